This design comes from an exercise in tuning for a short achievable clock period and few clock cycles on the open sky130 flow, not from production work. Only simulation tests tie the RTL to the original design; equivalence was not proved. Order is by start time. A run may have started before the one above it ended, and the first run may already hold edits. The series may have gaps, and a smaller design here may also do less where the tests do not look.

[design/flow/config.mk]
export PLATFORM = sky130hd
export DESIGN_NAME = edf_and_weighted_round_robin_scheduler_core
export DESIGN_NICKNAME = edf_and_weighted_round_robin_scheduler_core
export VERILOG_FILES = /design/flow/design.v
export SDC_FILE = /design/flow/constraint.sdc
export NUM_CORES = 4
export LEC_CHECK = 0
export CAP_MARGIN = 20
export CORE_MARGIN = 2
export CORE_UTILIZATION = 40
export SLEW_MARGIN = 20
[design/flow/constraint.sdc]
create_clock -name core_clock -period 10.0 [get_ports {clk_i}]
set_input_delay 2.0000 -clock core_clock [delete_from_list [all_inputs] [get_ports {clk_i}]]
set_output_delay 2.0000 -clock core_clock [all_outputs]
set_load 0.01 [all_outputs]
[design/flow/design.v]
`timescale 1ns / 1ps
package edfwrr_pkg;
  localparam int unsigned MaxTasksDef = 16;
  localparam logic [15:0] InitPrioReset = 16'd257;
  localparam logic [7:0] CreditMask = 8'hff;
  localparam int unsigned CreditShift = 8;
  localparam logic [2:0] OpAdd = 3'd0;
  localparam logic [2:0] OpTick = 3'd1;
  localparam logic [2:0] OpYield = 3'd2;
  localparam logic [2:0] OpDelay = 3'd3;
  localparam logic [2:0] OpSuspend = 3'd4;
  localparam logic [2:0] OpResume = 3'd5;
  localparam logic [2:0] ModeStopped = 3'd0;
  localparam logic [2:0] ModeReady = 3'd1;
  localparam logic [2:0] ModeRunning = 3'd2;
  localparam logic [2:0] ModeBlocked = 3'd3;
  localparam logic [2:0] ModeSuspended = 3'd4;
  localparam logic [1:0] StatOk = 2'd0;
  localparam logic [1:0] StatReject = 2'd1;
  localparam logic [1:0] StatNoReady = 2'd2;
  typedef struct packed {
    logic [2:0]  op;
    logic [3:0]  target_task;
    logic [15:0] delay_ticks;
    logic [15:0] task_period;
    logic [15:0] task_deadline;
  } cmd_t;
  typedef struct packed {
    logic [1:0]  status;
    logic [3:0]  running_task;
    logic        chosen_by_deadline;
    logic [31:0] switch_count;
  } res_t;
  typedef struct packed {
    logic [15:0] delay_left;
    logic [15:0] period_length;
    logic [15:0] period_left;
    logic [15:0] deadline_length;
    logic [15:0] deadline_left;
    logic [15:0] priority_word;
  } task_rec_t;
  typedef struct packed {
    logic tick;
    logic is_rt;
    logic is_cur;
    logic load_delay;
  } upd_ctl_t;
endpackage
`timescale 1ns / 1ps
module edfwrr_ram #(
  parameter int unsigned Width = 8,
  parameter int unsigned Depth = 16
) (
  input  logic                     clk_i,
  input  logic                     we_i,
  input  logic [$clog2(Depth)-1:0] waddr_i,
  input  logic [Width-1:0]         wdata_i,
  input  logic [$clog2(Depth)-1:0] raddr_i,
  output logic [Width-1:0]         rdata_o
);
  logic [Width-1:0] mem_q [Depth];
  logic [Width-1:0] rdata_q;
  always_ff @(posedge clk_i) begin
    if (we_i) begin
      mem_q[waddr_i] <= wdata_i;
    end
    rdata_q <= mem_q[raddr_i];
  end
  assign rdata_o = rdata_q;
endmodule
`timescale 1ns / 1ps
import edfwrr_pkg::*;
module edfwrr_upd (
  input  edfwrr_pkg::task_rec_t rec_i,
  input  logic [2:0]            mode_i,
  input  edfwrr_pkg::upd_ctl_t  ctl_i,
  input  logic [15:0]           new_delay_i,
  output edfwrr_pkg::task_rec_t rec_o,
  output logic [2:0]            mode_o,
  output logic                  cand_o
);
  always_comb begin
    rec_o  = rec_i;
    mode_o = mode_i;
    if (ctl_i.load_delay) begin
      rec_o.delay_left = new_delay_i;
    end
    if (mode_o == ModeBlocked && rec_o.delay_left != 16'd0) begin
      rec_o.delay_left = rec_o.delay_left - 16'd1;
      if (rec_o.delay_left == 16'd0) begin
        mode_o = ModeReady;
      end
    end
    if (ctl_i.tick && ctl_i.is_rt && (mode_o == ModeReady || mode_o == ModeRunning)) begin
      if (rec_o.deadline_left != 16'd0) begin
        rec_o.deadline_left = rec_o.deadline_left - 16'd1;
      end
      if (rec_o.period_left <= 16'd1) begin
        rec_o.period_left   = rec_o.period_length;
        rec_o.deadline_left = rec_o.deadline_length;
      end else begin
        rec_o.period_left = rec_o.period_left - 16'd1;
      end
    end
    if (ctl_i.is_cur && mode_o == ModeRunning) begin
      mode_o = ModeReady;
    end
    cand_o = ctl_i.is_rt && mode_o == ModeReady;
  end
endmodule
`timescale 1ns / 1ps
import edfwrr_pkg::*;
module edf_and_weighted_round_robin_scheduler_core #(
  parameter int unsigned MAX_TASKS = edfwrr_pkg::MaxTasksDef
) (
  input  logic              clk_i,
  input  logic              rst_ni,
  input  logic              in_valid_i,
  output logic              in_stall_o,
  input  logic [54:0]       in_data_i,
  output logic              out_valid_o,
  input  logic              out_stall_i,
  output logic [38:0]       out_data_o,
  input  logic              cfg_we_i,
  input  logic [15:0]       cfg_wdata_i
);
  edfwrr_pkg::cmd_t in_cmd;
  assign in_cmd = in_data_i;
  localparam int unsigned IW = $clog2(MAX_TASKS);
  localparam int unsigned TW = $clog2(MAX_TASKS + 1);
  localparam int unsigned CW = 8;
  localparam logic [2:0] StIdle = 3'd0;
  localparam logic [2:0] StSwRd = 3'd1;
  localparam logic [2:0] StSwWr = 3'd2;
  localparam logic [2:0] StPick = 3'd3;
  localparam logic [2:0] StRrStart = 3'd4;
  localparam logic [2:0] StRrStep = 3'd5;
  localparam logic [2:0] StRrWr = 3'd6;
  localparam logic [2:0] StEmit = 3'd7;
  logic [2:0]    state_q, state_d;
  logic [MAX_TASKS-1:0][2:0] mode_q;
  logic [MAX_TASKS-1:0][2:0] mode_d;
  logic [MAX_TASKS-1:0] rt_q, rt_d;
  logic [IW-1:0] cur_q, cur_d;
  logic [TW-1:0] total_q, total_d;
  logic [31:0]   cnt_q, cnt_d;
  logic [15:0]   prio_q;
  edfwrr_pkg::cmd_t          cmd_q, cmd_d;
  logic [IW-1:0] idx_q, idx_d;
  logic [IW-1:0] best_q, best_d;
  logic [15:0]   best_dl_q, best_dl_d;
  logic          found_q, found_d;
  logic [1:0]    st_q, st_d;
  logic          byd_q, byd_d;
  logic          out_vld_q, out_vld_d;
  edfwrr_pkg::res_t          out_q, out_d;
  logic          ram_we;
  logic [IW-1:0] ram_waddr, ram_raddr;
  edfwrr_pkg::task_rec_t     ram_wdata, ram_rdata, upd_rec, add_rec;
  edfwrr_pkg::upd_ctl_t      upd_ctl;
  logic [2:0]    upd_mode;
  logic          upd_cand;
  logic [CW-1:0] tgt_w, total_w;
  logic [IW-1:0] tgt_idx, n_idx, nxt_idx;
  logic          tgt_ok, cur_ok, any_rr, last_row;
  logic [7:0]    credit;
  edfwrr_ram #(
    .Width (96),
    .Depth (MAX_TASKS)
  ) u_ram (
    .clk_i   (clk_i),
    .we_i    (ram_we),
    .waddr_i (ram_waddr),
    .wdata_i (ram_wdata),
    .raddr_i (ram_raddr),
    .rdata_o (ram_rdata)
  );
  assign upd_ctl.tick       = (cmd_q.op == OpTick);
  assign upd_ctl.is_rt      = rt_q[idx_q];
  assign upd_ctl.is_cur     = (idx_q == cur_q);
  assign upd_ctl.load_delay = (cmd_q.op == OpDelay) && (idx_q == cur_q);
  edfwrr_upd u_upd (
    .rec_i       (ram_rdata),
    .mode_i      (mode_q[idx_q]),
    .ctl_i       (upd_ctl),
    .new_delay_i (cmd_q.delay_ticks),
    .rec_o       (upd_rec),
    .mode_o      (upd_mode),
    .cand_o      (upd_cand)
  );
  assign tgt_w    = CW'(in_cmd.target_task);
  assign total_w  = CW'(total_q);
  assign tgt_idx  = IW'(tgt_w);
  assign n_idx    = total_q[IW-1:0];
  assign tgt_ok   = tgt_w < total_w;
  assign cur_ok   = (CW'(cur_q) < total_w) &&
                    (mode_q[cur_q] == ModeReady || mode_q[cur_q] == ModeRunning);
  assign last_row = (TW'(idx_q) + TW'(1)) == total_q;
  assign nxt_idx  = ((TW'(idx_q) + TW'(1)) == total_q) ? '0 : idx_q + IW'(1);
  assign credit   = ram_rdata.priority_word[7:0] - 8'd1;
  always_comb begin
    add_rec.delay_left      = 16'd0;
    add_rec.period_length   = in_cmd.task_period;
    add_rec.period_left     = in_cmd.task_period;
    add_rec.deadline_length = in_cmd.task_deadline;
    add_rec.deadline_left   = in_cmd.task_deadline;
    add_rec.priority_word   = prio_q;
  end
  always_comb begin
    any_rr = 1'b0;
    for (int i = 0; i < MAX_TASKS; i++) begin
      if (CW'(i) < total_w && mode_q[i] == ModeReady && !rt_q[i]) begin
        any_rr = 1'b1;
      end
    end
  end
  always_comb begin
    state_d   = state_q;
    mode_d    = mode_q;
    rt_d      = rt_q;
    cur_d     = cur_q;
    total_d   = total_q;
    cnt_d     = cnt_q;
    cmd_d     = cmd_q;
    idx_d     = idx_q;
    best_d    = best_q;
    best_dl_d = best_dl_q;
    found_d   = found_q;
    st_d      = st_q;
    byd_d     = byd_q;
    out_vld_d = out_vld_q && out_stall_i;
    out_d     = out_q;
    ram_we    = 1'b0;
    ram_waddr = idx_q;
    ram_wdata = upd_rec;
    ram_raddr = idx_q;
    unique case (state_q)
      StIdle: begin
        if (in_valid_i) begin
          cmd_d   = in_cmd;
          byd_d   = 1'b0;
          st_d    = StatReject;
          idx_d   = '0;
          found_d = 1'b0;
          state_d = StEmit;
          case (in_cmd.op)
            OpAdd: begin
              if (total_q < TW'(MAX_TASKS)) begin
                ram_we        = 1'b1;
                ram_waddr     = n_idx;
                ram_wdata     = add_rec;
                mode_d[n_idx] = ModeReady;
                rt_d[n_idx]   = in_cmd.task_deadline != 16'd0;
                cur_d         = n_idx;
                total_d       = total_q + TW'(1);
                st_d          = StatOk;
              end
            end
            OpTick, OpYield: begin
              if (total_q == '0) begin
                st_d = StatNoReady;
              end else begin
                state_d = StSwRd;
              end
            end
            OpDelay: begin
              if (cur_ok) begin
                mode_d[cur_q] = ModeBlocked;
                state_d       = StSwRd;
              end
            end
            OpSuspend: begin
              if (tgt_ok && (mode_q[tgt_idx] == ModeReady ||
                             mode_q[tgt_idx] == ModeRunning)) begin
                mode_d[tgt_idx] = ModeSuspended;
                st_d            = StatOk;
                if (tgt_idx == cur_q) begin
                  state_d = StSwRd;
                end
              end
            end
            OpResume: begin
              if (tgt_ok && mode_q[tgt_idx] == ModeSuspended) begin
                mode_d[tgt_idx] = ModeReady;
                st_d            = StatOk;
                if (tgt_idx == cur_q) begin
                  state_d = StSwRd;
                end
              end
            end
            default: st_d = StatReject;
          endcase
        end
      end
      StSwRd: begin
        state_d = StSwWr;
      end
      StSwWr: begin
        ram_we        = 1'b1;
        mode_d[idx_q] = upd_mode;
        if (upd_ctl.tick && upd_cand &&
            (!found_q || upd_rec.deadline_left < best_dl_q)) begin
          found_d   = 1'b1;
          best_d    = idx_q;
          best_dl_d = upd_rec.deadline_left;
        end
        if (last_row) begin
          state_d = upd_ctl.tick ? StPick : StRrStart;
        end else begin
          idx_d   = idx_q + IW'(1);
          state_d = StSwRd;
        end
      end
      StPick: begin
        if (found_q) begin
          mode_d[best_q] = ModeRunning;
          cur_d          = best_q;
          cnt_d          = cnt_q + 32'd1;
          st_d           = StatOk;
          byd_d          = 1'b1;
          state_d        = StEmit;
        end else begin
          state_d = StRrStart;
        end
      end
      StRrStart: begin
        if (any_rr) begin
          idx_d   = cur_q;
          state_d = StRrStep;
        end else begin
          st_d    = StatNoReady;
          state_d = StEmit;
        end
      end
      StRrStep: begin
        idx_d     = nxt_idx;
        ram_raddr = nxt_idx;
        if (mode_q[nxt_idx] == ModeReady && !rt_q[nxt_idx]) begin
          state_d = StRrWr;
        end
      end
      StRrWr: begin
        ram_we    = 1'b1;
        ram_wdata = ram_rdata;
        if (credit == 8'd0) begin
          ram_wdata.priority_word[7:0] =
            8'((ram_rdata.priority_word >> CreditShift) & 16'(CreditMask));
          mode_d[idx_q] = ModeRunning;
          cur_d         = idx_q;
          cnt_d         = cnt_q + 32'd1;
          st_d          = StatOk;
          state_d       = StEmit;
        end else begin
          ram_wdata.priority_word[7:0] = credit;
          state_d = StRrStep;
        end
      end
      StEmit: begin
        if (!out_vld_q || !out_stall_i) begin
          out_vld_d                = 1'b1;
          out_d.status             = st_q;
          out_d.running_task       = 4'(cur_q);
          out_d.chosen_by_deadline = byd_q;
          out_d.switch_count       = cnt_q;
          state_d                  = StIdle;
        end
      end
      default: state_d = StIdle;
    endcase
  end
  always_ff @(posedge clk_i or negedge rst_ni) begin
    if (!rst_ni) begin
      state_q   <= StIdle;
      for (int i = 0; i < MAX_TASKS; i++) begin
        mode_q[i] <= ModeStopped;
      end
      rt_q      <= '0;
      cur_q     <= '0;
      total_q   <= '0;
      cnt_q     <= '0;
      prio_q    <= InitPrioReset;
      out_vld_q <= 1'b0;
    end else begin
      state_q   <= state_d;
      mode_q    <= mode_d;
      rt_q      <= rt_d;
      cur_q     <= cur_d;
      total_q   <= total_d;
      cnt_q     <= cnt_d;
      out_vld_q <= out_vld_d;
      if (cfg_we_i) begin
        prio_q <= cfg_wdata_i;
      end
    end
  end
  always_ff @(posedge clk_i) begin
    cmd_q     <= cmd_d;
    idx_q     <= idx_d;
    best_q    <= best_d;
    best_dl_q <= best_dl_d;
    found_q   <= found_d;
    st_q      <= st_d;
    byd_q     <= byd_d;
    out_q     <= out_d;
  end
  assign in_stall_o  = state_q != StIdle;
  assign out_valid_o = out_vld_q;
  assign out_data_o  = out_q;
endmodule
[design/flow/run.sh]
#!/bin/bash
# synth_recipe.tcl (not shown) runs the flow's synth.tcl, then flattens the netlist and writes it again
# the make line also repeats each setting of config.mk as NAME=value (left out here)
make -C /OpenROAD-flow-scripts/flow DESIGN_CONFIG=/design/flow/config.mk WORK_HOME=/design/flow/orfs CLKGATE_MAP_FILE= SYNTH_SCRIPT=/design/flow/synth_recipe.tcl finish
==> qor.txt, run 1 <==
Status -> finished clean
Vias per std cell -> 5.95
# DRC -> 0
Clock buffer count from CTS -> 189
WL final -> 234 mm
Clock Latency Late Sink -> 0.83 ns
Core area -> 0.200 mm^2
First DRT Iteration DRCs -> 6165
Biggest area consumer among synthesized cells -> edfxtp_1
Final nets -> 6571
Post-CTS resize count -> 0
TritonRoute pass-1 iters -> 8
Ys async rst share -> 0.0678
Routed WL per cell -> 25.2 um
Post-Synthesis Cell Area -> 0.0808 mm^2
Post-synth top flop -> edfxtp_1
Max Cap Viol -> 0
Synth top area cells -> edfxtp_1, nand2_1, a211oi_1
Setup TNS -> 0 ns
Slew Limit Headroom -> 0.235
Hold Buf Count CTS -> 0
Yosys cell types -> 93
Setup bufs post-CTS -> 0
Grt ovf -> 0
Die Span X -> 453 um
Synth Area per Inst -> 12.5 um^2
Number of synthesized flops with an enable pin -> 1622
Vias -> 55144
Top post-synthesis cells by count -> edfxtp_1, nand2_1, a211oi_1, and2_1, clkbuf_1
Pin count of the biggest net entering global routing -> 219
Worst-path maximum fanout -> 16
RSZ-0062 raised after global routing -> no
H-Tree Depth -> 4
Die height -> 453 um
Area growth syn-to-layout -> 13.0%
# rows -> 164
Gr usage total -> 0.222
I/O Buffers -> 116
CTS tree -> built
Hold Path Class -> reg -> reg
Worst slew pin tran -> 1.15 ns
CP required -> 10.51 ns
Clock root buffer -> clkbuf_16
Hold Vio Cnt, Final -> 0
Period utilization -> 0.823
Critical path class -> reg -> reg
Max Freq -> 121 MHz
Synth warn -> 3
Initial antenna violation count -> 5
Io pins -> 117
Post-Syn Instances -> 6470
Die area -> 0.206 mm^2
Sequential fraction of the synthesis area -> 0.665
Clock Path Buffers -> 3
Worst setup EP type -> flip-flop
Ratio of cells with drive above 1 in the final layout -> 0.0868
Min Tclk post-route -> 8.23 ns
Share of the synthesized area in the top cell type -> 0.603
Type of origin of the critical path -> flip-flop
Flops & latches, synth -> 1843
Routed Antenna Nets -> 0
# clock sinks -> 1843
Final HPWL DP -> 129 mm
Clock skew -> 0.0463 ns
Vias in the first global route -> 52478
CTS clk-pin slew, worst paths -> 0.06 ns
Initial core utilization -> 0.403
Max-slew violation count -> 0
Final setup vio count -> 0
First-pass GRT wire length -> 347 mm
GPL Wtd Cong -> 0.972
Count leader, synth -> edfxtp_1
Arrival time of the worst setup path -> 8.75 ns
Post-synth net total -> 6598
routing by layer:
metal	track usage	up-vias	wire, um
met5	0	-	13
met4	0.0687	2	7060
met2	0.347	2317	108000
li1	-	24629	-
met3	0.0413	428	18500
met1	0.314	27768	101000
critical path, cell delays in order, from the launching register on:
cell      delay, ns
edfxtp_1       0.64
xnor2_1        0.30
and4_1         0.42
nand2_1        0.17
mux2i_1        0.35
ha_1           0.54
nand4_1        0.17
xor2_1         0.21
nand3_1        0.11
a2111o_1       0.50
nor3_2         0.70
a31oi_1        0.28
nand2_1        0.51
a21oi_1        0.17
nor2_1         0.18
ha_1           0.27
a21o_1         0.16
a21o_1         0.18
a21o_1         0.18
a21o_1         0.18
a21o_1         0.17
a211oi_1       0.30
nand2_1        0.08
mux2i_1        0.18
nand3_1        0.14
o21ai_2        0.48
buf_4          0.36
path summary, 6_finish.rpt:
check	start	to	slack (ns)	cells past startpoint
hold / removal	st_q[0]	out_q[37]	0.42	0
min in group asynchronous	rst_ni	cnt_q[20]	1.21	1
hold reg to reg	st_q[0]	out_q[37]	0.42	0
setup / recovery	idx_q[3]	best_dl_q[13]	1.77	26
max in group asynchronous	rst_ni	mode_q[45]	7.38	2
setup reg to reg	idx_q[3]	best_dl_q[13]	1.77	26
cell type report:
type	instances	area, um^2
fill	18003	109000
sequential	1843	53800
multi-input combinational	4081	25200
clock buffer	266	5310
tap	2656	3320
timing repair buffer	253	2550
clock inverter	92	928
inverter	75	282
antenna	3	7.51
sequential cells by signal, indices dropped and copies added, names as in the netlist, 16 cells and up:
name           flops
prio_q            16
best_dl_q         16
u_ram.rdata_q     96
out_q             39
rt_q              16
mode_q            48
u_ram.mem_q     1536
cnt_q             32
cmd_q             19
cells by family (layout without fill, tap and decap cells):
logic type	count (synthesis)	in the layout	share of synthesized area
multiplexers	123	123	0.0221
adder cells (fa/ha/maj)	53	53	0.00818
buffers and inverters	546	686	0.0272
XOR/XNOR	83	83	0.00909
AO/OA/AOI/OAI	1771	1771	0.151
other	0	3	0
flip-flops	1843	1843	0.665
AND/OR/NAND/NOR	2051	2051	0.117
placed cells by master (no fill, tap or decap), types with 123 or more instances in the layout:
cell type	instances
a311oi_1	192
clkbuf_16	191
o21ai_0	166
a21oi_1	350
edfxtp_1	1622
dfrtp_1	123
nand2_1	1107
nor2_1	198
a31oi_1	219
a211oi_1	489
and2_1	415
metrics by stage:
step	utilization	hold slack, ns	instance area (um^2)	setup WS (ns)	instances
floorplan	-	0.400	80800	1.74	6470
global placement	0.424	0.404	84900	1.95	8899
detailed placement	0.424	0.413	84900	1.90	8900
CTS	0.455	0.426	91200	1.90	9258
global route	0.456	0.444	91300	1.26	9266
finish	0.456	0.423	91300	1.77	9269
Testbench counts, summed over its fixed seeds: cycles 452,025.
Power of run 1 is not shown: the default activity estimate is doubtful for this run.
==> run 2, diff against run 1 <==
==> design/flow/design.v (replaced) <==
`timescale 1ns / 1ps
package edfwrr_pkg;
  localparam int unsigned MaxTasksDef = 16;
  localparam logic [15:0] InitPrioReset = 16'd257;
  localparam logic [7:0] CreditMask = 8'hff;
  localparam int unsigned CreditShift = 8;
  localparam logic [2:0] OpAdd = 3'd0;
  localparam logic [2:0] OpTick = 3'd1;
  localparam logic [2:0] OpYield = 3'd2;
  localparam logic [2:0] OpDelay = 3'd3;
  localparam logic [2:0] OpSuspend = 3'd4;
  localparam logic [2:0] OpResume = 3'd5;
  localparam logic [2:0] ModeStopped = 3'd0;
  localparam logic [2:0] ModeReady = 3'd1;
  localparam logic [2:0] ModeRunning = 3'd2;
  localparam logic [2:0] ModeBlocked = 3'd3;
  localparam logic [2:0] ModeSuspended = 3'd4;
  localparam logic [1:0] StatOk = 2'd0;
  localparam logic [1:0] StatReject = 2'd1;
  localparam logic [1:0] StatNoReady = 2'd2;
  typedef struct packed {
    logic [2:0]  op;
    logic [3:0]  target_task;
    logic [15:0] delay_ticks;
    logic [15:0] task_period;
    logic [15:0] task_deadline;
  } cmd_t;
  typedef struct packed {
    logic [1:0]  status;
    logic [3:0]  running_task;
    logic        chosen_by_deadline;
    logic [31:0] switch_count;
  } res_t;
  typedef struct packed {
    logic [15:0] delay_left;
    logic [15:0] period_length;
    logic [15:0] period_left;
    logic [15:0] deadline_length;
    logic [15:0] deadline_left;
    logic [15:0] priority_word;
  } task_rec_t;
  typedef struct packed {
    logic tick;
    logic is_rt;
    logic is_cur;
    logic load_delay;
  } upd_ctl_t;
endpackage
`timescale 1ns / 1ps
module edfwrr_ram #(
  parameter int unsigned Width = 8,
  parameter int unsigned Depth = 16
) (
  input  logic                     clk_i,
  input  logic                     we_i,
  input  logic [$clog2(Depth)-1:0] waddr_i,
  input  logic [Width-1:0]         wdata_i,
  input  logic [$clog2(Depth)-1:0] raddr_i,
  output logic [Width-1:0]         rdata_o
);
  logic [Width-1:0] mem_q [Depth];
  logic [Width-1:0] rdata_q;
  always_ff @(posedge clk_i) begin
    if (we_i) begin
      mem_q[waddr_i] <= wdata_i;
    end
    rdata_q <= mem_q[raddr_i];
  end
  assign rdata_o = rdata_q;
endmodule
`timescale 1ns / 1ps
import edfwrr_pkg::*;
module edfwrr_upd (
  input  edfwrr_pkg::task_rec_t rec_i,
  input  logic [2:0]            mode_i,
  input  edfwrr_pkg::upd_ctl_t  ctl_i,
  input  logic [15:0]           new_delay_i,
  output edfwrr_pkg::task_rec_t rec_o,
  output logic [2:0]            mode_o,
  output logic                  cand_o
);
  always_comb begin
    rec_o  = rec_i;
    mode_o = mode_i;
    if (ctl_i.load_delay) begin
      rec_o.delay_left = new_delay_i;
    end
    if (mode_o == ModeBlocked && rec_o.delay_left != 16'd0) begin
      rec_o.delay_left = rec_o.delay_left - 16'd1;
      if (rec_o.delay_left == 16'd0) begin
        mode_o = ModeReady;
      end
    end
    if (ctl_i.tick && ctl_i.is_rt && (mode_o == ModeReady || mode_o == ModeRunning)) begin
      if (rec_o.deadline_left != 16'd0) begin
        rec_o.deadline_left = rec_o.deadline_left - 16'd1;
      end
      if (rec_o.period_left <= 16'd1) begin
        rec_o.period_left   = rec_o.period_length;
        rec_o.deadline_left = rec_o.deadline_length;
      end else begin
        rec_o.period_left = rec_o.period_left - 16'd1;
      end
    end
    if (ctl_i.is_cur && mode_o == ModeRunning) begin
      mode_o = ModeReady;
    end
    cand_o = ctl_i.is_rt && mode_o == ModeReady;
  end
endmodule
`timescale 1ns / 1ps
import edfwrr_pkg::*;
module edf_and_weighted_round_robin_scheduler_core #(
  parameter int unsigned MAX_TASKS = edfwrr_pkg::MaxTasksDef
) (
  input  logic              clk_i,
  input  logic              rst_ni,
  input  logic              in_valid_i,
  output logic              in_stall_o,
  input  logic [54:0]       in_data_i,
  output logic              out_valid_o,
  input  logic              out_stall_i,
  output logic [38:0]       out_data_o,
  input  logic              cfg_we_i,
  input  logic [15:0]       cfg_wdata_i
);
  localparam int N = 16;
  logic              stall_q;
  logic              vld_q;
  edfwrr_pkg::cmd_t  cmd_q;
  logic [2:0]        fv_q;             
  logic [2:0][38:0]  fd_q;             
  logic [N-1:0]      rdy_q, run_q, blk_q, sus_q, rt_q;
  logic [N-1:0]      cur_q;            
  logic [N-1:0]      gtc_q;            
  logic [3:0]        curb_q;           
  logic [N:0]        tot_q;            
  logic [31:0]       cnt_q;
  logic [15:0]       prio_q;
  logic [N-1:0][15:0] dly_q;
  logic [N-1:0][15:0] plen_q, dlen_q;
  logic [N-1:0][15:0] plt_q, dlt_q;    
  logic [N-1:0][7:0]  dd_q;            
  logic [N-1:0][7:0]  hm_q;            
  logic [2:0]  op;
  logic [3:0]  tgt;
  logic [15:0] dlyv;
  logic [N-1:0] tgt_oh, add_oh;
  logic is_add, is_tick, is_yield, is_delay, is_sus, is_res;
  logic nz, full, cur_ok, tgt_sok, tgt_rok, tgt_cur;
  logic add_ok, do_dly, do_sus, do_res, sweep, tk;
  assign op   = cmd_q.op;
  assign tgt  = cmd_q.target_task;
  assign dlyv = cmd_q.delay_ticks;
  always_comb begin
    for (int i = 0; i < N; i++) tgt_oh[i] = (tgt == 4'(i));
  end
  assign add_oh = tot_q[N-1:0];
  assign is_add   = vld_q && op == OpAdd;
  assign is_tick  = vld_q && op == OpTick;
  assign is_yield = vld_q && op == OpYield;
  assign is_delay = vld_q && op == OpDelay;
  assign is_sus   = vld_q && op == OpSuspend;
  assign is_res   = vld_q && op == OpResume;
  assign nz      = !tot_q[0];
  assign full    = tot_q[N];
  assign cur_ok  = |(cur_q & (rdy_q | run_q));
  assign tgt_sok = |(tgt_oh & (rdy_q | run_q));
  assign tgt_rok = |(tgt_oh & sus_q);
  assign tgt_cur = (tgt == curb_q);
  assign add_ok = is_add && !full;
  assign do_dly = is_delay && cur_ok;
  assign do_sus = is_sus && tgt_sok;
  assign do_res = is_res && tgt_rok;
  assign tk     = is_tick && nz;
  assign sweep  = tk || (is_yield && nz) || do_dly ||
                  ((do_sus || do_res) && tgt_cur);
  logic [N-1:0] sus_m, res_m, dly_m;
  logic [N-1:0] rdy_p, run_p, blk_p, sus_p;
  logic [N-1:0] wake, rdy_b, run_b, blk_a, tkr, cand_e, cand_r;
  logic [N-1:0][15:0] dly_src, dly_n;
  always_comb begin
    for (int i = 0; i < N; i++) begin
      sus_m[i] = do_sus && tgt_oh[i];
      res_m[i] = do_res && tgt_oh[i];
      dly_m[i] = do_dly && cur_q[i];
      rdy_p[i] = (rdy_q[i] && !sus_m[i] && !dly_m[i]) || res_m[i];
      run_p[i] = run_q[i] && !sus_m[i] && !dly_m[i];
      sus_p[i] = (sus_q[i] && !res_m[i]) || sus_m[i];
      blk_p[i] = blk_q[i] || dly_m[i];
      dly_src[i] = dly_m[i] ? dlyv : dly_q[i];
      wake[i]  = sweep && blk_p[i] && dly_src[i] == 16'd1;
      dly_n[i] = (sweep && blk_p[i] && dly_src[i] != 16'd0) ? dly_src[i] - 16'd1 : dly_src[i];
      blk_a[i] = blk_p[i] && !wake[i];
      tkr[i]   = tk && rt_q[i] && (rdy_p[i] || wake[i] || run_p[i]);
      rdy_b[i] = rdy_p[i] || wake[i] || (sweep && cur_q[i] && run_p[i]);
      run_b[i] = run_p[i] && !(sweep && cur_q[i]);
      cand_e[i] = tk && rt_q[i] && rdy_b[i];
      cand_r[i] = sweep && !rt_q[i] && rdy_b[i];
    end
  end
  logic [N-1:0] win_e;
  logic         found_e;
  always_comb begin
    for (int i = 0; i < N; i++) begin
      logic beaten;
      beaten = 1'b0;
      for (int j = 0; j < N; j++) begin
        if (j < i) begin
          if (cand_e[j] && dlt_q[j] <= dlt_q[i]) beaten = 1'b1;
        end else if (j > i) begin
          if (cand_e[j] && dlt_q[j] < dlt_q[i]) beaten = 1'b1;
        end
      end
      win_e[i] = cand_e[i] && !beaten;
    end
  end
  assign found_e = |cand_e;
  logic [N-1:0]       win_r;
  logic               any_r;
  logic [N-1:0][N-1:0] bef;            
  logic [N-1:0][N-1:0] ltd;            
  logic [N-1:0][N-1:0][7:0] dif;       
  logic [N-1:0][7:0]  dd_w;
  always_comb begin
    for (int i = 0; i < N; i++) begin
      for (int j = 0; j < N; j++) begin
        logic [8:0] s;
        s = {1'b0, dd_q[i]} - {1'b0, dd_q[j]};
        dif[i][j] = s[7:0];
        ltd[i][j] = s[8];
        if (gtc_q[i] != gtc_q[j]) bef[i][j] = gtc_q[i];
        else                      bef[i][j] = (i < j);
      end
    end
  end
  always_comb begin
    for (int i = 0; i < N; i++) begin
      logic beaten;
      beaten = 1'b0;
      for (int j = 0; j < N; j++) begin
        if (j != i) begin
          if (cand_r[j] && (bef[j][i] ? !ltd[i][j] : ltd[j][i])) beaten = 1'b1;
        end
      end
      win_r[i] = cand_r[i] && !beaten;
    end
  end
  assign any_r = |cand_r;
  always_comb begin
    for (int i = 0; i < N; i++) begin
      logic [7:0] acc;
      acc = hm_q[i] & {8{win_r[i]}};
      for (int j = 0; j < N; j++) begin
        if (j != i) begin
          acc = acc | ({8{win_r[j]}} & (bef[i][j] ? ~dif[j][i] : dif[i][j]));
        end
      end
      dd_w[i] = acc;
    end
  end
  logic [N-1:0] win;
  logic         disp, walk_upd;
  logic [N-1:0] cur_n, gtc_n;
  logic [3:0]   curb_n, win_b;
  logic [31:0]  cnt_n;
  logic [1:0]   stat;
  logic         byd;
  assign win      = win_e | (win_r & {N{!found_e}});
  assign disp     = found_e || (sweep && !(tk && found_e) && any_r);
  assign walk_upd = !found_e;
  always_comb begin
    win_b = '0;
    for (int i = 0; i < N; i++) if (win[i]) win_b = win_b | 4'(i);
  end
  always_comb begin
    cur_n  = cur_q;
    gtc_n  = gtc_q;
    curb_n = curb_q;
    if (add_ok) begin
      cur_n  = add_oh;
      curb_n = '0;
      for (int i = 0; i < N; i++) begin
        gtc_n[i] = 1'b0;
        for (int j = 0; j < i; j++) if (add_oh[j]) gtc_n[i] = 1'b1;
        if (add_oh[i]) curb_n = 4'(i);
      end
    end else if (disp) begin
      cur_n  = win;
      curb_n = win_b;
      for (int i = 0; i < N; i++) begin
        gtc_n[i] = 1'b0;
        for (int j = 0; j < i; j++) if (win[j]) gtc_n[i] = 1'b1;
      end
    end
  end
  assign cnt_n = cnt_q + {31'd0, disp};
  assign byd   = found_e;
  always_comb begin
    if (sweep) begin
      stat = disp ? StatOk : StatNoReady;
    end else if ((is_tick || is_yield) && !nz) begin
      stat = StatNoReady;
    end else if (add_ok || do_sus || do_res) begin
      stat = StatOk;
    end else begin
      stat = StatReject;
    end
  end
  logic        pop;
  logic [38:0] res;
  assign pop = fv_q[0] && !out_stall_i;
  assign res = {stat, curb_n, byd, cnt_n};
  function automatic logic [31:0] tick_upd(input logic [15:0] pl, input logic [15:0] dl,
                                          input logic [15:0] plen, input logic [15:0] dlen);
    if (pl <= 16'd1) tick_upd = {plen, dlen};
    else tick_upd = {pl - 16'd1, (dl == 16'd0) ? 16'd0 : dl - 16'd1};
  endfunction
  always_ff @(posedge clk_i or negedge rst_ni) begin
    if (!rst_ni) begin
      stall_q <= 1'b0;
      vld_q   <= 1'b0;
      fv_q    <= '0;
      rdy_q   <= '0;
      run_q   <= '0;
      blk_q   <= '0;
      sus_q   <= '0;
      cur_q   <= 16'd1;
      gtc_q   <= 16'hfffe;
      curb_q  <= '0;
      tot_q   <= 17'd1;
      cnt_q   <= '0;
      prio_q  <= InitPrioReset;
    end else begin
      logic       acc;
      logic [1:0] n_after;
      acc   = in_valid_i && !stall_q;
      vld_q <= acc;
      n_after = 2'(fv_q[0]) + 2'(fv_q[1]) + 2'(fv_q[2]) - 2'(pop) + 2'(vld_q);
      stall_q <= (3'(n_after) + 3'(acc)) >= 3'd3;
      if (pop) fv_q <= {1'b0, fv_q[2:1]};
      if (vld_q) begin
        if (pop) begin
          if (!fv_q[1])      fv_q[0] <= 1'b1;
          else if (!fv_q[2]) fv_q[1] <= 1'b1;
          else               fv_q[2] <= 1'b1;
        end else begin
          if (!fv_q[0])      fv_q[0] <= 1'b1;
          else if (!fv_q[1]) fv_q[1] <= 1'b1;
          else               fv_q[2] <= 1'b1;
        end
      end
      if (vld_q) begin
        rdy_q <= (rdy_b & ~win) | (add_oh & {N{add_ok}});
        run_q <= run_b | win;
        blk_q <= blk_a;
        sus_q <= sus_p;
        cur_q  <= cur_n;
        gtc_q  <= gtc_n;
        curb_q <= curb_n;
        cnt_q  <= cnt_n;
        if (add_ok) tot_q <= {tot_q[N-1:0], 1'b0};
      end
      if (cfg_we_i) prio_q <= cfg_wdata_i;
    end
  end
  always_ff @(posedge clk_i) begin
    if (pop) begin
      fd_q[0] <= fd_q[1];
      fd_q[1] <= fd_q[2];
    end
    if (vld_q) begin
      if (pop) begin
        if (!fv_q[1])      fd_q[0] <= res;
        else if (!fv_q[2]) fd_q[1] <= res;
        else               fd_q[2] <= res;
      end else begin
        if (!fv_q[0])      fd_q[0] <= res;
        else if (!fv_q[1]) fd_q[1] <= res;
        else               fd_q[2] <= res;
      end
    end
  end
  always_ff @(posedge clk_i) begin
    if (!stall_q) cmd_q <= in_data_i;
  end
  always_ff @(posedge clk_i) begin
    for (int i = 0; i < N; i++) begin
      if (add_ok && add_oh[i]) begin
        rt_q[i]   <= cmd_q.task_deadline != 16'd0;
        plen_q[i] <= cmd_q.task_period;
        dlen_q[i] <= cmd_q.task_deadline;
        {plt_q[i], dlt_q[i]} <= tick_upd(cmd_q.task_period, cmd_q.task_deadline,
                                         cmd_q.task_period, cmd_q.task_deadline);
        dd_q[i]   <= prio_q[7:0] - 8'd1;
        hm_q[i]   <= prio_q[15:8] - 8'd1;
        dly_q[i]  <= 16'd0;
      end else begin
        dly_q[i] <= dly_n[i];
        if (tkr[i]) begin
          {plt_q[i], dlt_q[i]} <= tick_upd(plt_q[i], dlt_q[i], plen_q[i], dlen_q[i]);
        end
        if (cand_r[i] && walk_upd) dd_q[i] <= dd_w[i];
      end
    end
  end
  assign in_stall_o  = stall_q;
  assign out_valid_o = fv_q[0];
  assign out_data_o  = fd_q[0];
endmodule
==> run 2 against run 1 <==
Now fails the layout checks on max-capacitance violations, max-slew violations. Global-route usage up 33 points. Setup slack worse by 1.5 ns. Sequential share of layout area down 37 points. Synthesized cell count rose to 3.8 times the previous value. Critical path type unchanged. Highest routed layer unchanged.
==> qor.txt, run 2 <==
Setup TNS -> 0 ns
Worst slack, placed -> 0.579 ns
Synth Area per Inst -> 8.74 um^2
Synth top area cells -> ha_1, edfxtp_1, a21o_1
CP dominant cell by count -> and3_1
Hold Path Class -> reg -> reg
Count leader, synth -> ha_1
Core area -> 0.541 mm^2
Final nets -> 29723
Post-Syn Instances -> 24864
CTS clk-pin slew, worst paths -> 0.08 ns
Biggest area consumer among synthesized cells -> ha_1
CP max stage delay -> 0.85 ns
Sequential fraction of the synthesis area -> 0.242
Ratio of cells with drive above 1 in the final layout -> 0.0828
GPL Wtd Cong -> 1.22
Routed Antenna Nets -> 0
Share of the synthesized area in the top cell type -> 0.227
First DRT Iteration DRCs -> 45463
Clock skew -> 0.148 ns
Final HPWL DP -> 1200 mm
Critical path class -> reg -> reg
Area growth syn-to-layout -> 12.5%
Min Tclk post-route -> 9.76 ns
Slew Limit Headroom -> -0.0151
Post-synth net total -> 29119
Synth warn -> 1
Ys async rst share -> 0.0888
Checks that blocked a clean result -> max-capacitance violations, max-slew violations
Arrival time of the worst setup path -> 10.59 ns
Initial core utilization -> 0.402
Max Cap Viol -> 1
# rows -> 270
Die height -> 741 um
Max Freq -> 102 MHz
Hold Vio Cnt, Final -> 0
Routed WL per cell -> 47.7 um
I/O Buffers -> 116
H-Tree Depth -> 4
# fillers -> 52537
Vias -> 239976
Die Span X -> 741 um
Status -> finished with violations
Die area -> 0.549 mm^2
Grt ovf -> 0
Worst-path maximum fanout -> 28
Post-CTS resize count -> 0
Io pins -> 117
Setup bufs post-CTS -> 0
Clock buffer count from CTS -> 237
Worst slew pin tran -> 1.52 ns
First-pass GRT wire length -> 2020 mm
Max-slew violation count -> 19
# clock sinks -> 1892
Period utilization -> 0.976
Most common cell after layout, fill and taps aside -> ha_1
TritonRoute pass-1 iters -> 10
Commonest non-fill, non-tap cells in the layout -> ha_1, a21oi_1, nor2_1
Crit-path slowest cell -> or4_1
CTS tree -> built
Final setup margin -> 0.244 ns
Placed Cells -> 32404
Hold Buf Count CTS -> 0
Yosys cell types -> 118
Post-Synthesis Cell Area -> 0.217 mm^2
Gr usage total -> 0.554
Top post-synthesis cells by count -> ha_1, a21oi_1, nor2_1, nand2_1, a21o_1
Worst setup EP type -> flip-flop
Clock root buffer -> clkbuf_16
Clock Latency Late Sink -> 1.11 ns
Initial antenna violation count -> 291
Final non-filler cell total -> 33301
# DRC -> 0
Post-synth top flop -> edfxtp_1
RSZ-0062 raised after global routing -> no
Flops & latches, synth -> 1892
CP required -> 10.83 ns
Final setup vio count -> 0
WL final -> 1590 mm
Pin count of the biggest net entering global routing -> 93
Type of origin of the critical path -> flip-flop
Clock Path Buffers -> 4
Vias per std cell -> 7.21
Number of synthesized flops with an enable pin -> 1390
Vias in the first global route -> 204292
==> run 2: changes by cell type after synthesis, moves of 417 or more <==
cell | previous run | this run
a21oi_1 | 354 | 2184
nand2_1 | 1108 | 1692
inv_1 | 71 | 994
a21o_1 | 19 | 1647
o21ai_0 | 171 | 1506
nand4_1 | 22 | 473
nor2_1 | 218 | 2046
ha_1 | 52 | 3938
clkbuf_1 | 363 | 780
xnor2_1 | 55 | 1148
==> run 2: path summary, 6_finish.rpt <==
| check | start | endpoint | slack [ns] | depth (start not counted) |
|---|---|---|---|---|
| min reg2reg | fd_q[54] | fd_q[15] | 0.45 | 2 |
| min in group asynchronous | rst_ni | cnt_q[16] | 0.97 | 1 |
| max | run_q[3] | fd_q[30] | 0.24 | 36 |
| min | fd_q[54] | fd_q[15] | 0.45 | 2 |
| max reg2reg | run_q[3] | fd_q[30] | 0.24 | 36 |
| max in group asynchronous | rst_ni | prio_q[14] | 7.45 | 2 |
==> run 2: routing by layer <==
layer	GRT usage	up-vias	share of wire
met4	0.443	124	0.10
met3	0.351	6209	0.18
li1	-	94482	-
met5	0.0432	-	0.0023
met1	0.669	116230	0.37
met2	0.672	22931	0.35
==> run 2: logic make-up (layout without fill, tap and decap cells) <==
family | count (synthesis) | in the layout | share of synthesized area
adder cells (fa/ha/maj) | 4179 | 4179 | 0.249
flip-flops | 1892 | 1892 | 0.242
AND/OR/NAND/NOR | 6392 | 6392 | 0.139
AO/OA/AOI/OAI | 8455 | 8455 | 0.254
buffers and inverters | 2016 | 2818 | 0.0362
other | 0 | 427 | 0
multiplexers | 340 | 340 | 0.0158
XOR/XNOR | 1590 | 1590 | 0.0641
==> run 2: through the flow <==
step           hold slack (ns)  utilization  area [um^2]
5_1_grt                  0.478        0.451       244000
3_3_place_gp             0.452        0.433       234000
4_1_cts                  0.472        0.448       242000
3_5_place_dp             0.462        0.433       234000
2_1_floorplan            0.438            -       217000
6_report                 0.448        0.452       244000
==> run 2: layout make-up <==
| type | count | area [um^2] | share of cell area |
|---|---|---|---|
| Antenna cell | 427 | 1070 | 0.00437 |
| Tap cell | 7208 | 9020 | 0.0369 |
| Multi-Input combinational cell | 20956 | 159000 | 0.650 |
| Clock buffer | 292 | 6340 | 0.0260 |
| Sequential cell | 1892 | 52700 | 0.215 |
| Inverter | 1010 | 3840 | 0.0157 |
| Clock inverter | 145 | 1540 | 0.00631 |
| Timing Repair Buffer | 1371 | 11200 | 0.0459 |
==> run 2: worst max-delay path, delay by kind of cell, from the launching register on <==
| kind | cells | cell delay, ns |
|---|---|---|
| compound gates | 8 | 1.97 |
| xor+xnor | 1 | 0.10 |
| flops | 1 | 0.42 |
| fa+ha+maj | 3 | 0.75 |
| mux | 1 | 0.22 |
| simple gates | 19 | 5.13 |
| buf+inv | 4 | 0.95 |
Testbench counts for the RTL of run 2, summed over its fixed seeds: cycles 16,893.
Power of run 2 is not shown: the default activity estimate is doubtful for this run.
==> run 3, diff against run 2 <==
--- a/design/flow/design.v
+++ b/design/flow/design.v
@@ -127,2 +127,45 @@
   localparam int N = 16;
+  function automatic logic lt16(input logic [15:0] a, input logic [15:0] b);
+    logic [15:0] l, g;
+    l = ~a & b;
+    g = a & ~b;
+    for (int s = 0; s < 4; s++) begin
+      for (int k = 0; k < 16; k += (2 << s)) begin
+        l[k] = l[k + (1 << s)] | (~g[k + (1 << s)] & l[k]);
+        g[k] = g[k + (1 << s)] | (~l[k + (1 << s)] & g[k]);
+      end
+    end
+    lt16 = l[0];
+  endfunction
+  function automatic logic [7:0] sub8(input logic [7:0] a, input logic [7:0] b,
+                                      input logic bin);
+    logic [7:0] gg, pp, x, c;
+    gg = a & ~b;
+    pp = a | ~b;
+    x  = a ^ ~b;
+    for (int s = 0; s < 3; s++) begin
+      for (int k = 7; k >= (1 << s); k--) begin
+        gg[k] = gg[k] | (pp[k] & gg[k - (1 << s)]);
+        pp[k] = pp[k] & pp[k - (1 << s)];
+      end
+    end
+    c[0] = ~bin;
+    for (int k = 1; k < 8; k++) c[k] = gg[k-1] | (pp[k-1] & ~bin);
+    sub8 = x ^ c;
+  endfunction
+  function automatic logic [15:0] dec16(input logic [15:0] x);
+    for (int k = 0; k < 16; k++) begin
+      dec16[k] = x[k] ^ ((x & ((16'd1 << k) - 16'd1)) == 16'd0);
+    end
+  endfunction
+  function automatic logic [31:0] inc32(input logic [31:0] x);
+    for (int k = 0; k < 32; k++) begin
+      inc32[k] = x[k] ^ ((x | ~((32'd1 << k) - 32'd1)) == 32'hffffffff);
+    end
+  endfunction
+  function automatic logic [31:0] tick_upd(input logic [15:0] pl, input logic [15:0] dl,
+                                          input logic [15:0] plen, input logic [15:0] dlen);
+    if (pl[15:1] == 15'd0) tick_upd = {plen, dlen};
+    else tick_upd = {dec16(pl), (dl == 16'd0) ? 16'd0 : dec16(dl)};
+  endfunction
   logic              stall_q;
@@ -133,2 +176,3 @@
   logic [N-1:0]      rdy_q, run_q, blk_q, sus_q, rt_q;
+  logic [N-1:0]      dly1_q;           
   logic [N-1:0]      cur_q;            
@@ -147,3 +191,4 @@
   logic [15:0] dlyv;
-  logic [N-1:0] tgt_oh, add_oh;
+  logic        dlyv1;
+  logic [N-1:0] tgt_oh, add_oh, add_row;
   logic is_add, is_tick, is_yield, is_delay, is_sus, is_res;
@@ -151,5 +196,6 @@
   logic add_ok, do_dly, do_sus, do_res, sweep, tk;
-  assign op   = cmd_q.op;
-  assign tgt  = cmd_q.target_task;
-  assign dlyv = cmd_q.delay_ticks;
+  assign op    = cmd_q.op;
+  assign tgt   = cmd_q.target_task;
+  assign dlyv  = cmd_q.delay_ticks;
+  assign dlyv1 = dlyv == 16'd1;
   always_comb begin
@@ -170,13 +216,17 @@
   assign tgt_cur = (tgt == curb_q);
-  assign add_ok = is_add && !full;
-  assign do_dly = is_delay && cur_ok;
-  assign do_sus = is_sus && tgt_sok;
-  assign do_res = is_res && tgt_rok;
-  assign tk     = is_tick && nz;
-  assign sweep  = tk || (is_yield && nz) || do_dly ||
-                  ((do_sus || do_res) && tgt_cur);
+  assign add_ok  = is_add && !full;
+  assign add_row = add_oh & {N{add_ok}};
+  assign do_dly  = is_delay && cur_ok;
+  assign do_sus  = is_sus && tgt_sok;
+  assign do_res  = is_res && tgt_rok;
+  assign tk      = is_tick && nz;
+  assign sweep   = tk || (is_yield && nz) || do_dly ||
+                   ((do_sus || do_res) && tgt_cur);
   logic [N-1:0] sus_m, res_m, dly_m;
-  logic [N-1:0] rdy_p, run_p, blk_p, sus_p;
+  logic [N-1:0] rdy_p, run_p, sus_p;
   logic [N-1:0] wake, rdy_b, run_b, blk_a, tkr, cand_e, cand_r;
-  logic [N-1:0][15:0] dly_src, dly_n;
+  logic [N-1:0][15:0] dly_n;
+  logic [N-1:0] dly1_n;
+  logic [15:0]  dlyv_n;
+  assign dlyv_n = (dlyv != 16'd0) ? dec16(dlyv) : 16'd0;
   always_comb begin
@@ -189,8 +239,15 @@
       sus_p[i] = (sus_q[i] && !res_m[i]) || sus_m[i];
-      blk_p[i] = blk_q[i] || dly_m[i];
-      dly_src[i] = dly_m[i] ? dlyv : dly_q[i];
-      wake[i]  = sweep && blk_p[i] && dly_src[i] == 16'd1;
-      dly_n[i] = (sweep && blk_p[i] && dly_src[i] != 16'd0) ? dly_src[i] - 16'd1 : dly_src[i];
-      blk_a[i] = blk_p[i] && !wake[i];
-      tkr[i]   = tk && rt_q[i] && (rdy_p[i] || wake[i] || run_p[i]);
+      wake[i]  = (dly_m[i] && dlyv1) || (sweep && blk_q[i] && dly1_q[i]);
+      blk_a[i] = (blk_q[i] || dly_m[i]) && !wake[i];
+      if (dly_m[i]) begin
+        dly_n[i]  = dlyv_n;
+        dly1_n[i] = dlyv == 16'd2;
+      end else if (sweep && blk_q[i]) begin
+        dly_n[i]  = (dly_q[i] != 16'd0) ? dec16(dly_q[i]) : 16'd0;
+        dly1_n[i] = dly_q[i] == 16'd2;
+      end else begin
+        dly_n[i]  = dly_q[i];
+        dly1_n[i] = dly1_q[i];
+      end
+      tkr[i]   = tk && rt_q[i] && (rdy_q[i] || run_q[i] || (blk_q[i] && dly1_q[i]));
       rdy_b[i] = rdy_p[i] || wake[i] || (sweep && cur_q[i] && run_p[i]);
@@ -203,2 +260,10 @@
   logic         found_e;
+  logic [N-1:0][N-1:0] dlo;            
+  always_comb begin
+    for (int a = 0; a < N; a++) begin
+      for (int b = 0; b < N; b++) begin
+        dlo[a][b] = (a < b) ? lt16(dlt_q[b], dlt_q[a]) : 1'b0;
+      end
+    end
+  end
   always_comb begin
@@ -209,5 +274,5 @@
         if (j < i) begin
-          if (cand_e[j] && dlt_q[j] <= dlt_q[i]) beaten = 1'b1;
+          if (cand_e[j] && !dlo[j][i]) beaten = 1'b1;
         end else if (j > i) begin
-          if (cand_e[j] && dlt_q[j] < dlt_q[i]) beaten = 1'b1;
+          if (cand_e[j] && dlo[i][j]) beaten = 1'b1;
         end
@@ -218,2 +283,17 @@
   assign found_e = |cand_e;
+  logic [N-1:0][15:0] plt_n, dlt_n;
+  logic [31:0] add_tu;
+  assign add_tu = tick_upd(cmd_q.task_period, cmd_q.task_deadline,
+                           cmd_q.task_period, cmd_q.task_deadline);
+  always_comb begin
+    for (int i = 0; i < N; i++) begin
+      if (add_row[i]) begin
+        {plt_n[i], dlt_n[i]} = add_tu;
+      end else if (tkr[i]) begin
+        {plt_n[i], dlt_n[i]} = tick_upd(plt_q[i], dlt_q[i], plen_q[i], dlen_q[i]);
+      end else begin
+        {plt_n[i], dlt_n[i]} = {plt_q[i], dlt_q[i]};
+      end
+    end
+  end
   logic [N-1:0]       win_r;
@@ -222,3 +302,2 @@
   logic [N-1:0][N-1:0] ltd;            
-  logic [N-1:0][N-1:0][7:0] dif;       
   logic [N-1:0][7:0]  dd_w;
@@ -227,6 +306,3 @@
       for (int j = 0; j < N; j++) begin
-        logic [8:0] s;
-        s = {1'b0, dd_q[i]} - {1'b0, dd_q[j]};
-        dif[i][j] = s[7:0];
-        ltd[i][j] = s[8];
+        ltd[i][j] = lt16({8'd0, dd_q[i]}, {8'd0, dd_q[j]});
         if (gtc_q[i] != gtc_q[j]) bef[i][j] = gtc_q[i];
@@ -255,3 +331,3 @@
         if (j != i) begin
-          acc = acc | ({8{win_r[j]}} & (bef[i][j] ? ~dif[j][i] : dif[i][j]));
+          acc = acc | ({8{win_r[j]}} & sub8(dd_q[i], dd_q[j], bef[i][j]));
         end
@@ -269,3 +345,3 @@
   assign win      = win_e | (win_r & {N{!found_e}});
-  assign disp     = found_e || (sweep && !(tk && found_e) && any_r);
+  assign disp     = found_e || any_r;
   assign walk_upd = !found_e;
@@ -296,3 +372,3 @@
   end
-  assign cnt_n = cnt_q + {31'd0, disp};
+  assign cnt_n = disp ? inc32(cnt_q) : cnt_q;
   assign byd   = found_e;
@@ -313,7 +389,2 @@
   assign res = {stat, curb_n, byd, cnt_n};
-  function automatic logic [31:0] tick_upd(input logic [15:0] pl, input logic [15:0] dl,
-                                          input logic [15:0] plen, input logic [15:0] dlen);
-    if (pl <= 16'd1) tick_upd = {plen, dlen};
-    else tick_upd = {pl - 16'd1, (dl == 16'd0) ? 16'd0 : dl - 16'd1};
-  endfunction
   always_ff @(posedge clk_i or negedge rst_ni) begin
@@ -353,6 +424,6 @@
       if (vld_q) begin
-        rdy_q <= (rdy_b & ~win) | (add_oh & {N{add_ok}});
-        run_q <= run_b | win;
-        blk_q <= blk_a;
-        sus_q <= sus_p;
+        rdy_q  <= (rdy_b & ~win) | add_row;
+        run_q  <= run_b | win;
+        blk_q  <= blk_a;
+        sus_q  <= sus_p;
         cur_q  <= cur_n;
@@ -388,3 +459,5 @@
     for (int i = 0; i < N; i++) begin
-      if (add_ok && add_oh[i]) begin
+      plt_q[i] <= plt_n[i];
+      dlt_q[i] <= dlt_n[i];
+      if (add_row[i]) begin
         rt_q[i]   <= cmd_q.task_deadline != 16'd0;
@@ -392,4 +465,2 @@
         dlen_q[i] <= cmd_q.task_deadline;
-        {plt_q[i], dlt_q[i]} <= tick_upd(cmd_q.task_period, cmd_q.task_deadline,
-                                         cmd_q.task_period, cmd_q.task_deadline);
         dd_q[i]   <= prio_q[7:0] - 8'd1;
@@ -397,7 +468,6 @@
         dly_q[i]  <= 16'd0;
+        dly1_q[i] <= 1'b0;
       end else begin
-        dly_q[i] <= dly_n[i];
-        if (tkr[i]) begin
-          {plt_q[i], dlt_q[i]} <= tick_upd(plt_q[i], dlt_q[i], plen_q[i], dlen_q[i]);
-        end
+        dly_q[i]  <= dly_n[i];
+        dly1_q[i] <= dly1_n[i];
         if (cand_r[i] && walk_upd) dd_q[i] <= dd_w[i];
==> design/flow/flow/run.sh (new file) <==
#!/bin/bash
set -o pipefail
cp standard.sh standard_copy.log
bash standard.sh SETUP_SLACK_MARGIN=6.5 finish > standard.log 2>&1
==> design/flow/standard.sh (new file) <==
#!/bin/bash
# synth_recipe.tcl (not shown) runs the flow's synth.tcl, then flattens the netlist and writes it again
# the make line also repeats each setting of config.mk as NAME=value (left out here)
make -C /OpenROAD-flow-scripts/flow DESIGN_CONFIG=/design/flow/config.mk WORK_HOME=/design/flow/orfs CLKGATE_MAP_FILE= SYNTH_SCRIPT=/design/flow/synth_recipe.tcl "${@:-finish}"
--- a/design/flow/config.mk
+++ b/design/flow/config.mk
@@ -7,5 +7,7 @@
 export LEC_CHECK = 0
-export CAP_MARGIN = 20
+export CAP_MARGIN = 40
 export CORE_MARGIN = 2
 export CORE_UTILIZATION = 40
-export SLEW_MARGIN = 20
+export SETUP_SLACK_MARGIN = 5
+export SLEW_MARGIN = 40
+export TNS_END_PERCENT = 5
removed: design/flow/run.sh
==> run 3 against run 2 <==
The flow now stops in global routing (5_1_grt). Synthesized area is 6.6% lower. Synthesized cell count is 0.65% higher.
==> qor.txt, run 3 <==
Clock Path Buffers -> 4
GPL Wtd Cong -> 1.35
Post-Synthesis Cell Area -> 0.203 mm^2
Post-Syn Instances -> 25025
Error -> [ERROR GRT-0116] Global routing finished with congestion. Check the congestion regions in the DRC Viewer.
Flops & latches, synth -> 1908
Share of the synthesized area in the top cell type -> 0.206
Initial core utilization -> 0.402
Number of synthesized flops with an enable pin -> 1390
H-Tree Depth -> 4
First-pass GRT wire length -> 2920 mm
Post-synth top flop -> edfxtp_1
Die height -> 716 um
Synth top area cells -> edfxtp_1, ha_1, a21oi_1
Synth warn -> 1
Exit stage -> global routing (5_1_grt)
Yosys cell types -> 125
Count leader, synth -> nor2_1
Top post-synthesis cells by count -> nor2_1, a21oi_1, ha_1, o21ai_0, nand2_1
Gr usage total -> 0.815
Die Span X -> 716 um
Clock root buffer -> clkbuf_16
Clock buffer count from CTS -> 229
Pin count of the biggest net entering global routing -> 119
Biggest area consumer among synthesized cells -> edfxtp_1
Synth Area per Inst -> 8.11 um^2
Final HPWL DP -> 1370 mm
Post-synth net total -> 27379
# clock sinks -> 1908
Hold Buf Count CTS -> 0
Grt ovf -> 4355
Sequential fraction of the synthesis area -> 0.261
Ys async rst share -> 0.0881
# rows -> 261
Vias in the first global route -> 274764
Io pins -> 117
Status -> aborted with a tool error
I/O Buffers -> 116
==> run 3: changes by cell type after synthesis, sizes merged, moves of 363 or more <==
cell and change:
a21o -1528, clkbuf +519, ha -1785, inv +424
maj3 +486, nand4 -363, nor2 +747
==> run 3: worst max-delay path by stage <==
stage | startpoint | depth (start not counted) | endpoint | slack [ns]
after floorplan | dd_q[112] | 19 | dd_q[50] | 4.92
after global placement | dd_q[44] | 18 | fd_q[33] | 0.96
after detailed placement | cmd_q[51] | 18 | dd_q[111] | 2.11
after CTS | cmd_q[50] | 19 | fd_q[33] | 4.60
==> run 3: logic make-up after synthesis <==
kind of cell    share of synthesized area
compound gates                      0.281
xor+xnor                           0.0807
fa+ha+maj                           0.169
buf+inv                            0.0604
flops                               0.261
mux                               0.00242
simple gates                        0.146
==> run 3: metrics by stage <==
stage | std cells | hold WS [ns] | util | setup slack, ns | cell area [um^2]
CTS | 33279 | 0.466 | 0.496 | 4.60 | 250000
floorplan | 25025 | 0.437 | - | 4.92 | 203000
global placement | 31719 | 0.454 | 0.434 | 0.962 | 219000
detailed placement | 31776 | 0.457 | 0.438 | 2.11 | 221000
==> run 3: per-layer routing <==
metal  GRT overflow  track usage
met1            182        0.850
met2           2466        0.923
met3            198        0.715
met4           1487        0.728
met5             22        0.492
==> run 3: timing repair <==
item | 4_1_cts
gates cloned | 91
setup endpoints to repair | 2182
pin swaps | 448
resized for setup | 2242
setup buffers | 987
Testbench counts for the RTL of run 3, summed over its fixed seeds: cycles 16,893.
==> run 4, diff against run 3 <==
--- a/design/flow/design.v
+++ b/design/flow/design.v
@@ -155,2 +155,21 @@
   endfunction
+  function automatic logic [17:0] pair8(input logic [7:0] a, input logic [7:0] b);
+    logic [7:0] gg, pp, h, c0, c1;
+    gg = a & ~b;
+    pp = a | ~b;
+    h  = a ^ ~b;
+    for (int s = 0; s < 3; s++) begin
+      for (int k = 7; k >= (1 << s); k--) begin
+        gg[k] = gg[k] | (pp[k] & gg[k - (1 << s)]);
+        pp[k] = pp[k] & pp[k - (1 << s)];
+      end
+    end
+    c0[0] = 1'b0;
+    c1[0] = 1'b1;
+    for (int k = 1; k < 8; k++) begin
+      c0[k] = gg[k-1];
+      c1[k] = gg[k-1] | pp[k-1];
+    end
+    pair8 = {!(gg[7] | pp[7]), gg[7], h ^ c1, h ^ c0};
+  endfunction
   function automatic logic [15:0] dec16(input logic [15:0] x);
@@ -303,2 +322,3 @@
   logic [N-1:0][7:0]  dd_w;
+  logic [N-1:0][N-1:0][7:0] sdif;     
   always_comb begin
@@ -306,3 +326,2 @@
       for (int j = 0; j < N; j++) begin
-        ltd[i][j] = lt16({8'd0, dd_q[i]}, {8'd0, dd_q[j]});
         if (gtc_q[i] != gtc_q[j]) bef[i][j] = gtc_q[i];
@@ -311,2 +330,14 @@
     end
+    for (int i = 0; i < N; i++) begin
+      ltd[i][i]  = 1'b0;
+      sdif[i][i] = hm_q[i];
+      for (int j = i + 1; j < N; j++) begin
+        logic [17:0] pr;
+        pr = pair8(dd_q[i], dd_q[j]);
+        ltd[i][j]  = pr[17];
+        ltd[j][i]  = pr[16];
+        sdif[i][j] = bef[i][j] ? pr[7:0] : pr[15:8];
+        sdif[j][i] = bef[j][i] ? ~pr[15:8] : ~pr[7:0];
+      end
+    end
   end
@@ -325,2 +356,3 @@
   assign any_r = |cand_r;
+  logic [N-1:0] dd_keep;
   always_comb begin
@@ -328,9 +360,6 @@
       logic [7:0] acc;
-      acc = hm_q[i] & {8{win_r[i]}};
-      for (int j = 0; j < N; j++) begin
-        if (j != i) begin
-          acc = acc | ({8{win_r[j]}} & sub8(dd_q[i], dd_q[j], bef[i][j]));
-        end
-      end
-      dd_w[i] = acc;
+      dd_keep[i] = !(cand_r[i] && !found_e);
+      acc = '0;
+      for (int j = 0; j < N; j++) acc = acc | ({8{win_r[j]}} & sdif[i][j]);
+      dd_w[i] = (acc & {8{!dd_keep[i]}}) | (dd_q[i] & {8{dd_keep[i]}});
     end
@@ -338,3 +367,3 @@
   logic [N-1:0] win;
-  logic         disp, walk_upd;
+  logic         disp;
   logic [N-1:0] cur_n, gtc_n;
@@ -346,3 +375,2 @@
   assign disp     = found_e || any_r;
-  assign walk_upd = !found_e;
   always_comb begin
@@ -437,17 +465,13 @@
   end
-  always_ff @(posedge clk_i) begin
-    if (pop) begin
-      fd_q[0] <= fd_q[1];
-      fd_q[1] <= fd_q[2];
-    end
-    if (vld_q) begin
-      if (pop) begin
-        if (!fv_q[1])      fd_q[0] <= res;
-        else if (!fv_q[2]) fd_q[1] <= res;
-        else               fd_q[2] <= res;
-      end else begin
-        if (!fv_q[0])      fd_q[0] <= res;
-        else if (!fv_q[1]) fd_q[1] <= res;
-        else               fd_q[2] <= res;
-      end
+  logic [2:0][38:0] fd_n;
+  always_comb begin
+    for (int k = 0; k < 3; k++) begin
+      logic       from_next, from_here, from_res;
+      logic [38:0] nxt;
+      nxt       = (k < 2) ? fd_q[(k < 2) ? k + 1 : k] : '0;
+      from_next = pop && (k < 2) && fv_q[(k < 2) ? k + 1 : k];
+      from_here = !pop && fv_q[k];
+      from_res  = !from_next && !from_here;
+      fd_n[k] = ({39{from_next}} & nxt) | ({39{from_here}} & fd_q[k]) |
+                ({39{from_res}} & res);
     end
@@ -455,2 +479,5 @@
   always_ff @(posedge clk_i) begin
+    fd_q <= fd_n;
+  end
+  always_ff @(posedge clk_i) begin
     if (!stall_q) cmd_q <= in_data_i;
@@ -472,3 +499,3 @@
         dly1_q[i] <= dly1_n[i];
-        if (cand_r[i] && walk_upd) dd_q[i] <= dd_w[i];
+        dd_q[i]   <= dd_w[i];
       end
==> design/flow/run.sh (new file) <==
#!/bin/bash
# synth_recipe.tcl (not shown) runs the flow's synth.tcl, then flattens the netlist and writes it again
# the make line also repeats each setting of config.mk as NAME=value (left out here)
make -C /OpenROAD-flow-scripts/flow DESIGN_CONFIG=/design/flow/config.mk WORK_HOME=/design/flow/orfs CLKGATE_MAP_FILE= SYNTH_SCRIPT=/design/flow/synth_recipe.tcl finish
--- a/design/flow/config.mk
+++ b/design/flow/config.mk
@@ -9,3 +9,4 @@
 export CORE_MARGIN = 2
-export CORE_UTILIZATION = 40
+export CORE_UTILIZATION = 30
+export PLACE_DENSITY = 0.36
 export SETUP_SLACK_MARGIN = 5
removed: design/flow/flow/run.sh
removed: design/flow/standard.sh
==> run 4 against run 3 <==
Now clean on timing, DRC and antenna. Synthesized cell count fell by 11%. Synthesized area fell by 8.0%.
==> qor.txt, run 4 <==
Die height -> 793 um
Share of the synthesized area in the top cell type -> 0.224
# clock sinks -> 1908
Initial core utilization -> 0.301
Flops & latches, synth -> 1908
Gr usage total -> 0.480
Worst reg2reg path startpoint -> dlt_q[16]
First-pass GRT wire length -> 2000 mm
Max Freq -> 158 MHz
# DRC -> 0
Synth warn -> 1
Clock buffer count from CTS -> 272
Type of origin of the critical path -> flip-flop
# rows -> 289
Hold Path Class -> reg -> reg
Setup TNS -> 0 ns
Min Tclk post-route -> 6.33 ns
Final setup vio count -> 0
Clock root buffer -> clkbuf_16
Reg2reg setup slack -> 3.67 ns
Sequential fraction of the synthesis area -> 0.284
Routed WL per cell -> 49.9 um
TritonRoute pass-1 iters -> 9
Worst slew pin tran -> 1.17 ns
Initial antenna violation count -> 237
Post-Syn Instances -> 22218
Area growth syn-to-layout -> 23.3%
Crit-path slowest cell -> a22oi_1
CP required -> 10.93 ns
Post-Synthesis Cell Area -> 0.187 mm^2
Max Cap Viol -> 0
Ratio of cells with drive above 1 in the final layout -> 0.174
Arrival time of the worst setup path -> 7.26 ns
CTS clk-pin slew, worst paths -> 0.06 ns
Worst r2r path cells -> 14
# fillers -> 64198
Vias -> 214749
Post-synth net total -> 24568
H-Tree Depth -> 5
Worst-path maximum fanout -> 7
Slew Limit Headroom -> 0.220
Last element of the critical path -> gtc_q[5]
Status -> finished clean
Synth top area cells -> edfxtp_1, ha_1, a21oi_1
Hold Buf Count CTS -> 0
Grt ovf -> 0
Count leader, synth -> nor2_1
CTS tree -> built
Most common cell after layout, fill and taps aside -> nor2_1
Final nets -> 25462
First DRT Iteration DRCs -> 35150
CP max stage delay -> 0.94 ns
Hold Vio Cnt, Final -> 0
Clock Path Buffers -> 4
Ys async rst share -> 0.0881
Worst setup EP type -> flip-flop
RR Endpoint -> gtc_q[5]
Clock skew -> 0.0838 ns
Die area -> 0.629 mm^2
Routed Antenna Nets -> 0
WL final -> 1590 mm
Synth Area per Inst -> 8.40 um^2
Multi-input logic area -> 0.132 mm^2
I/O Buffers -> 116
Core area -> 0.620 mm^2
GPL Wtd Cong -> 1.11
Top post-synthesis cells by count -> nor2_1, ha_1, nand2_1, a21oi_1, o21ai_0
Worst path cell trace -> inv_1 -> o21ai_0 -> a222oi_1 -> o221ai_1 -> a22oi_1 -> o221ai_2 -> a21oi_4 -> a221oi_1 -> nand4_1 -> o32ai_2 -> nor2_2 -> nand4_4 -> buf_4 -> or4_1
Yosys cell types -> 132
Register area -> 0.0530 mm^2
Max-slew violation count -> 0
Die Span X -> 793 um
Pin count of the biggest net entering global routing -> 96
Commonest non-fill, non-tap cells in the layout -> nor2_1, ha_1, nand2_1
RSZ-0062 raised after global routing -> yes
Post-synth top flop -> edfxtp_1
Io pins -> 117
Biggest area consumer among synthesized cells -> edfxtp_1
Vias per std cell -> 6.74
Critical path class -> reg -> reg
Number of synthesized flops with an enable pin -> 1390
Critical path origin -> dlt_q[16]
Vias in the first global route -> 193798
Period utilization -> 0.633
Clock Latency Late Sink -> 1.07 ns
Final HPWL DP -> 1160 mm
## run 4: how the worst min path moves through the flow
stage                          start   endpoint  slack (ns)  cells past startpoint
after floorplan           dly1_q[10]  blk_q[10]        0.43                      1
after global placement     flip-flop   fd_q[62]        0.45                      2
after detailed placement   flip-flop   fd_q[51]        0.46                      2
after CTS                  flip-flop   fd_q[58]        0.45                      2
after global routing       flip-flop   fd_q[58]        0.49                      2
final                      flip-flop   fd_q[58]        0.45                      2
## run 4: cell type report
cell class	count	area share
Multi-Input combinational cell	17439	0.572
Sequential cell	1908	0.230
Antenna cell	260	0.00283
Timing Repair Buffer	2140	0.0869
Clock inverter	144	0.00771
Tap cell	8293	0.0451
Clock buffer	340	0.0316
Inverter	1351	0.0236
## run 4: per-layer routing
layer | up-vias | global-route usage | wire [um]
li1 | 84230 | - | -
met1 | 107766 | 0.567 | 584000
met2 | 17107 | 0.677 | 628000
met3 | 5600 | 0.168 | 187000
met4 | 46 | 0.446 | 191000
met5 | - | 0.00401 | 808
## run 4: stage by stage
step                cell area (um^2)  setup WS (ns)  utilization  instances  hold slack, ns
detailed placement            206000           2.24        0.332      30409           0.457
global route                  230000           4.12        0.371      31743           0.485
CTS                           225000           4.54        0.364      31395           0.455
global placement              203000           1.40        0.328      30335           0.449
finish                        230000           3.67        0.371      31875           0.449
floorplan                     187000           5.11            -      22218           0.433
## run 4: repair_timing
| item | CTS | global route |
|---|---|---|
| cloned | 34 | 20 |
| gates resized for setup | 1235 | 362 |
| endpoints found under the setup margin | 513 | 485 |
| pin swaps | 217 | 94 |
| setup buffers | 468 | 190 |
## run 4: cells by family (layout without fill, tap and decap cells)
| logic type | Yosys count | count (layout) | synth area share |
|---|---|---|---|
| AO/OA/AOI/OAI | 7317 | 7324 | 0.261 |
| other | 0 | 260 | 0 |
| flip-flops | 1908 | 1908 | 0.284 |
| XOR/XNOR | 1302 | 1302 | 0.0611 |
| multiplexers | 37 | 37 | 0.00208 |
| AND/OR/NAND/NOR | 5986 | 5997 | 0.147 |
| buffers and inverters | 2889 | 3975 | 0.0604 |
| adder cells (fa/ha/maj) | 2779 | 2779 | 0.184 |
## run 4: critical path, delay by kind of cell, from the launching register on
family          cells  cell delay (ns)
buf+inv             2             0.66
compound gates      8             3.75
simple gates        4             1.20
flops               1             0.57
Testbench counts for the RTL of run 4, summed over its fixed seeds: cycles 16,893.
Power of run 4 is not shown: the default activity estimate is doubtful for this run.
==> run 5, diff against run 4 <==
--- a/design/flow/design.v
+++ b/design/flow/design.v
@@ -484,2 +484,13 @@
   end
+  always_ff @(posedge clk_i or negedge rst_ni) begin
+    if (!rst_ni) begin
+      dlt_q <= '0;
+      dd_q  <= '0;
+    end else begin
+      for (int i = 0; i < N; i++) begin
+        dlt_q[i] <= dlt_n[i];
+        dd_q[i]  <= add_row[i] ? prio_q[7:0] - 8'd1 : dd_w[i];
+      end
+    end
+  end
   always_ff @(posedge clk_i) begin
@@ -487,3 +498,2 @@
       plt_q[i] <= plt_n[i];
-      dlt_q[i] <= dlt_n[i];
       if (add_row[i]) begin
@@ -492,3 +502,2 @@
         dlen_q[i] <= cmd_q.task_deadline;
-        dd_q[i]   <= prio_q[7:0] - 8'd1;
         hm_q[i]   <= prio_q[15:8] - 8'd1;
@@ -499,3 +508,2 @@
         dly1_q[i] <= dly1_n[i];
-        dd_q[i]   <= dd_w[i];
       end
==> run 5 against run 4 <==
Worst hold slack improved by 0.015 ns. Sequential cell count unchanged. Register-to-register slack gained 0.33 ns. Routed wire length is 1.0% higher. Global-route usage up 0.37 points. Fmax increased by 5.5%. Count of clock-buffer cells in the layout rose by 49. Clock skew grew 0.022 ns. Still clean. First-iteration DRC count is 4.3% higher. Critical path type unchanged.
==> qor.txt, run 5 <==
Status -> finished clean
Area growth syn-to-layout -> 22.3%
Routed Antenna Nets -> 0
Clock Path Buffers -> 4
Met2 Use GR -> 0.678
Type of origin of the critical path -> flip-flop
Critical path class -> reg -> reg
Hold Buf Count CTS -> 0
TritonRoute pass-1 iters -> 14
I/O Buffers -> 116
Post-synth net total -> 24859
Commonest non-fill, non-tap cells in the layout -> ha_1, nor2_1, nand2_1
Worst-path maximum fanout -> 15
Max-slew violation count -> 0
Post-synth top flop -> edfxtp_1
Initial antenna violation count -> 227
Min Tclk post-route -> 5.99 ns
# clock sinks -> 1908
Synth top area cells -> edfxtp_1, ha_1, dfrtp_1
Share of the synthesized area in the top cell type -> 0.161
Hold Vio Cnt, Final -> 0
# rows -> 290
Die area -> 0.632 mm^2
Max Cap Viol -> 0
Clock buffer count from CTS -> 276
Setup TNS -> 0 ns
CTS clk-pin slew, worst paths -> 0.06 ns
Routed WL per cell -> 50.3 um
Synth Area per Inst -> 8.33 um^2
Pin count of the biggest net entering global routing -> 109
Biggest area consumer among synthesized cells -> edfxtp_1
Worst slew pin tran -> 1.12 ns
First-pass GRT wire length -> 2040 mm
First DRT Iteration DRCs -> 36645
Core area -> 0.623 mm^2
Met1 global-route usage -> 0.563
Sequential fraction of the synthesis area -> 0.272
Clock skew -> 0.106 ns
Final setup vio count -> 0
Post-Synthesis Cell Area -> 0.188 mm^2
Busiest grt layer -> met2
Period utilization -> 0.599
Yosys cell types -> 118
Max Freq -> 167 MHz
CP required -> 10.91 ns
Final HPWL DP -> 1170 mm
Number of synthesized flops with an enable pin -> 1006
Final nets -> 25567
Top post-synthesis cells by count -> ha_1, nor2_1, nand2_1, a21oi_1, inv_1
Post-Syn Instances -> 22509
Most common cell after layout, fill and taps aside -> ha_1
Clock Latency Late Sink -> 1.06 ns
Flops & latches, synth -> 1908
Vias per std cell -> 6.79
GPL Wtd Cong -> 1.09
Arrival time of the worst setup path -> 6.90 ns
Die Span X -> 795 um
H-Tree Depth -> 5
Ys async rst share -> 0.289
Die height -> 795 um
Worst setup EP type -> flip-flop
Ratio of cells with drive above 1 in the final layout -> 0.171
# DRC -> 0
Grt met3 use -> 0.187
Hold Path Class -> reg -> reg
Grt ovf -> 0
Gr usage total -> 0.484
RSZ-0062 raised after global routing -> yes
Vias -> 216851
Initial core utilization -> 0.301
Slew Limit Headroom -> 0.250
Clock root buffer -> clkbuf_16
CTS tree -> built
Synth warn -> 1
Io pins -> 117
WL final -> 1610 mm
Count leader, synth -> ha_1
Vias in the first global route -> 196143
-- run 5: per-stage QoR --
step,setup slack [ns],hold WS [ns],util,cells,instance area [um^2]
after floorplan,5.02,0.416,-,22509,188000
after global placement,1.87,0.448,0.328,30614,204000
after detailed placement,2.31,0.454,0.331,30667,207000
after CTS,4.52,0.462,0.361,31618,225000
after global routing,4.36,0.478,0.368,31788,229000
final,4.01,0.464,0.368,31923,229000
-- run 5: final timing paths --
check,slack (ns),startpoint,cells past startpoint,to
setup / recovery,4.01,dlt_q[11],13,gtc_q[12]
hold / removal,0.46,dly1_q[5],1,blk_q[5]
setup reg to reg,4.01,dlt_q[11],13,gtc_q[12]
hold reg to reg,0.46,dly1_q[5],1,blk_q[5]
max in group asynchronous,6.82,rst_ni,4,cnt_q[21]
min in group asynchronous,0.86,rst_ni,1,dlt_q[131]
-- run 5: cell families after synthesis --
group	synth area share
and+or+nand+nor	0.146
AOI/OAI and AO/OA	0.275
muxes	0.00238
xor gates and xnor gates	0.0607
adders and majority gates	0.181
buffers and inverters	0.0631
DFF	0.272
-- run 5: routing by layer --
metal,vias up,wire [um],part of all wire
met1,108033,588000,0.37
met3,5916,191000,0.12
met2,17623,633000,0.39
li1,85194,-,-
met5,-,919,0.00057
met4,85,194000,0.12
-- run 5: final cells by class --
cell class	instances	area (um^2)
fill	64541	394000
multi-input combinational	17567	133000
sequential	1908	51200
timing repair buffer	2060	19300
tap	8322	10400
clock buffer	389	7720
inverter	1404	5620
clock inverter	117	1330
antenna	156	390
-- run 5: critical path: stages, from the launching register on --
cell and delay (ns):
dfrtp_1 0.82, buf_4 0.45, inv_1 0.19, a221oi_1 0.92
o21ai_2 0.35, a2111oi_4 0.74, a2111o_2 0.45, a2bb2oi_1 0.13
nand4_1 0.13, nor4bb_2 0.08, a32o_2 0.36, nand3b_1 0.27
or3_4 0.45, or4_1 0.50
-- run 5: timing repair --
action / in CTS / in global routing
cloned: 41 / 13
setup buffers: 404 / 127
pin swaps: 176 / 100
gates resized for setup: 1195 / 331
endpoints found under the setup margin: 468 / 395
Testbench counts for the RTL of run 5, summed over its fixed seeds: cycles 16,893.
Power of run 5 is not shown: the default activity estimate is doubtful for this run.
==> run 6, diff against run 5 <==
--- a/design/flow/design.v
+++ b/design/flow/design.v
@@ -193,3 +193,3 @@
   logic [2:0]        fv_q;             
-  logic [2:0][38:0]  fd_q;             
+  logic [2:0][50:0]  fd_q;             
   logic [N-1:0]      rdy_q, run_q, blk_q, sus_q, rt_q;
@@ -198,3 +198,2 @@
   logic [N-1:0]      gtc_q;            
-  logic [3:0]        curb_q;           
   logic [N:0]        tot_q;            
@@ -234,3 +233,9 @@
   assign tgt_rok = |(tgt_oh & sus_q);
-  assign tgt_cur = (tgt == curb_q);
+  assign tgt_cur = |(tgt_oh & cur_q);
+  always_comb begin
+    for (int i = 0; i < N; i++) begin
+      gtc_q[i] = 1'b0;
+      for (int j = 0; j < i; j++) if (cur_q[j]) gtc_q[i] = 1'b1;
+    end
+  end
   assign add_ok  = is_add && !full;
@@ -368,4 +373,3 @@
   logic         disp;
-  logic [N-1:0] cur_n, gtc_n;
-  logic [3:0]   curb_n, win_b;
+  logic [N-1:0] cur_n;
   logic [31:0]  cnt_n;
@@ -376,25 +380,5 @@
   always_comb begin
-    win_b = '0;
-    for (int i = 0; i < N; i++) if (win[i]) win_b = win_b | 4'(i);
-  end
-  always_comb begin
-    cur_n  = cur_q;
-    gtc_n  = gtc_q;
-    curb_n = curb_q;
-    if (add_ok) begin
-      cur_n  = add_oh;
-      curb_n = '0;
-      for (int i = 0; i < N; i++) begin
-        gtc_n[i] = 1'b0;
-        for (int j = 0; j < i; j++) if (add_oh[j]) gtc_n[i] = 1'b1;
-        if (add_oh[i]) curb_n = 4'(i);
-      end
-    end else if (disp) begin
-      cur_n  = win;
-      curb_n = win_b;
-      for (int i = 0; i < N; i++) begin
-        gtc_n[i] = 1'b0;
-        for (int j = 0; j < i; j++) if (win[j]) gtc_n[i] = 1'b1;
-      end
-    end
+    cur_n = cur_q;
+    if (add_ok)    cur_n = add_oh;
+    else if (disp) cur_n = win;
   end
@@ -414,5 +398,5 @@
   logic        pop;
-  logic [38:0] res;
+  logic [50:0] res;
   assign pop = fv_q[0] && !out_stall_i;
-  assign res = {stat, curb_n, byd, cnt_n};
+  assign res = {stat, cur_n, byd, cnt_n};
   always_ff @(posedge clk_i or negedge rst_ni) begin
@@ -427,4 +411,2 @@
       cur_q   <= 16'd1;
-      gtc_q   <= 16'hfffe;
-      curb_q  <= '0;
       tot_q   <= 17'd1;
@@ -457,4 +439,2 @@
         cur_q  <= cur_n;
-        gtc_q  <= gtc_n;
-        curb_q <= curb_n;
         cnt_q  <= cnt_n;
@@ -465,3 +445,3 @@
   end
-  logic [2:0][38:0] fd_n;
+  logic [2:0][50:0] fd_n;
   always_comb begin
@@ -469,3 +449,3 @@
       logic       from_next, from_here, from_res;
-      logic [38:0] nxt;
+      logic [50:0] nxt;
       nxt       = (k < 2) ? fd_q[(k < 2) ? k + 1 : k] : '0;
@@ -474,4 +454,4 @@
       from_res  = !from_next && !from_here;
-      fd_n[k] = ({39{from_next}} & nxt) | ({39{from_here}} & fd_q[k]) |
-                ({39{from_res}} & res);
+      fd_n[k] = ({51{from_next}} & nxt) | ({51{from_here}} & fd_q[k]) |
+                ({51{from_res}} & res);
     end
@@ -513,3 +493,8 @@
   assign out_valid_o = fv_q[0];
-  assign out_data_o  = fd_q[0];
+  logic [3:0] head_task;
+  always_comb begin
+    head_task = '0;
+    for (int i = 0; i < N; i++) if (fd_q[0][33 + i]) head_task = head_task | 4'(i);
+  end
+  assign out_data_o  = {fd_q[0][50:49], head_task, fd_q[0][32:0]};
 endmodule
==> run 6 against run 5 <==
Still clean on timing, DRC and antenna. Via count is 4.6% higher. Sequential cell count up 15. Global-route usage grew 3.3 points. Cell count rose by 3.9%. Fmax shrank 2.9%. Clock skew is 0.057 ns higher. Critical path depth increased by 8. Setup slack got worse by 0.18 ns.
==> qor.txt, run 6 <==
# DRC -> 0
Final setup vio count -> 0
Top post-synthesis cells by count -> ha_1, nor2_1, nand2_1, a21oi_1, inv_1
Vias per std cell -> 6.84
Max-slew violation count -> 0
Type of origin of the critical path -> flip-flop
Most common cell after layout, fill and taps aside -> ha_1
Number of synthesized flops with an enable pin -> 1017
Post-Syn Instances -> 22789
Max Cap Viol -> 0
Sequential fraction of the synthesis area -> 0.272
Hold Path Class -> reg -> reg
Worst slew pin tran -> 1.41 ns
Status -> finished clean
Arrival time of the worst setup path -> 7.06 ns
WL final -> 1730 mm
Vias -> 226756
Clock Path Buffers -> 4
CP required -> 10.88 ns
Slew Limit Headroom -> 0.0600
# clock sinks -> 1923
Grt ovf -> 0
Post-Synthesis Cell Area -> 0.189 mm^2
Final non-filler cell total -> 33169
Min Tclk post-route -> 6.18 ns
GPL Wtd Cong -> 1.13
H-Tree Depth -> 5
CTS tree -> built
TritonRoute pass-1 iters -> 13
I/O Buffers -> 116
First DRT Iteration DRCs -> 38672
Final setup margin -> 3.82 ns
Routed WL per cell -> 52.1 um
Max Freq -> 162 MHz
Die area -> 0.637 mm^2
Die Span X -> 798 um
Critical path class -> reg -> reg
# rows -> 291
Biggest area consumer among synthesized cells -> edfxtp_1
Worst slack, placed -> 1.73 ns
Initial core utilization -> 0.301
Setup TNS -> 0 ns
Flops & latches, synth -> 1923
Clock skew -> 0.163 ns
CTS clk-pin slew, worst paths -> 0.06 ns
Synth Area per Inst -> 8.30 um^2
Commonest non-fill, non-tap cells in the layout -> ha_1, nor2_1, buf_4
Clock Latency Late Sink -> 1.14 ns
Synth warn -> 1
Period utilization -> 0.618
Core area -> 0.628 mm^2
Hold Vio Cnt, Final -> 0
Final nets -> 26314
Placed Cells -> 31166
Worst-path maximum fanout -> 5
Synth top area cells -> edfxtp_1, ha_1, dfrtp_1
Yosys cell types -> 125
Clock root buffer -> clkbuf_16
Gr usage total -> 0.517
RSZ-0062 raised after global routing -> yes
Post-synth net total -> 25139
Count leader, synth -> ha_1
Pin count of the biggest net entering global routing -> 68
Initial antenna violation count -> 264
Ys async rst share -> 0.278
Worst setup EP type -> flip-flop
Area growth syn-to-layout -> 26.5%
First-pass GRT wire length -> 2180 mm
Ratio of cells with drive above 1 in the final layout -> 0.188
Vias in the first global route -> 198234
Share of the synthesized area in the top cell type -> 0.161
Die height -> 798 um
Post-synth top flop -> edfxtp_1
Io pins -> 117
Clock buffer count from CTS -> 269
Final HPWL DP -> 1270 mm
Hold Buf Count CTS -> 0
Routed Antenna Nets -> 0
run 6: cell types whose count changed in the layout (fill, tap and decap cells not counted), moves of 84 or more:
cell      before   now
nand2_1     1718  1823
buf_12       149   235
o22ai_1      567   342
o21ai_0     1150  1234
a22oi_1      364   464
buf_4       1564  1832
a221o_1      183    73
nand2b_1     274   179
diode_2      156   636
maj3_1       447   541
nor3_1       531   627
run 6: routing by layer:
| metal | up-vias | track usage | share of wire |
|---|---|---|---|
| met2 | 19552 | 0.721 | 0.39 |
| met1 | 112028 | 0.585 | 0.36 |
| met5 | - | 0.0182 | 0.00092 |
| met3 | 7342 | 0.197 | 0.12 |
| met4 | 59 | 0.533 | 0.13 |
| li1 | 87775 | - | - |
run 6: what timing repair did:
action | in CTS | in global routing
setup buffers | 661 | 141
cloned | 45 | 17
endpoints found under the setup margin | 699 | 627
endpoints found under the hold margin | 0 | 0
gates resized for setup | 1429 | 293
pin swaps | 334 | 163
run 6: worst paths after layout:
kind	startpoint	to	slack, ns	cells after the start
setup / recovery	flip-flop	flip-flop	3.82	21
hold / removal	flip-flop	fd_q[59]	0.45	2
setup reg to reg	flip-flop	flip-flop	3.82	21
hold reg to reg	flip-flop	fd_q[59]	0.45	2
max in group asynchronous	rst_ni	async pin	6.69	3
min in group asynchronous	rst_ni	dlt_q[71]	1.00	1
run 6: worst max-delay path, cell delays in order, from the launching register on:
cell,delay [ns]
dfstp_4,0.57
buf_6,0.17
or3_4,0.39
buf_12,0.17
buf_6,0.12
nor3_4,0.19
buf_6,0.17
o41ai_2,0.08
buf_4,0.18
a21o_4,0.25
a31oi_4,0.16
o21bai_4,0.21
a2111oi_4,0.83
a2111oi_2,0.06
nand4b_1,0.17
buf_6,0.19
buf_4,0.14
clkinvlp_4,0.54
a32oi_1,0.98
nand4_1,0.16
nor3_1,0.19
o21ai_1,0.08
run 6: final cells by class:
type	count	area (um^2)
Antenna cell	636	1590
Inverter	1447	5630
Clock inverter	113	1230
Clock buffer	377	7570
Fill cell	64417	389000
Timing Repair Buffer	2516	24900
Multi-Input combinational cell	17807	136000
Sequential cell	1923	51500
Tap cell	8350	10400
run 6: cells by family after synthesis:
kind of cell | count (synthesis) | synth area share
AOI/OAI and AO/OA | 7411 | 0.267
and+or+nand+nor | 6266 | 0.153
buffers and inverters | 3064 | 0.0632
adders and majority gates | 2816 | 0.184
DFF | 1923 | 0.272
xor gates and xnor gates | 1275 | 0.0590
muxes | 34 | 0.00198
run 6: through the flow:
stage	instance area, um^2	hold slack [ns]	utilization
after floorplan	189000	0.424	-
after global placement	208000	0.446	0.331
after detailed placement	210000	0.455	0.335
after CTS	234000	0.436	0.372
after global routing	239000	0.480	0.380
final	239000	0.449	0.381
Testbench counts for the RTL of run 6, summed over its fixed seeds: cycles 16,893.
Power of run 6 is not shown: the default activity estimate is doubtful for this run.
==> run 7, diff against run 6 <==
==> design/flow/flow/run.sh (new file) <==
#!/bin/bash
set -o pipefail
bash standard.sh MATCH_CELL_FOOTPRINT=0 finish > standard.log 2>&1
==> design/flow/standard.sh (new file) <==
#!/bin/bash
# synth_recipe.tcl (not shown) runs the flow's synth.tcl, then flattens the netlist and writes it again
# the make line also repeats each setting of config.mk as NAME=value (left out here)
make -C /OpenROAD-flow-scripts/flow DESIGN_CONFIG=/design/flow/config.mk WORK_HOME=/design/flow/orfs CLKGATE_MAP_FILE= SYNTH_SCRIPT=/design/flow/synth_recipe.tcl "${@:-finish}"
removed: design/flow/run.sh
==> run 7 against run 6 <==
Now fails the layout checks on max-capacitance violations, max-slew violations. First-iteration DRC count shrank 2.3%. Worst hold slack lost 0.028 ns. Synthesized cell count unchanged. Routed wire length shrank 0.21%. Non-clock buffer count up 18. Fmax up 0.66%. Count of clock-buffer cells in the layout is 13 higher. Cell count is essentially flat. Sequential cell count unchanged. Cell area is 0.17% lower.
==> qor.txt, run 7 <==
Share of the synthesized area in the top cell type -> 0.161
Most common cell after layout, fill and taps aside -> ha_1
Vias per std cell -> 6.87
Vias in the first global route -> 197868
Final HPWL DP -> 1270 mm
Status -> finished with violations
Clock buffer count from CTS -> 272
Synth top area cells -> edfxtp_1, ha_1, dfrtp_1
Period utilization -> 0.614
Top post-synthesis cells by count -> ha_1, nor2_1, nand2_1, a21oi_1, inv_1
Worst path cell trace -> clkinvlp_4 -> maj3_1 -> maj3_1 -> maj3_1 -> o221ai_1 -> maj3_1 -> maj3_1 -> maj3_1 -> maj3_1 -> a2111oi_0 -> or4b_2 -> a31o_2 -> o21ai_0
Flops & latches, synth -> 1923
# fillers -> 64566
Die area -> 0.637 mm^2
Pin count of the biggest net entering global routing -> 68
Buffers & Inverters on Critical Path -> 1
Ratio of cells with drive above 1 in the final layout -> 0.187
Ys async rst share -> 0.278
Post-synth net total -> 25139
Worst-path maximum fanout -> 15
WL final -> 1720 mm
Checks that blocked a clean result -> max-capacitance violations, max-slew violations
Hold Path Class -> reg -> reg
Die height -> 798 um
Gr usage total -> 0.516
Critical path class -> reg -> reg
H-Tree Depth -> 5
Routed WL per cell -> 52.0 um
Area growth syn-to-layout -> 26.3%
Core area -> 0.628 mm^2
Clock root buffer -> clkbuf_16
Number of synthesized flops with an enable pin -> 1017
CTS tree -> built
TritonRoute pass-1 iters -> 12
First DRT Iteration DRCs -> 37776
CP dominant cell by count -> maj3_1
First-pass GRT wire length -> 2170 mm
CTS clk-pin slew, worst paths -> 0.06 ns
Hold Vio Cnt, Final -> 0
Synth warn -> 1
Hold Buf Count CTS -> 0
Yosys cell types -> 125
Post-synth top flop -> edfxtp_1
Grt ovf -> 0
Clock Path Buffers -> 4
Worst reg2reg path startpoint -> dlt_q[129]
Final nets -> 26335
Routed Antenna Nets -> 0
Post-Syn Instances -> 22789
GPL Wtd Cong -> 1.13
Final setup vio count -> 0
Type of origin of the critical path -> flip-flop
Count leader, synth -> ha_1
Sequential fraction of the synthesis area -> 0.272
CP required -> 10.89 ns
CP max stage delay -> 0.80 ns
Synth Area per Inst -> 8.30 um^2
# clock sinks -> 1923
Biggest area consumer among synthesized cells -> edfxtp_1
# rows -> 291
Vias -> 228135
Arrival time of the worst setup path -> 7.03 ns
Crit-path slowest cell -> or4b_2
Slew Limit Headroom -> -0.288
Max Freq -> 163 MHz
Worst slew pin tran -> 1.93 ns
CP top delay family -> adder cells
Clock skew -> 0.122 ns
RSZ-0062 raised after global routing -> yes
Worst setup EP type -> flip-flop
Io pins -> 117
Min Tclk post-route -> 6.14 ns
Commonest non-fill, non-tap cells in the layout -> ha_1, buf_4, nor2_1
I/O Buffers -> 116
Post-Synthesis Cell Area -> 0.189 mm^2
Clock Latency Late Sink -> 1.18 ns
Initial antenna violation count -> 267
Max Cap Viol -> 1
Die Span X -> 798 um
Setup TNS -> 0 ns
Initial core utilization -> 0.301
Critical path origin -> dlt_q[129]
# DRC -> 0
Max-slew violation count -> 3
==> run 7: kinds of logic (layout without fill, tap and decap cells) <==
group	Yosys count	after routing	synth area share
buffers and inverters	3064	4480	0.0632
XOR/XNOR	1275	1275	0.0590
multiplexers	34	34	0.00198
other	0	631	0
AO/OA/AOI/OAI	7411	7412	0.267
adder cells (fa/ha/maj)	2816	2816	0.184
flip-flops	1923	1923	0.272
AND/OR/NAND/NOR	6266	6270	0.153
==> run 7: layer usage <==
metal  GRT usage  part of all wire  vias to the layer above
met5     0.00567           0.00035                        -
met4       0.530              0.13                       56
met3       0.201              0.12                     7583
met2       0.722              0.39                    20187
met1       0.582              0.35                   112488
li1            -                 -                    87821
==> run 7: metrics by stage <==
step | hold slack, ns | util | std cells | cell area [um^2] | worst slack [ns]
after floorplan | 0.424 | - | 22789 | 189000 | 4.84
after global placement | 0.446 | 0.331 | 31109 | 208000 | 0.918
after detailed placement | 0.455 | 0.335 | 31168 | 210000 | 1.74
after CTS | 0.394 | 0.369 | 32270 | 232000 | 4.33
after global routing | 0.440 | 0.379 | 32996 | 238000 | 4.02
final | 0.421 | 0.380 | 33191 | 239000 | 3.86
==> run 7: worst min-delay path, cell delays in order, from the launching register on <==
cell	delay, ns
edfxtp_1	0.32
a22oi_1	0.06
o21ai_0	0.06
==> run 7: timing repair <==
action,4_1_cts,5_1_grt
resized for setup,1322,428
endpoints found under the setup margin,688,787
gates cloned,42,10
pin swaps,255,217
setup buffers,561,268
==> run 7: area by class of cell <==
type,instances,area (um^2),share of cell area
Inverter,1447,5650,0.0237
Sequential cell,1923,51500,0.215
Multi-Input combinational cell,17807,136000,0.571
Tap cell,8350,10400,0.0437
Antenna cell,631,1580,0.00661
Timing Repair Buffer,2534,24600,0.103
Clock inverter,109,1090,0.00455
Clock buffer,390,7700,0.0322
==> run 7: worst paths after layout <==
path	slack, ns	endpoint	depth (start not counted)
min reg2reg	0.42	fd_q[82]	2
min	0.42	fd_q[82]	2
max in group asynchronous	6.77	async pin	3
max	3.86	rdy_q[8]	13
max reg2reg	3.86	rdy_q[8]	13
min in group asynchronous	0.96	dlt_q[70]	1
Power of run 7 is not shown: the default activity estimate is doubtful for this run.

-- re-timing with driven ports --
How much do the figures lean on ideal ports? The routed layouts below were timed once more, with nothing changed but the port constraints. Step 1: set_driving_cell puts a clkbuf_16 on clk_i and a buf_2 on each other input, an assumption about the parent block. Step 2, shift: input delay + t, output delay - t, t = (earliest + latest rising clock arrival at the registers) / 2. This alone moves slack from input paths to output paths. a / b / c = ideal ports / drivers / drivers and shift; a / b = the first two.
run	t, ns	setup WS [ns]	clock arrival spread, ns
run 1	0.891	1.766 / 1.766 / 1.766	0.047 / 0.047
run 2	1.163	0.244 / 0.244 / 0.244	0.148 / 0.148
run 4	1.169	3.675 / 3.675 / 3.675	0.090 / 0.090
run 5	1.161	4.005 / 4.005 / 4.005	0.109 / 0.109
run 6	1.191	3.824 / 3.824 / 3.824	0.164 / 0.164
run 7	1.259	3.865 / 3.865 / 3.865	0.123 / 0.122
